What follows belongs to an exercise in optimizing a design on an open flow for small area and a short achievable clock period; a production flow would make more cautious choices.
At most, simulation tests tie the RTL to the original design; equivalence was not proved.
The runs stand in the order in which they began. Some may have run side by side, so a run need not build on the results above it, and the first need not be the original design.
The series may have gaps, and a smaller design here may also do less where the tests do not look.
The RTL of runs 3 and 4 was laid out without a check of its function.

<file path="flow/config.mk">
export PLATFORM = sky130hd
export DESIGN_NAME = mmio_event_queue
export DESIGN_NICKNAME = mmio_event_queue
export VERILOG_FILES = /design/flow/design.v
export SDC_FILE = /design/flow/constraint.sdc
export NUM_CORES = 4
export LEC_CHECK = 0
export CAP_MARGIN = 20
export CORE_MARGIN = 2
export CORE_UTILIZATION = 40
export SLEW_MARGIN = 20
</file>
<file path="flow/design.v">
package MMIOStruct;
  localparam int unsigned MMIO_W       = 101;
  localparam int unsigned MMIO_STORE   = 100;
  localparam int unsigned MMIO_SRC_NUM = 3;
  localparam logic [MMIO_W-1:0] MMIO_IDLE = '0;
endpackage
module mmio_push_compact (
  input  logic [MMIOStruct::MMIO_W-1:0]                              timer_i,
  input  logic [MMIOStruct::MMIO_W-1:0]                              disp_i,
  input  logic [MMIOStruct::MMIO_W-1:0]                              uart_i,
  output logic [MMIOStruct::MMIO_SRC_NUM-1:0][MMIOStruct::MMIO_W-1:0] packs_o,
  output logic [1:0]                                                 n_o
);
  logic [MMIOStruct::MMIO_SRC_NUM-1:0][MMIOStruct::MMIO_W-1:0] src;
  logic [1:0]                                                 slot;
  assign src = {uart_i, disp_i, timer_i};
  always_comb begin
    packs_o = {MMIOStruct::MMIO_SRC_NUM{MMIOStruct::MMIO_IDLE}};
    slot    = '0;
    for (int unsigned s = 0; s < MMIOStruct::MMIO_SRC_NUM; s++) begin
      if (src[s][MMIOStruct::MMIO_STORE]) begin
        packs_o[slot] = src[s];
        slot          = slot + 2'd1;
      end
    end
    n_o = slot;
  end
endmodule
module mmio_event_queue
#(
  parameter int unsigned DEPTH = 8,
  parameter int unsigned CNT_W = $clog2(DEPTH + 1)
) (
  input  logic             clk,
  input  logic             rstn,
  input  logic [MMIOStruct::MMIO_W-1:0]          timer_mmio,
  input  logic [MMIOStruct::MMIO_W-1:0]          disp_mmio,
  input  logic [MMIOStruct::MMIO_W-1:0]          uart_mmio,
  input  logic             cosim_ready,
  output logic [MMIOStruct::MMIO_W-1:0]          cosim_mmio,
  output logic [CNT_W-1:0] count,
  output logic             overflow
);
  localparam int unsigned PTR_W = $clog2(DEPTH);
  logic [MMIOStruct::MMIO_SRC_NUM-1:0][MMIOStruct::MMIO_W-1:0] packs;
  logic    [1:0]              n;
  logic    [1:0]              acc;
  logic    [CNT_W:0]          free;
  logic                       pop;
  logic [MMIOStruct::MMIO_W-1:0] mem [DEPTH];
  logic [PTR_W-1:0] rd_ptr_q, rd_ptr_d;
  logic [PTR_W-1:0] wr_ptr_q, wr_ptr_d;
  logic [CNT_W-1:0] count_q, count_d;
  logic             overflow_q, overflow_d;
  mmio_push_compact u_compact (
    .timer_i (timer_mmio),
    .disp_i  (disp_mmio),
    .uart_i  (uart_mmio),
    .packs_o (packs),
    .n_o     (n)
  );
  always_comb begin
    pop  = (count_q != '0) && cosim_ready;
    free = (CNT_W+1)'(DEPTH) - {1'b0, count_q} + {{CNT_W{1'b0}}, pop};
    if ({{(CNT_W-1){1'b0}}, n} <= free) acc = n;
    else                                acc = free[1:0];
    rd_ptr_d   = rd_ptr_q + PTR_W'(pop);
    wr_ptr_d   = wr_ptr_q + PTR_W'(acc);
    count_d    = count_q + CNT_W'(acc) - CNT_W'(pop);
    overflow_d = overflow_q | (n != acc);
  end
  always_ff @(posedge clk) begin
    if (!rstn) begin
      rd_ptr_q   <= '0;
      wr_ptr_q   <= '0;
      count_q    <= '0;
      overflow_q <= 1'b0;
    end else begin
      rd_ptr_q   <= rd_ptr_d;
      wr_ptr_q   <= wr_ptr_d;
      count_q    <= count_d;
      overflow_q <= overflow_d;
    end
  end
  always_ff @(posedge clk) begin
    if (rstn) begin
      for (int unsigned i = 0; i < MMIOStruct::MMIO_SRC_NUM; i++) begin
        if (i < 32'(acc)) mem[wr_ptr_q + PTR_W'(i)] <= packs[i];
      end
    end
  end
  always_comb begin
    cosim_mmio = MMIOStruct::MMIO_IDLE;
    if (count_q != '0) begin
      cosim_mmio       = mem[rd_ptr_q];
      cosim_mmio[MMIOStruct::MMIO_STORE] = 1'b1;
    end
  end
  assign count    = count_q;
  assign overflow = overflow_q;
endmodule
</file>
<file path="flow/run.sh">
#!/bin/bash
# synth_recipe.tcl (not shown) runs the flow's synth.tcl, then flattens the netlist and writes it again
# the make line also repeats each setting of config.mk as NAME=value (left out here)
make -C /OpenROAD-flow-scripts/flow DESIGN_CONFIG=/design/flow/config.mk WORK_HOME=/design/flow/orfs CLKGATE_MAP_FILE= SYNTH_SCRIPT=/design/flow/synth_recipe.tcl finish
</file>
<file path="flow/constraint.sdc">
create_clock -name core_clock -period 5.0 [get_ports {clk}]
set_input_delay 1.0000 -clock core_clock [delete_from_list [all_inputs] [get_ports {clk}]]
set_output_delay 1.0000 -clock core_clock [all_outputs]
set_load 0.01 [all_outputs]
</file>
==> results of run 1 <==
[layer usage]
metal  share of wire  vias to the layer above  GRT usage  routed length (microns)
li1                -                    19000          -                        -
met1            0.41                    21700      0.420                    80500
met2            0.45                     2949      0.455                    88800
met3            0.11                      443     0.0571                    22000
met4           0.038                        2      0.115                     7460
met5        0.000065                        -          0                       13
[state kept, by name (all words and copies together) (netlist names)]
register	count
overflow_q	1
count_q	4
wr_ptr_q	3
mem	800
rd_ptr_q	3
[path summary, 6_finish.rpt]
check | startpoint | end | slack (ns) | depth (start not counted)
setup reg to reg | count_q[2]$_SDFF_PN0_ | mem[0][80]$_DFFE_PP_ | 0.79 | 15
setup / recovery | rd_ptr_q[0]$_SDFF_PN0_ | cosim_mmio[85] | 0.55 | 6
hold reg to reg | overflow_q$_SDFF_PN0_ | overflow_q$_SDFF_PN0_ | 0.47 | 1
hold / removal | overflow_q$_SDFF_PN0_ | overflow_q$_SDFF_PN0_ | 0.47 | 1
[worst reg2reg max path, cell delays in order (launching register included)]
cell      delay, ns
dfxtp_2        0.32
inv_2          0.10
ha_1           0.16
and3_4         0.20
inv_2          0.05
nand2_2        0.07
ha_2           0.19
inv_2          0.06
ha_4           0.33
inv_4          0.06
ha_4           0.27
a21o_1         0.17
o2111a_1       0.29
o211ai_1       0.24
o311ai_4       1.01
buf_12         0.35
[placed cells by master (no fill, tap or decap), types with 95 or more instances in the layout]
cell	count
o22ai_1	400
mux4_2	200
edfxtp_1	800
buf_12	99
a21oi_1	104
nor2_1	514
nand3_1	417
a221oi_1	99
mux2i_1	500
o21ai_0	730
clkbuf_16	95
nand2_1	215
clkdlybuf4s50_1	410
a22o_1	100
[cell families (layout without fill, tap and decap cells)]
logic type                 after synthesis  in the layout  share of synthesized area
AOI/OAI and AO/OA                     1526           1526                      0.177
xor gates and xnor gates                10             10                    0.00173
adders and majority gates               18             18                    0.00474
buffers and inverters                  529            762                     0.0448
DFF                                    811            811                      0.479
muxes                                  720            720                      0.193
and+or+nand+nor                       1186           1186                      0.100
[area by class of cell]
type	instances	area [sq um]
clock buffer	116	2460
multi-input combinational	3460	24500
fill	11200	65200
sequential	811	24300
tap	1650	2060
inverter	16	67.6
timing repair buffer	581	6630
clock inverter	49	372
[through the flow]
stage	std cells	hold slack [ns]
6_report	6683	0.474
5_1_grt	6683	0.511
4_1_cts	6683	0.476
3_5_place_dp	6518	0.462
3_3_place_gp	6518	0.456
2_1_floorplan	4800	0.509
==> flow_summary.yaml, run 1 <==
run_status:
  status: "timing/DRC/antenna clean"
yosys:
  synthArstFlopShare: 0
  syn-cell-area_sq_um: 50600
  netlist_top_cells_count: "edfxtp_1 (800), o21ai_0 (733), nor2_1 (516)"
  syn_area_per_cell_sq_um: 10.5
  yosys_warnings: 2
  synth.most_common_cell: "edfxtp_1"
  synth_cells: 4800
  synth.top_cells.by_area: "edfxtp_1 (47%), mux2i_1 (10%), mux4_2 (8.9%)"
  synth-seq-cells: 811
  synth_top_area_share: 0.474
  synth_ff_type: "edfxtp_1"
  synth.largest_area_cell: "edfxtp_1"
  ys_types: 52
  synth_edf_count: 800
  ys_seq_area_frac: 0.479
  syn_nets: 5124
grt:
  antenna_found_initial: 3
  grt_max_degree: 163
  grt.total_usage: 0.298
  first_global_vias: 42700
  grt_first_pass_wirelength_mm: 292
  grt_overflow: 0
cells_and_area:
  syn2layout_area_growth_pct: 19.2
  final_util: 0.481
  diodes: 0
  fin_area_sq_um: 60300
  layout.nets: 5288
  drive_above_1_share: 0.110
sta:
  layout_setup_ws_ns: 0.549
  max_slew_margin: 0.203
  hold_violations: 0
  finClkSkew_ns: 0.0159
  fin_crit_ns: 4.45
  fin_crit_sh: 0.890
  setup_viol: 0
  fin_tns_setup_ns: 0
  slew_viol_final: 0
  max_clock_freq_mhz: 225
  worst_pin_slew_ns: 1.19
  rsz0062_at_grt: "false"
setup_path:
  crit_chain: "buf_12 > buf_4 > mux4_2 > mux2i_1 > nor2_1 > clkdlybuf4s50_1"
  cp-start-kind: "flip-flop"
  required_ns: 4.00
  arrival_ns: 3.45
  critPathBufInv: 3
  cp_slowest_cell: "mux4_2"
  endpoint_kind: "output pin"
  slowest_delay_ns: 0.59
  cp_max_fo: 43
  critical-path-top-delay-family: "buffers and inverters"
  crit_type: "flip-flop to output pin"
clocking:
  clockRootBuffer: "clkbuf_16"
  cts_num_sinks: 811
  numCtsBuffers: 94
  cts_tree: "done"
  postCtsHoldBufs: 0
  insertion_delay_ns: 0.68
  clkTransAtPathRegs_ns: 0.06
  h-tree-depth: 3
  post_cts_buffers: 0
  clk_path_buf_depth: 3
  cts.repair.resized: 0
routing:
  route.antenna.remaining_nets: 0
  vias: 44100
  drtIter0Drc: 6512
  drcViolationCount: 0
  first_pass_iters: 6
  wirelength_mm: 199
  routed_via_density: 6.60
  wl_per_cell_microns: 29.7
placement:
  dp_hpwl_mm: 118
  pre_cts_slack_ns: 0.225
  io_buffers: 411
  gp_congestion: 0.876
  placed_cell_area_sq_um: 57500
die:
  start_util: 0.403
  fp.coreArea_sq_um: 126000
  rows: 130
  dieWidth_microns: 360
  top_level_ports: 412
  dieArea_sq_um: 129000
  die_y_microns: 360
worst_hold_path:
  hold_path.class: "flip-flop to flip-flop"
job:
  drv_cap: 0
Power of run 1 is not shown: the default activity estimate is doubtful for this run.
==> run 2: changes to the inputs <==
==> flow/design.v (replaced) <==
package MMIOStruct;
  localparam int unsigned MMIO_W       = 101;
  localparam int unsigned MMIO_STORE   = 100;
  localparam int unsigned MMIO_SRC_NUM = 3;
  localparam logic [MMIO_W-1:0] MMIO_IDLE = '0;
endpackage
module mmio_push_compact #(
  parameter int unsigned DEPTH = 8
) (
  input  logic [DEPTH:0]   base_oh_i,   
  input  logic             t_st_i,
  input  logic             d_st_i,
  input  logic             u_st_i,
  output logic [DEPTH-1:0] sel_t_o,
  output logic [DEPTH-1:0] sel_d_o,
  output logic [DEPTH-1:0] sel_u_o
);
  always_comb begin
    for (int unsigned i = 0; i < DEPTH; i++) begin
      sel_t_o[i] = t_st_i & base_oh_i[i];
      sel_d_o[i] = d_st_i & (t_st_i ? ((i >= 1) ? base_oh_i[i-1] : 1'b0) : base_oh_i[i]);
      case ({t_st_i, d_st_i})
        2'b00:         sel_u_o[i] = u_st_i & base_oh_i[i];
        2'b01, 2'b10:  sel_u_o[i] = u_st_i & ((i >= 1) ? base_oh_i[i-1] : 1'b0);
        default:       sel_u_o[i] = u_st_i & ((i >= 2) ? base_oh_i[i-2] : 1'b0);
      endcase
    end
  end
endmodule
module mmio_event_queue
#(
  parameter int unsigned DEPTH = 8,
  parameter int unsigned CNT_W = $clog2(DEPTH + 1)
) (
  input  logic             clk,
  input  logic             rstn,
  input  logic [MMIOStruct::MMIO_W-1:0]          timer_mmio,
  input  logic [MMIOStruct::MMIO_W-1:0]          disp_mmio,
  input  logic [MMIOStruct::MMIO_W-1:0]          uart_mmio,
  input  logic             cosim_ready,
  output logic [MMIOStruct::MMIO_W-1:0]          cosim_mmio,
  output logic [CNT_W-1:0] count,
  output logic             overflow
);
  localparam int unsigned DW = MMIOStruct::MMIO_STORE;   
  logic [DW-1:0]    mem_q [DEPTH];
  logic [DW-1:0]    mem_d [DEPTH];
  logic [CNT_W-1:0] count_q, count_d;
  logic             valid_q;
  logic             overflow_q, overflow_d;
  logic             t_st, d_st, u_st, pop;
  logic [DEPTH:0]   cnt_oh;
  logic [DEPTH:0]   base_oh;
  logic [DEPTH-1:0] sel_t, sel_d, sel_u, sel_hold, sel_shift;
  logic [CNT_W+1:0] total;
  assign t_st = timer_mmio[MMIOStruct::MMIO_STORE];
  assign d_st = disp_mmio[MMIOStruct::MMIO_STORE];
  assign u_st = uart_mmio[MMIOStruct::MMIO_STORE];
  assign pop  = valid_q & cosim_ready;
  always_comb begin
    for (int unsigned k = 0; k <= DEPTH; k++) cnt_oh[k] = (count_q == CNT_W'(k));
    for (int unsigned k = 0; k <= DEPTH; k++)
      base_oh[k] = pop ? ((k < DEPTH) ? cnt_oh[k+1] : 1'b0) : cnt_oh[k];
  end
  mmio_push_compact #(.DEPTH(DEPTH)) u_compact (
    .base_oh_i (base_oh),
    .t_st_i    (t_st),
    .d_st_i    (d_st),
    .u_st_i    (u_st),
    .sel_t_o   (sel_t),
    .sel_d_o   (sel_d),
    .sel_u_o   (sel_u)
  );
  always_comb begin
    for (int unsigned i = 0; i < DEPTH; i++) begin
      sel_hold[i]  = !pop && (32'(count_q) > i);
      sel_shift[i] =  pop && (32'(count_q) > i + 1);
    end
    for (int unsigned i = 0; i < DEPTH; i++) begin
      mem_d[i] = ({DW{sel_hold[i]}} & mem_q[i])
               | ({DW{sel_t[i]}}    & timer_mmio[DW-1:0])
               | ({DW{sel_d[i]}}    & disp_mmio[DW-1:0])
               | ({DW{sel_u[i]}}    & uart_mmio[DW-1:0]);
      if (i + 1 < DEPTH)
        mem_d[i] = mem_d[i] | ({DW{sel_shift[i]}} & mem_q[i+1]);
    end
    total      = (CNT_W+2)'(count_q) - (CNT_W+2)'(pop)
               + (CNT_W+2)'(t_st) + (CNT_W+2)'(d_st) + (CNT_W+2)'(u_st);
    count_d    = (total > (CNT_W+2)'(DEPTH)) ? CNT_W'(DEPTH) : CNT_W'(total);
    overflow_d = overflow_q | (total > (CNT_W+2)'(DEPTH));
  end
  always_ff @(posedge clk) begin
    if (!rstn) begin
      count_q    <= '0;
      valid_q    <= 1'b0;
      overflow_q <= 1'b0;
      mem_q[0]   <= '0;
    end else begin
      count_q    <= count_d;
      valid_q    <= (count_d != '0);
      overflow_q <= overflow_d;
      mem_q[0]   <= mem_d[0];
    end
  end
  always_ff @(posedge clk) begin
    for (int unsigned i = 1; i < DEPTH; i++) mem_q[i] <= mem_d[i];
  end
  assign cosim_mmio = {valid_q, mem_q[0]};
  assign count      = count_q;
  assign overflow   = overflow_q;
endmodule
==> flow_summary.yaml, run 2 <==
clocking:
  h-tree-depth: 3
  numCtsBuffers: 92
  postCtsHoldBufs: 0
  clkTransAtPathRegs_ns: 0.06
  post_cts_buffers: 0
  cts_tree: "done"
  cts_num_sinks: 806
  insertion_delay_ns: 0.69
  clk_path_buf_depth: 3
  clockRootBuffer: "clkbuf_16"
  cts.repair.resized: 0
routing:
  vias: 41900
  drtIter0Drc: 6638
  drcViolationCount: 0
  wl_per_cell_microns: 31.9
  routed_via_density: 7.20
  route.antenna.remaining_nets: 0
  first_pass_iters: 9
  wirelength_mm: 185
sta:
  slew_viol_final: 0
  max_slew_margin: 0.172
  fin_crit_ns: 3.73
  rsz0062_at_grt: "false"
  hold_violations: 0
  fin_crit_sh: 0.746
  finClkSkew_ns: 0.0195
  worst_pin_slew_ns: 1.24
  max_clock_freq_mhz: 268
  fin_tns_setup_ns: 0
  setup_viol: 0
grt:
  antenna_found_initial: 19
  first_global_vias: 40500
  grt_overflow: 0
  grt_first_pass_wirelength_mm: 269
  grt_max_degree: 101
  grt.total_usage: 0.359
setup_path:
  crit_type: "input port to flip-flop"
  endpoint_kind: "flip-flop"
  cp_max_fo: 41
  arrival_ns: 4.28
  cp_num_cells: 7
  r2r_cells: 6
  required_ns: 5.56
  critPathBufInv: 2
  slowest_delay_ns: 0.81
  critical-path-top-delay-family: "compound AO/OA/AOI/OAI gates"
  crit_chain: "clkdlybuf4s50_1 > and2_1 > o21ai_1 > nand2_4 > o221a_4 > buf_4 > o211ai_2"
  cp-start-kind: "input port"
  cp_slowest_cell: "o221a_4"
cells_and_area:
  largest_register_ffs: 800
  regMostFlops: "mem_q"
  reg.largest.list: "mem_q (800), count_q (4)"
  final_cell_mix: "dfxtp_1 (806), a22oi_1 (440), clkdlybuf4s50_1 (409), o21ai_0 (388), nand2_1 (374)"
  syn2layout_area_growth_pct: 21.4
  layout.nets: 4775
  final_common_cell: "dfxtp_1"
  drive_above_1_share: 0.0697
die:
  dieWidth_microns: 314
  die_y_microns: 314
  rows: 113
  start_util: 0.404
  dieArea_sq_um: 98800
  fp.coreArea_sq_um: 95300
  top_level_ports: 412
yosys:
  synth_top_area_share: 0.419
  synth_cells: 4316
  synth_edf_count: 0
  syn_nets: 4629
  ys_types: 66
  ys_seq_area_frac: 0.419
  syn-cell-area_sq_um: 38500
  synth.top_cells.by_area: "dfxtp_1 (42%), a22oi_1 (8.6%), a221o_1 (5.9%)"
  yosys_warnings: 4
  synth.most_common_cell: "dfxtp_1"
  synth_ff_type: "dfxtp_1"
  synthArstFlopShare: 0
  synth-seq-cells: 806
  synth.largest_area_cell: "dfxtp_1"
  netlist_top_cells_count: "dfxtp_1 (806), a22oi_1 (440), o21ai_0 (388)"
  syn_area_per_cell_sq_um: 8.93
placement:
  dp_hpwl_mm: 100
  gp_congestion: 0.854
  io_buffers: 411
job:
  drv_cap: 0
worst_hold_path:
  hold_path.class: "flip-flop to flip-flop"
  whs_path_depth: 2
run_status:
  status: "timing/DRC/antenna clean"
## run 2: cell types whose count changed after synthesis, moves of 159 or more
cell / delta
mux4_2: -200
a22oi_1: +439
o221ai_1: +257
a222oi_1: +159
o21ai_0: -345
nand3_1: -413
o22ai_1: -398
a221o_1: +228
dfxtp_1: +795
mux2i_1: -512
a21o_1: +159
edfxtp_1: -800
## run 2: cell families after synthesis
family                     after synthesis  share of synthesized area
DFF                                    806                      0.419
and+or+nand+nor                        844                     0.0886
buffers and inverters                  566                     0.0622
AOI/OAI and AO/OA                     2089                      0.427
xor gates and xnor gates                 4                   0.000909
adders and majority gates                7                    0.00266
## run 2: stage by stage
step           hold WS [ns]  instance area, sq um  cells  worst slack, ns   util
2_1_floorplan         0.459                 38500   4316             1.46      -
3_3_place_gp          0.475                 43700   5633            0.699  0.458
3_5_place_dp          0.479                 43700   5633            0.650  0.458
4_1_cts               0.492                 46700   5797             1.35  0.491
5_1_grt               0.509                 46800   5807             1.05  0.491
6_report              0.495                 46800   5812             1.27  0.491
## run 2: final cells by class
cell class | instances | area (sq um)
fill | 9085 | 48500
inverter | 109 | 414
timing repair buffer | 509 | 5180
antenna | 15 | 37.5
clock buffer | 139 | 2760
clock inverter | 25 | 305
multi-input combinational | 2944 | 20400
sequential | 806 | 16100
tap | 1265 | 1580
## run 2: final timing paths
path	start	end	slack (ns)
min reg2reg	mem_q[7][64]$_DFF_P_	mem_q[6][64]$_DFF_P_	0.50
max reg2reg	count_q[2]$_SDFF_PN0_	mem_q[4][93]$_DFF_P_	1.35
max	cosim_ready	mem_q[3][95]$_DFF_P_	1.27
min	mem_q[7][64]$_DFF_P_	mem_q[6][64]$_DFF_P_	0.50
## run 2: worst min-delay path, stage by stage, from the launching register on
cell and delay, ns:
dfxtp_1 0.33, a221oi_1 0.07, o221ai_1 0.06
## run 2: per-layer routing
metal  wire length (microns)  GRT usage  part of all wire
met1                   71900      0.476              0.39
met2                   81500      0.554              0.44
met3                   23500     0.0818              0.13
met4                    8420      0.163             0.045
met5                     159          0           0.00086
Power of run 2 is not shown: the default activity estimate is doubtful for this run.
==> run 3: changes to the inputs <==
==> flow/design.v (replaced) <==
package MMIOStruct;
  localparam int unsigned MMIO_W       = 101;
  localparam int unsigned MMIO_STORE   = 100;
  localparam int unsigned MMIO_SRC_NUM = 3;
  localparam logic [MMIO_W-1:0] MMIO_IDLE = '0;
endpackage
module mmio_push_compact #(
  parameter int unsigned DEPTH = 8
) (
  input  logic [DEPTH:0]   base_oh_i,
  input  logic             t_st_i,
  input  logic             d_st_i,
  input  logic             u_st_i,
  output logic [DEPTH-1:0] sel_t_o,
  output logic [DEPTH-1:0] sel_d_o,
  output logic [DEPTH-1:0] sel_u_o
);
  logic [DEPTH+1:0] b;   
  always_comb begin
    b = {base_oh_i, 1'b0} << 1;
    for (int unsigned i = 0; i < DEPTH; i++) begin
      sel_t_o[i] = t_st_i & b[i+2];
      sel_d_o[i] = d_st_i & (t_st_i ? b[i+1] : b[i+2]);
      case ({t_st_i, d_st_i})
        2'b00:        sel_u_o[i] = u_st_i & b[i+2];
        2'b11:        sel_u_o[i] = u_st_i & b[i];
        default:      sel_u_o[i] = u_st_i & b[i+1];
      endcase
    end
  end
endmodule
module mmio_event_queue
#(
  parameter int unsigned DEPTH = 8,
  parameter int unsigned CNT_W = $clog2(DEPTH + 1)
) (
  input  logic             clk,
  input  logic             rstn,
  input  logic [MMIOStruct::MMIO_W-1:0]          timer_mmio,
  input  logic [MMIOStruct::MMIO_W-1:0]          disp_mmio,
  input  logic [MMIOStruct::MMIO_W-1:0]          uart_mmio,
  input  logic             cosim_ready,
  output logic [MMIOStruct::MMIO_W-1:0]          cosim_mmio,
  output logic [CNT_W-1:0] count,
  output logic             overflow
);
  localparam int unsigned DW = MMIOStruct::MMIO_STORE;   
  logic [DW-1:0]    mem_q [DEPTH];
  logic [DW-1:0]    mem_d [DEPTH];
  logic [CNT_W-1:0] count_q, count_d;
  logic [DEPTH:0]   oh_q, oh_d;        
  logic [DEPTH-1:0] th_q, th_d;        
  logic             overflow_q, overflow_d;
  logic             t_st, d_st, u_st, rdy;
  logic [DEPTH:0]   base_oh;           
  logic [DEPTH-1:0] sel_t, sel_d, sel_u, sel_hold, sel_shift, go;
  assign t_st = timer_mmio[MMIOStruct::MMIO_STORE];
  assign d_st = disp_mmio[MMIOStruct::MMIO_STORE];
  assign u_st = uart_mmio[MMIOStruct::MMIO_STORE];
  assign rdy  = cosim_ready;
  always_comb begin
    base_oh[0] = oh_q[0] | (rdy & oh_q[1]);
    for (int unsigned k = 1; k < DEPTH; k++)
      base_oh[k] = rdy ? oh_q[k+1] : oh_q[k];
    base_oh[DEPTH] = !rdy & oh_q[DEPTH];
  end
  mmio_push_compact #(.DEPTH(DEPTH)) u_compact (
    .base_oh_i (base_oh),
    .t_st_i    (t_st),
    .d_st_i    (d_st),
    .u_st_i    (u_st),
    .sel_t_o   (sel_t),
    .sel_d_o   (sel_d),
    .sel_u_o   (sel_u)
  );
  always_comb begin
    for (int unsigned i = 0; i < DEPTH; i++) begin
      sel_hold[i]  = !rdy && th_q[i];
      sel_shift[i] = (i + 1 < DEPTH) ? (rdy && th_q[(i+1) % DEPTH]) : 1'b0;
      go[i]        = (i == 0) ? rstn : 1'b1;
    end
    for (int unsigned i = 0; i < DEPTH; i++) begin
      mem_d[i] = ({DW{go[i] & sel_hold[i]}}  & mem_q[i])
               | ({DW{go[i] & sel_shift[i]}} & mem_q[(i+1) % DEPTH])
               | ({DW{go[i] & sel_t[i]}}     & timer_mmio[DW-1:0])
               | ({DW{go[i] & sel_d[i]}}     & disp_mmio[DW-1:0])
               | ({DW{go[i] & sel_u[i]}}     & uart_mmio[DW-1:0]);
    end
  end
  always_comb begin
    logic [1:0]       n;
    logic [DEPTH+3:0] sum_oh;    
    n = 2'(t_st) + 2'(d_st) + 2'(u_st);
    sum_oh = (DEPTH+4)'(base_oh) << n;
    oh_d = sum_oh[DEPTH:0];
    oh_d[DEPTH] = |sum_oh[DEPTH+3:DEPTH];
    overflow_d = overflow_q | (|sum_oh[DEPTH+3:DEPTH+1]);
    for (int unsigned k = 0; k < DEPTH; k++) th_d[k] = |(sum_oh >> (k + 1));
    count_d = '0;
    for (int unsigned k = 0; k <= DEPTH; k++)
      if (oh_d[k]) count_d = count_d | CNT_W'(k);
  end
  always_ff @(posedge clk) begin
    if (!rstn) begin
      count_q    <= '0;
      oh_q       <= (DEPTH+1)'(1);
      th_q       <= '0;
      overflow_q <= 1'b0;
    end else begin
      count_q    <= count_d;
      oh_q       <= oh_d;
      th_q       <= th_d;
      overflow_q <= overflow_d;
    end
  end
  always_ff @(posedge clk) begin
    for (int unsigned i = 0; i < DEPTH; i++) mem_q[i] <= mem_d[i];
  end
  assign cosim_mmio = {th_q[0], mem_q[0]};
  assign count      = count_q;
  assign overflow   = overflow_q;
endmodule
==> flow_summary.yaml, run 3 <==
run_status:
  status: "timing/DRC/antenna clean"
setup_path:
  timing.rr.start: "oh_q[4]$_SDFF_PN0_"
  required_ns: 5.50
  arrival_ns: 4.17
  endpoint_kind: "flip-flop"
  cp-start-kind: "input port"
  startpoint: "disp_mmio[100]"
  reg2reg_slack_ns: 2.31
  r2r-end: "mem_q[4][75]$_DFF_P_"
  cp_max_fo: 14
  r2r_cells: 6
  crit_type: "input port to flip-flop"
  endpoint: "th_q[0]$_SDFF_PN0_"
routing:
  wirelength_mm: 163
  first_pass_iters: 10
  route.antenna.remaining_nets: 0
  drcViolationCount: 0
  wl_per_cell_microns: 27.8
  vias: 39700
  drtIter0Drc: 8563
  routed_via_density: 6.78
grt:
  grt_max_degree: 101
  antenna_found_initial: 22
  grt_overflow: 0
  first_global_vias: 37100
  grt_first_pass_wirelength_mm: 245
  grt.total_usage: 0.315
sta:
  holdWs_ns: 0.474
  slew_viol_final: 0
  worst_pin_slew_ns: 1.17
  fin_crit_ns: 3.67
  max_clock_freq_mhz: 272
  fin_tns_setup_ns: 0
  max_slew_margin: 0.221
  hold_violations: 0
  fin_crit_sh: 0.735
  setup_viol: 0
  finClkSkew_ns: 0.0267
  rsz0062_at_grt: "false"
cells_and_area:
  drive_above_1_share: 0.0602
  syn2layout_area_growth_pct: 17.3
  regMostFlops: "mem_q"
  reg.largest.list: "mem_q (800), oh_q (8), th_q (8)"
  n_fill_cell: 9029
  final_common_cell: "nand2_1"
  layout.nets: 4818
  largest_register_ffs: 800
  final_cell_mix: "nand2_1 (1218), dfxtp_1 (820), a222oi_1 (800), nand3_1 (505), clkdlybuf4s50_1 (410)"
yosys:
  synth.largest_area_cell: "dfxtp_1"
  synth.top_cells.by_area: "dfxtp_1 (43%), a222oi_1 (21%), nand2_1 (12%)"
  synth_ff_type: "dfxtp_1"
  netlist_top_cells_count: "nand2_1 (1218), dfxtp_1 (820), a222oi_1 (800)"
  syn-cell-area_sq_um: 38500
  yosys_warnings: 4
  ys_seq_area_frac: 0.427
  synth_edf_count: 0
  syn_area_per_cell_sq_um: 8.24
  syn_nets: 4976
  synthArstFlopShare: 0
  synth-seq-cells: 820
  synth.most_common_cell: "nand2_1"
  synth_cells: 4667
  synth_top_area_share: 0.427
  ys_types: 58
die:
  top_level_ports: 412
  start_util: 0.404
  fp.coreArea_sq_um: 95200
  die_y_microns: 314
  rows: 113
  dieWidth_microns: 314
  dieArea_sq_um: 98700
clocking:
  clkTransAtPathRegs_ns: 0.06
  numCtsBuffers: 93
  h-tree-depth: 3
  cts.repair.resized: 0
  insertion_delay_ns: 0.66
  clk_path_buf_depth: 3
  clockRootBuffer: "clkbuf_16"
  postCtsHoldBufs: 0
  cts_num_sinks: 820
  cts_tree: "done"
  post_cts_buffers: 0
job:
  drv_cap: 0
placement:
  io_buffers: 411
  dp_hpwl_mm: 91.7
  gp_congestion: 0.847
worst_hold_path:
  hold_path.class: "flip-flop to flip-flop"
-- run 3: cells by family (layout without fill, tap and decap cells) --
group | Yosys count | in the layout | share of synthesized area
AND/OR/NAND/NOR | 1804 | 1804 | 0.197
AO/OA/AOI/OAI | 1156 | 1156 | 0.271
buffers and inverters | 858 | 773 | 0.0972
flip-flops | 820 | 820 | 0.427
multiplexers | 23 | 23 | 0.00647
adder cells (fa/ha/maj) | 3 | 3 | 0.00117
XOR/XNOR | 3 | 3 | 0.000683
other | 0 | 13 | 0
-- run 3: critical path, cell delays in order --
cell	delay (ns)
clkdlybuf4s50_1	0.63
inv_2	0.24
fa_1	0.90
buf_4	0.29
mux2_2	0.36
nand2_1	0.07
nand2_1	0.07
nor4_1	0.41
a31oi_1	0.18
-- run 3: how the worst min path moves through the flow --
stage                     depth (start not counted)                   end  slack [ns]                 start
after floorplan                                   2   mem_q[7][0]$_DFF_P_        0.45   mem_q[7][0]$_DFF_P_
after global placement                            2  mem_q[0][52]$_DFF_P_        0.45  mem_q[0][52]$_DFF_P_
after detailed placement                          2  mem_q[0][93]$_DFF_P_        0.46  mem_q[0][93]$_DFF_P_
after CTS                                         2  mem_q[0][26]$_DFF_P_        0.47  mem_q[0][26]$_DFF_P_
after global routing                              2  mem_q[0][50]$_DFF_P_        0.49  mem_q[0][50]$_DFF_P_
final                                             2  mem_q[0][82]$_DFF_P_        0.47  mem_q[0][82]$_DFF_P_
-- run 3: per-stage QoR --
step	utilization	cell area, sq um	setup slack [ns]	instances
2_1_floorplan	-	38500	1.78	4667
3_3_place_gp	0.442	42000	0.833	5678
3_5_place_dp	0.442	42100	0.812	5679
4_1_cts	0.474	45100	1.47	5847
5_1_grt	0.474	45100	1.28	5852
6_report	0.474	45100	1.33	5860
-- run 3: routing by layer --
metal / GRT usage / vias to the layer above / routed length, microns
li1: - / 17400 / -
met1: 0.427 / 19200 / 66100
met2: 0.492 / 2691 / 71800
met3: 0.0722 / 357 / 19500
met4: 0.107 / 22 / 5130
met5: 0 / - / 133
-- run 3: final cells by class --
cell class | instances | area [sq um] | share of cell area
tap | 1265 | 1580 | 0.0351
antenna | 13 | 32.5 | 0.000721
timing repair buffer | 490 | 5090 | 0.113
sequential | 820 | 16400 | 0.364
clock buffer | 149 | 2840 | 0.0630
clock inverter | 19 | 193 | 0.00427
multi-input combinational | 2989 | 18500 | 0.411
inverter | 115 | 432 | 0.00956
Power of run 3 is not shown: the default activity estimate is doubtful for this run.
==> run 4: changes to the inputs <==
--- a/flow/config.mk
+++ b/flow/config.mk
@@ -9,3 +9,4 @@
 export CORE_MARGIN = 2
 export CORE_UTILIZATION = 40
+export SETUP_SLACK_MARGIN = 3.0
 export SLEW_MARGIN = 20
==> flow_summary.yaml, run 4 <==
run_status:
  status: "timing/DRC/antenna clean"
setup_path:
  timing.rr.start: "th_q[7]$_SDFF_PN0_"
  cp_max_fo: 7
  crit_chain: "buf_12 > buf_6 > buf_8 > buf_12 > mux2_4 > nor2_4 > a211oi_4 > buf_12 > buf_12 > buf_16 > a222oi_1 > o21ai_1"
  crit_type: "input port to flip-flop"
  endpoint_kind: "flip-flop"
  arrival_ns: 3.07
  slowest_delay_ns: 0.42
  cp-start-kind: "input port"
  cp_slowest_cell: "a222oi_1"
  required_ns: 5.59
  path_common_cell: "buf_12"
  startpoint: "timer_mmio[100]"
grt:
  grt.busiest_layer: "met2"
  antenna_found_initial: 47
  grt_first_pass_wirelength_mm: 303
  grt_use_met1: 0.522
  grt.total_usage: 0.416
  first_global_vias: 41300
  grt_use_met2: 0.593
  grt_overflow: 0
  grt.met3_usage: 0.164
  grt_max_degree: 77
cells_and_area:
  drive_above_1_share: 0.422
  final_common_cell: "a222oi_1"
  syn2layout_area_growth_pct: 59.0
  reg.largest.list: "mem_q (800), oh_q (8), th_q (8)"
  regMostFlops: "mem_q"
  final_util: 0.643
  final_cell_mix: "a222oi_1 (800), dfxtp_1 (707), nand2_1 (681), nand2_4 (464), nand3_2 (464)"
  layout.nets: 5252
  largest_register_ffs: 800
  instances_no_fill: 6300
sta:
  hold_violations: 0
  finClkSkew_ns: 0.0466
  slew_viol_final: 0
  max_clock_freq_mhz: 404
  worst_pin_slew_ns: 1.26
  fin_crit_sh: 0.495
  rsz0062_at_grt: "true"
  fin_crit_ns: 2.48
  setup_viol: 0
  layout_setup_ws_ns: 2.52
  max_slew_margin: 0.158
  fin_tns_setup_ns: 0
yosys:
  synth_cells: 4667
  ys_seq_area_frac: 0.427
  synth.most_common_cell: "nand2_1"
  synthArstFlopShare: 0
  syn_nets: 4976
  ys_types: 58
  synth.largest_area_cell: "dfxtp_1"
  synth.top_cells.by_area: "dfxtp_1 (43%), a222oi_1 (21%), nand2_1 (12%)"
  synth-seq-cells: 820
  netlist_top_cells_count: "nand2_1 (1218), dfxtp_1 (820), a222oi_1 (800)"
  yosys_warnings: 4
  synth_ff_type: "dfxtp_1"
  synth_edf_count: 0
  synth_top_area_share: 0.427
  syn_area_per_cell_sq_um: 8.24
  syn-cell-area_sq_um: 38500
placement:
  dp_hpwl_mm: 92.2
  gp_congestion: 0.852
  pre_cts_slack_ns: 0.842
  io_buffers: 411
  place_inst: 5681
routing:
  drtIter0Drc: 13300
  routed_via_density: 7.71
  route.antenna.remaining_nets: 0
  drcViolationCount: 0
  wirelength_mm: 251
  first_pass_iters: 17
  wl_per_cell_microns: 39.8
  vias: 48600
die:
  rows: 113
  fp.coreArea_sq_um: 95200
  dieWidth_microns: 314
  die_y_microns: 314
  top_level_ports: 412
  start_util: 0.404
  dieArea_sq_um: 98700
clocking:
  numCtsBuffers: 92
  h-tree-depth: 3
  cts_num_sinks: 820
  postCtsHoldBufs: 0
  clockRootBuffer: "clkbuf_16"
  cts_tree: "done"
  clkTransAtPathRegs_ns: 0.07
  insertion_delay_ns: 0.73
  clk_path_buf_depth: 3
worst_hold_path:
  hp-start: "mem_q[0][65]$_DFF_P_"
  hold_path.class: "flip-flop to flip-flop"
job:
  drv_cap: 0
run 4: cell counts after synthesis:
No cell type changed its count.
run 4: worst paths after layout:
kind	slack [ns]	depth (start not counted)	endpoint
worst max-delay path	2.52	12	mem_q[7][58]$_DFF_P_
worst max register to register	2.69	7	th_q[0]$_SDFF_PN0_
worst min-delay path	0.47	2	mem_q[0][65]$_DFF_P_
worst min register to register	0.47	2	mem_q[0][65]$_DFF_P_
run 4: cell families (layout without fill, tap and decap cells):
family | Yosys count | after routing | synth area share
flip-flops | 820 | 820 | 0.427
XOR/XNOR | 3 | 3 | 0.000683
AND/OR/NAND/NOR | 1804 | 1826 | 0.197
other | 0 | 28 | 0
adder cells (fa/ha/maj) | 3 | 3 | 0.00117
AO/OA/AOI/OAI | 1156 | 1159 | 0.271
multiplexers | 23 | 23 | 0.00647
buffers and inverters | 858 | 1173 | 0.0972
run 4: metal layers:
metal | up-vias | wire (microns)
met4 | 46 | 25000
met2 | 5025 | 98100
met1 | 23400 | 81400
met3 | 1653 | 45800
met5 | - | 557
li1 | 18500 | -
run 4: layout make-up:
cell class / instances / area, sq um
repair buffers: 900 / 13500
clock inverters: 14 / 191
well taps: 1265 / 1580
diodes: 28 / 70.1
fillers: 7229 / 34000
multi-input cells: 3014 / 26000
clock buffers: 144 / 2760
flip-flops and latches: 820 / 16600
inverters: 115 / 478
run 4: worst max-delay path, delay by kind of cell:
kind,cells,cell delay (ns)
compound gates,3,0.62
simple gates,1,0.11
mux,1,0.33
buf+inv,7,0.98
run 4: repair_timing:
item                        CTS  global route
pin swaps                   378           719
cloned                      132            82
setup buffers               166            53
resized for setup          1456          1340
setup endpoints to repair   926           925
run 4: stage by stage:
| step | hold slack, ns | instance area [sq um] |
|---|---|---|
| 2_1_floorplan | 0.453 | 39000 |
| 3_5_place_dp | 0.457 | 42200 |
| 4_1_cts | 0.472 | 53200 |
| 6_report | 0.474 | 61200 |
| 5_1_grt | 0.493 | 61100 |
| 3_3_place_gp | 0.456 | 42200 |
Power of run 4 is not shown: the default activity estimate is doubtful for this run.
==> run 5: changes to the inputs <==
--- a/flow/design.v
+++ b/flow/design.v
@@ -89,15 +89,27 @@
   end
   always_comb begin
-    logic [1:0]       n;
-    logic [DEPTH+3:0] sum_oh;    
-    n = 2'(t_st) + 2'(d_st) + 2'(u_st);
-    sum_oh = (DEPTH+4)'(base_oh) << n;
-    oh_d = sum_oh[DEPTH:0];
-    oh_d[DEPTH] = |sum_oh[DEPTH+3:DEPTH];
-    overflow_d = overflow_q | (|sum_oh[DEPTH+3:DEPTH+1]);
-    for (int unsigned k = 0; k < DEPTH; k++) th_d[k] = |(sum_oh >> (k + 1));
+    logic          n_ge1, n_ge2, n_ge3;
+    logic [DEPTH:0] base_th;           
+    n_ge1 = t_st | d_st | u_st;
+    n_ge2 = (t_st & d_st) | (t_st & u_st) | (d_st & u_st);
+    n_ge3 = t_st & d_st & u_st;
+    for (int unsigned k = 0; k < DEPTH; k++)
+      base_th[k] = rdy ? ((k + 1 < DEPTH) ? th_q[(k+1) % DEPTH] : 1'b0) : th_q[k];
+    base_th[DEPTH] = 1'b0;
+    for (int unsigned k = 0; k < DEPTH; k++)
+      th_d[k] = base_th[k]
+              | (base_oh[k] & n_ge1)
+              | ((k >= 1) ? (base_oh[(k+DEPTH) % (DEPTH+1)] & n_ge2) : 1'b0)
+              | ((k >= 2) ? (base_oh[(k+DEPTH-1) % (DEPTH+1)] & n_ge3) : 1'b0);
+    oh_d[0] = !base_th[0] & !n_ge1;
+    for (int unsigned k = 1; k < DEPTH; k++) oh_d[k] = th_d[k-1] & !th_d[k];
+    oh_d[DEPTH] = th_d[DEPTH-1];
+    overflow_d = overflow_q
+               | (base_oh[DEPTH] & n_ge1)
+               | (base_oh[DEPTH-1] & n_ge2)
+               | (base_oh[DEPTH-2] & n_ge3);
     count_d = '0;
-    for (int unsigned k = 0; k <= DEPTH; k++)
-      if (oh_d[k]) count_d = count_d | CNT_W'(k);
+    for (int unsigned k = 0; k < DEPTH; k++)
+      if (th_d[k] && (k + 1 == DEPTH || !th_d[(k+1) % DEPTH])) count_d = CNT_W'(k + 1);
   end
   always_ff @(posedge clk) begin
==> flow/flow/run.sh (new file) <==
#!/bin/bash
# The standard layout, with the ports buffered by buf_2 cells rather than
# the delay buffers buffer_ports picks by default.
set -euo pipefail
export BUFFER_PORTS_ARGS="-buffer_cell sky130_fd_sc_hd__buf_2"
bash standard.sh > standard.log 2>&1
==> flow/standard.sh (new file) <==
#!/bin/bash
# synth_recipe.tcl (not shown) runs the flow's synth.tcl, then flattens the netlist and writes it again
# the make line also repeats each setting of config.mk as NAME=value (left out here)
make -C /OpenROAD-flow-scripts/flow DESIGN_CONFIG=/design/flow/config.mk WORK_HOME=/design/flow/orfs CLKGATE_MAP_FILE= SYNTH_SCRIPT=/design/flow/synth_recipe.tcl "${@:-finish}"
--- a/flow/config.mk
+++ b/flow/config.mk
@@ -9,4 +9,4 @@
 export CORE_MARGIN = 2
 export CORE_UTILIZATION = 40
-export SETUP_SLACK_MARGIN = 3.0
+export SETUP_SLACK_MARGIN = 2.6
 export SLEW_MARGIN = 20
removed: flow/run.sh
==> flow_summary.yaml, run 5 <==
placement:
  gp_congestion: 0.824
  dp_hpwl_mm: 91.2
  place_inst: 5631
  placed_cell_area_sq_um: 39700
  io_buffers: 411
worst_hold_path:
  hold_path.class: "flip-flop to flip-flop"
yosys:
  synth_cells: 4617
  synth_comb_area_leader: "compound AO/OA/AOI/OAI gates"
  synth-seq-cells: 820
  synthArstFlopShare: 0
  synth.largest_area_cell: "dfxtp_1"
  ys_seq_area_frac: 0.429
  synth_edf_count: 0
  synthAdderAreaFrac: 0.000654
  ys_types: 56
  synth_ff_type: "dfxtp_1"
  syn_area_per_cell_sq_um: 8.29
  yosys_warnings: 4
  netlist_top_cells_count: "nand2_1 (1215), dfxtp_1 (820), a222oi_1 (800)"
  synth.most_common_cell: "nand2_1"
  muxShareOfSynthArea: 0.00618
  synth_top_area_share: 0.429
  synth.top_cells.by_area: "dfxtp_1 (43%), a222oi_1 (21%), nand2_1 (12%)"
  syn-cell-area_sq_um: 38300
  synth_xor_area_frac: 0
  syn_nets: 4925
  synth-compound-area-share: 0.273
  synth-simple-area-share: 0.193
clocking:
  clkTransAtPathRegs_ns: 0.06
  cts_num_sinks: 820
  postCtsHoldBufs: 0
  clk_path_buf_depth: 3
  numCtsBuffers: 92
  cts_tree: "done"
  clockRootBuffer: "clkbuf_16"
  h-tree-depth: 3
  insertion_delay_ns: 0.69
sta:
  worst_pin_slew_ns: 1.17
  slew_viol_final: 0
  hold_violations: 0
  max_clock_freq_mhz: 406
  fin_crit_ns: 2.46
  rsz0062_at_grt: "true"
  finClkSkew_ns: 0.0256
  fin_tns_setup_ns: 0
  max_slew_margin: 0.218
  setup_viol: 0
  fin_crit_sh: 0.492
grt:
  grt.total_usage: 0.354
  grt_first_pass_wirelength_mm: 265
  grt_max_degree: 101
  antenna_found_initial: 39
  first_global_vias: 38200
  grt_overflow: 0
die:
  start_util: 0.404
  top_level_ports: 412
  fp.coreArea_sq_um: 94900
  dieArea_sq_um: 98200
  die_y_microns: 313
  rows: 113
  dieWidth_microns: 313
cells_and_area:
  layout.nets: 4831
  final_cell_mix: "nand2_1 (1213), dfxtp_1 (819), a222oi_1 (800), nand3_1 (501), buf_2 (407)"
  final_util: 0.463
  regMostFlops: "mem_q"
  multi_input_area_sq_um: 18700
  largest_register_ffs: 800
  syn2layout_area_growth_pct: 14.6
  layout.area.seq_sq_um: 16400
  reg.largest.list: "mem_q (800), oh_q (8), th_q (8)"
  instances_no_fill: 5881
  final_common_cell: "nand2_1"
  n_fill_cell: 9116
  drive_above_1_share: 0.168
  fin_area_sq_um: 43900
run_status:
  status: "timing/DRC/antenna clean"
routing:
  wirelength_mm: 185
  first_pass_iters: 13
  drcViolationCount: 0
  route.antenna.remaining_nets: 0
  drtIter0Drc: 9400
  wl_per_cell_microns: 31.4
  routed_via_density: 6.98
  vias: 41000
setup_path:
  crit_chain: "buf_4 > inv_8 > ha_4 > clkinvlp_4 > or3_1 > a21boi_4 > buf_12 > bufbuf_16 > a22oi_1 > nand2_1"
  cp_slowest_cell: "or3_1"
  endpoint_kind: "flip-flop"
  cp-start-kind: "input port"
  crit_type: "input port to flip-flop"
  slowest_delay_ns: 0.42
  cp_max_fo: 27
  reg2reg_slack_ns: 2.63
  required_ns: 5.62
  arrival_ns: 3.08
job:
  drv_cap: 0
## run 5: cell types whose count changed after synthesis, sizes merged, moves of 5 or more
cell,previous run,this run
clkbuf,434,383
clkdlybuf4s25,0,30
buf,309,325
inv,114,106
nor2,29,21
a21o,6,1
o21a,1,6
## run 5: cells by family (layout without fill, tap and decap cells)
family	after synthesis	count (layout)
DFF	820	820
and+or+nand+nor	1779	1794
adders and majority gates	2	2
muxes	19	19
AOI/OAI and AO/OA	1153	1159
buffers and inverters	844	801
other	0	21
## run 5: per-layer routing
layer	wire, microns	track usage	vias up
li1	-	-	17400
met1	71100	0.469	19800
met2	79300	0.537	3209
met3	25500	0.101	588
met4	8460	0.151	36
met5	210	0	-
## run 5: worst paths after layout
kind,start,to,cells past startpoint
worst max register to register,th_q[3]$_SDFF_PN0_,mem_q[3][55]$_DFF_P_,4
worst min-delay path,mem_q[0][14]$_DFF_P_,mem_q[0][14]$_DFF_P_,2
worst max-delay path,timer_mmio[100],mem_q[1][70]$_DFF_P_,10
worst min register to register,mem_q[0][14]$_DFF_P_,mem_q[0][14]$_DFF_P_,2
## run 5: repair_timing
item / 4_1_cts / 5_1_grt
cloned: 21 / 6
pin swaps: 13 / 6
setup buffers: 26 / 9
resized for setup: 38 / 34
setup endpoints to repair: 785 / 552
## run 5: cell type report
class / count / share of cell area
Tap cell: 1265 / 0.0361
Clock inverter: 24 / 0.00750
Antenna cell: 21 / 0.00120
Sequential cell: 820 / 0.374
Multi-Input combinational cell: 2974 / 0.427
Inverter: 106 / 0.00941
Timing Repair Buffer: 529 / 0.0805
Clock buffer: 142 / 0.0643
## run 5: worst max-delay path: cells and delay by family
| family | cells | cell delay, ns |
|---|---|---|
| buffers and inverters | 5 | 0.96 |
| AND/OR/NAND/NOR | 2 | 0.54 |
| adder cells (fa/ha/maj) | 1 | 0.18 |
| AO/OA/AOI/OAI | 2 | 0.37 |
## run 5: metrics by stage
step                      hold WS [ns]  worst slack [ns]
final                            0.462              2.54
after global routing             0.479              2.55
after CTS                        0.464              2.60
after detailed placement         0.451             0.905
after global placement           0.448             0.934
after floorplan                  0.442              2.40
Power of run 5 is not shown: the default activity estimate is doubtful for this run.
==> run 6: changes to the inputs <==
--- a/flow/design.v
+++ b/flow/design.v
@@ -16,15 +16,18 @@
   output logic [DEPTH-1:0] sel_u_o
 );
-  logic [DEPTH+1:0] b;   
+  logic [DEPTH+1:0] b;               
+  logic             d0, d1;          
+  logic             u0, u1, u2;      
   always_comb begin
-    b = {base_oh_i, 1'b0} << 1;
+    d0 = d_st_i & !t_st_i;
+    d1 = d_st_i &  t_st_i;
+    u0 = u_st_i & !t_st_i & !d_st_i;
+    u1 = u_st_i & (t_st_i ^ d_st_i);
+    u2 = u_st_i &  t_st_i &  d_st_i;
+    b  = {base_oh_i, 1'b0} << 1;
     for (int unsigned i = 0; i < DEPTH; i++) begin
       sel_t_o[i] = t_st_i & b[i+2];
-      sel_d_o[i] = d_st_i & (t_st_i ? b[i+1] : b[i+2]);
-      case ({t_st_i, d_st_i})
-        2'b00:        sel_u_o[i] = u_st_i & b[i+2];
-        2'b11:        sel_u_o[i] = u_st_i & b[i];
-        default:      sel_u_o[i] = u_st_i & b[i+1];
-      endcase
+      sel_d_o[i] = (d0 & b[i+2]) | (d1 & b[i+1]);
+      sel_u_o[i] = (u0 & b[i+2]) | (u1 & b[i+1]) | (u2 & b[i]);
     end
   end
--- a/flow/config.mk
+++ b/flow/config.mk
@@ -9,4 +9,6 @@
 export CORE_MARGIN = 2
 export CORE_UTILIZATION = 40
+export CTS_CLUSTER_DIAMETER = 150
+export CTS_CLUSTER_SIZE = 25
 export SETUP_SLACK_MARGIN = 2.6
 export SLEW_MARGIN = 20
==> flow_summary.yaml, run 6 <==
yosys:
  synth.largest_area_cell: "dfxtp_1"
  syn_nets: 5003
  synth_cells: 4694
  syn_area_per_cell_sq_um: 8.10
  synth-seq-cells: 820
  synth_top_area_share: 0.432
  syn-cell-area_sq_um: 38000
  yosys_warnings: 4
  synth.most_common_cell: "nand2_1"
  ys_seq_area_frac: 0.432
  synth_ff_type: "dfxtp_1"
  synthArstFlopShare: 0
  ys_types: 52
  synth.top_cells.by_area: "dfxtp_1 (43%), a222oi_1 (21%), nand2_1 (13%)"
  netlist_top_cells_count: "nand2_1 (1316), dfxtp_1 (820), a222oi_1 (800)"
  synth_edf_count: 0
grt:
  grt_max_degree: 102
  grt_overflow: 0
  antenna_found_initial: 49
  grt_first_pass_wirelength_mm: 258
  grt.total_usage: 0.345
  first_global_vias: 37100
clocking:
  clkTransAtPathRegs_ns: 0.11
  clockRootBuffer: "clkbuf_16"
  numCtsBuffers: 38
  h-tree-depth: 2
  insertion_delay_ns: 0.65
  cts_num_sinks: 820
  clk_path_buf_depth: 3
  cts_tree: "done"
sta:
  worst_pin_slew_ns: 1.24
  hold_violations: 0
  max_clock_freq_mhz: 418
  fin_crit_ns: 2.40
  finClkSkew_ns: 0.0344
  max_slew_margin: 0.171
  setup_viol: 0
  fin_crit_sh: 0.479
  layout_setup_ws_ns: 2.60
  rsz0062_at_grt: "true"
  holdWs_ns: 0.468
  slew_viol_final: 0
  fin_tns_setup_ns: 0
setup_path:
  endpoint_kind: "flip-flop"
  cp_max_fo: 50
  arrival_ns: 2.90
  crit_type: "input port to flip-flop"
  cp-start-kind: "input port"
  required_ns: 5.51
placement:
  placed_cell_area_sq_um: 40000
  pre_cts_slack_ns: 1.24
  dp_hpwl_mm: 91.9
  io_buffers: 411
  gp_congestion: 0.819
cells_and_area:
  regMostFlops: "mem_q"
  largest_register_ffs: 800
  n_fill_cell: 9245
  final_common_cell: "nand2_1"
  layout.nets: 4858
  fin_area_sq_um: 41900
  final_cell_mix: "nand2_1 (1314), dfxtp_1 (819), a222oi_1 (800), nand3_1 (601), buf_2 (408)"
  drive_above_1_share: 0.144
  syn2layout_area_growth_pct: 10.2
  reg.largest.list: "mem_q (800), oh_q (8), th_q (8)"
routing:
  vias: 40500
  drcViolationCount: 0
  drtIter0Drc: 9342
  first_pass_iters: 11
  routed_via_density: 6.93
  wl_per_cell_microns: 31.0
  route.antenna.remaining_nets: 0
  wirelength_mm: 181
die:
  start_util: 0.402
  top_level_ports: 412
  rows: 113
  dieWidth_microns: 312
  fp.coreArea_sq_um: 94600
  dieArea_sq_um: 97500
  die_y_microns: 312
job:
  drv_cap: 0
run_status:
  status: "timing/DRC/antenna clean"
worst_hold_path:
  hold_path.class: "flip-flop to flip-flop"
-- run 6: cell types whose count changed in the layout (fill, tap and decap cells not counted), moves of 8 or more --
cell,previous run,this run
a22oi_1,201,100
nand2_1,1213,1314
nand3_1,501,601
o21ai_1,100,18
o21ai_0,9,87
clkbuf_16,98,45
clkbuf_8,28,0
clkbuf_1,20,0
clkinv_2,12,0
nor2_1,15,5
diode_2,21,29
-- run 6: cells by family after synthesis --
logic type,Yosys count,share of synthesized area
AO/OA/AOI/OAI,1049,0.254
multiplexers,17,0.00566
AND/OR/NAND/NOR,1972,0.218
flip-flops,820,0.432
adder cells (fa/ha/maj),3,0.000988
buffers and inverters,833,0.0896
-- run 6: final cells by class --
type / instances / area (sq um) / area share
sequential: 820 / 16400 / 0.392
inverter: 103 / 394 / 0.00941
clock buffer: 38 / 951 / 0.0227
timing repair buffer: 531 / 3700 / 0.0883
tap: 1265 / 1580 / 0.0378
multi-input combinational: 3055 / 18700 / 0.447
antenna: 29 / 72.6 / 0.00173
clock inverter: 4 / 41.3 / 0.000986
-- run 6: through the flow --
stage,instances,utilization
floorplan,4694,-
CTS,5800,0.439
detailed placement,5718,0.423
finish,5845,0.443
global placement,5717,0.423
global route,5831,0.443
-- run 6: critical path, stage by stage --
cell       delay, ns
buf_12          0.18
buf_16          0.20
mux2_4          0.39
and2_4          0.24
clkbuf_16       0.28
a222oi_1        0.39
nand3_1         0.10
-- run 6: worst paths after layout --
kind	start	end	slack [ns]	cells past startpoint
worst max-delay path	cosim_ready	mem_q[6][99]$_DFF_P_	2.60	7
worst min-delay path	mem_q[1][63]$_DFF_P_	mem_q[0][63]$_DFF_P_	0.47	2
worst max register to register	th_q[2]$_SDFF_PN0_	mem_q[2][11]$_DFF_P_	2.85	4
worst min register to register	mem_q[1][63]$_DFF_P_	mem_q[0][63]$_DFF_P_	0.47	2
-- run 6: what timing repair did --
item,in CTS,in global routing
gates resized for setup,33,23
endpoints found under the setup margin,810,396
hold endpoints to repair,0,0
hold buffers,0,0
setup buffers,24,9
pin swaps,10,5
gates cloned,16,7
-- run 6: per-layer routing --
layer / wire (microns) / part of all wire / GRT usage
met1: 69800 / 0.38 / 0.459
met2: 79400 / 0.44 / 0.536
met3: 23900 / 0.13 / 0.0843
met4: 7980 / 0.044 / 0.136
met5: 299 / 0.0016 / 0
Power of run 6 is not shown: the default activity estimate is doubtful for this run.
==> run 7: changes to the inputs <==
==> flow/design.v (replaced) <==
package MMIOStruct;
  localparam int unsigned MMIO_W       = 101;
  localparam int unsigned MMIO_STORE   = 100;
  localparam int unsigned MMIO_SRC_NUM = 3;
  localparam logic [MMIO_W-1:0] MMIO_IDLE = '0;
endpackage
module mmio_push_compact #(
  parameter int unsigned DEPTH = 8
) (
  input  logic             rstn_i,
  input  logic             rdy_i,       
  input  logic [DEPTH:0]   oh_i,        
  input  logic [DEPTH-1:0] th_i,        
  input  logic             t_st_i,
  input  logic             d_st_i,
  input  logic             u_st_i,
  output logic [DEPTH-1:0] sel_hold_o,
  output logic [DEPTH-1:0] sel_shift_o,
  output logic [DEPTH-1:0] sel_t_o,
  output logic [DEPTH-1:0] sel_d_o,
  output logic [DEPTH-1:0] sel_u_o
);
  logic [DEPTH+1:0] b;               
  logic             d0, d1;          
  logic             u0, u1, u2;      
  logic             go;
  always_comb begin
    d0 = d_st_i & !t_st_i;
    d1 = d_st_i &  t_st_i;
    u0 = u_st_i & !t_st_i & !d_st_i;
    u1 = u_st_i & (t_st_i ^ d_st_i);
    u2 = u_st_i &  t_st_i &  d_st_i;
    b = '0;
    b[2] = oh_i[0] | (rdy_i & oh_i[1]);
    for (int unsigned k = 1; k < DEPTH; k++)
      b[k+2] = rdy_i ? oh_i[k+1] : oh_i[k];
    for (int unsigned i = 0; i < DEPTH; i++) begin
      go             = (i == 0) ? rstn_i : 1'b1;
      sel_hold_o[i]  = go & !rdy_i & th_i[i];
      sel_shift_o[i] = (i + 1 < DEPTH) ? (go & rdy_i & th_i[(i+1) % DEPTH]) : 1'b0;
      sel_t_o[i]     = go & t_st_i & b[i+2];
      sel_d_o[i]     = go & ((d0 & b[i+2]) | (d1 & b[i+1]));
      sel_u_o[i]     = go & ((u0 & b[i+2]) | (u1 & b[i+1]) | (u2 & b[i]));
    end
  end
endmodule
module mmio_event_queue
#(
  parameter int unsigned DEPTH = 8,
  parameter int unsigned CNT_W = $clog2(DEPTH + 1)
) (
  input  logic             clk,
  input  logic             rstn,
  input  logic [MMIOStruct::MMIO_W-1:0]          timer_mmio,
  input  logic [MMIOStruct::MMIO_W-1:0]          disp_mmio,
  input  logic [MMIOStruct::MMIO_W-1:0]          uart_mmio,
  input  logic             cosim_ready,
  output logic [MMIOStruct::MMIO_W-1:0]          cosim_mmio,
  output logic [CNT_W-1:0] count,
  output logic             overflow
);
  localparam int unsigned DW = MMIOStruct::MMIO_STORE;   
  logic [DW-1:0]    mem_q [DEPTH];
  logic [DW-1:0]    mem_d [DEPTH];
  logic [CNT_W-1:0] count_q, count_d;
  logic [DEPTH:0]   oh_q, oh_d;        
  logic [DEPTH-1:0] th_q, th_d;        
  logic             overflow_q, overflow_d;
  logic             t_st, d_st, u_st, rdy;
  logic [DEPTH-1:0] sel_t, sel_d, sel_u, sel_hold, sel_shift;
  assign t_st = timer_mmio[MMIOStruct::MMIO_STORE];
  assign d_st = disp_mmio[MMIOStruct::MMIO_STORE];
  assign u_st = uart_mmio[MMIOStruct::MMIO_STORE];
  assign rdy  = cosim_ready;
  mmio_push_compact #(.DEPTH(DEPTH)) u_compact (
    .rstn_i      (rstn),
    .rdy_i       (rdy),
    .oh_i        (oh_q),
    .th_i        (th_q),
    .t_st_i      (t_st),
    .d_st_i      (d_st),
    .u_st_i      (u_st),
    .sel_hold_o  (sel_hold),
    .sel_shift_o (sel_shift),
    .sel_t_o     (sel_t),
    .sel_d_o     (sel_d),
    .sel_u_o     (sel_u)
  );
  always_comb begin
    for (int unsigned i = 0; i < DEPTH; i++) begin
      mem_d[i] = ({DW{sel_hold[i]}}  & mem_q[i])
               | ({DW{sel_shift[i]}} & mem_q[(i+1) % DEPTH])
               | ({DW{sel_t[i]}}     & timer_mmio[DW-1:0])
               | ({DW{sel_d[i]}}     & disp_mmio[DW-1:0])
               | ({DW{sel_u[i]}}     & uart_mmio[DW-1:0]);
    end
  end
  mmio_occupancy #(.DEPTH(DEPTH), .CNT_W(CNT_W)) u_occupancy (
    .rdy_i      (rdy),
    .oh_i       (oh_q),
    .th_i       (th_q),
    .overflow_i (overflow_q),
    .t_st_i     (t_st),
    .d_st_i     (d_st),
    .u_st_i     (u_st),
    .oh_o       (oh_d),
    .th_o       (th_d),
    .count_o    (count_d),
    .overflow_o (overflow_d)
  );
  always_ff @(posedge clk) begin
    if (!rstn) begin
      count_q    <= '0;
      oh_q       <= (DEPTH+1)'(1);
      th_q       <= '0;
      overflow_q <= 1'b0;
    end else begin
      count_q    <= count_d;
      oh_q       <= oh_d;
      th_q       <= th_d;
      overflow_q <= overflow_d;
    end
  end
  always_ff @(posedge clk) begin
    for (int unsigned i = 0; i < DEPTH; i++) mem_q[i] <= mem_d[i];
  end
  assign cosim_mmio = {th_q[0], mem_q[0]};
  assign count      = count_q;
  assign overflow   = overflow_q;
endmodule
module mmio_occupancy #(
  parameter int unsigned DEPTH = 8,
  parameter int unsigned CNT_W = $clog2(DEPTH + 1)
) (
  input  logic             rdy_i,       
  input  logic [DEPTH:0]   oh_i,        
  input  logic [DEPTH-1:0] th_i,        
  input  logic             overflow_i,
  input  logic             t_st_i,
  input  logic             d_st_i,
  input  logic             u_st_i,
  output logic [DEPTH:0]   oh_o,
  output logic [DEPTH-1:0] th_o,
  output logic [CNT_W-1:0] count_o,
  output logic             overflow_o
);
  logic [DEPTH+3:0] b;         
  logic [DEPTH:0]   base_th;   
  logic [3:0]       n_eq;      
  logic [3:0]       n_ge;      
  always_comb begin
    n_ge[0] = 1'b1;
    n_ge[1] = t_st_i | d_st_i | u_st_i;
    n_ge[2] = (t_st_i & d_st_i) | (t_st_i & u_st_i) | (d_st_i & u_st_i);
    n_ge[3] = t_st_i & d_st_i & u_st_i;
    n_eq[0] = !n_ge[1];
    n_eq[1] = n_ge[1] & !n_ge[2];
    n_eq[2] = n_ge[2] & !n_ge[3];
    n_eq[3] = n_ge[3];
    b = '0;
    b[3] = oh_i[0] | (rdy_i & oh_i[1]);
    for (int unsigned k = 1; k < DEPTH; k++)
      b[k+3] = rdy_i ? oh_i[k+1] : oh_i[k];
    b[DEPTH+3] = !rdy_i & oh_i[DEPTH];
    for (int unsigned k = 0; k < DEPTH; k++)
      base_th[k] = rdy_i ? ((k + 1 < DEPTH) ? th_i[(k+1) % DEPTH] : 1'b0) : th_i[k];
    base_th[DEPTH] = 1'b0;
    for (int unsigned k = 0; k < DEPTH; k++) begin
      oh_o[k] = (b[k+3] & n_eq[0]) | (b[k+2] & n_eq[1]) | (b[k+1] & n_eq[2]) | (b[k] & n_eq[3]);
      th_o[k] = base_th[k] | (b[k+3] & n_ge[1]) | (b[k+2] & n_ge[2]) | (b[k+1] & n_ge[3]);
    end
    oh_o[DEPTH] = th_o[DEPTH-1];
    overflow_o = overflow_i
               | (b[DEPTH+3] & n_ge[1]) | (b[DEPTH+2] & n_ge[2]) | (b[DEPTH+1] & n_ge[3]);
    count_o = '0;
    for (int unsigned k = 1; k <= DEPTH; k++)
      for (int unsigned j = 0; j < CNT_W; j++)
        if (((k >> j) & 1) != 0) count_o[j] = count_o[j] | oh_o[k];
  end
endmodule
--- a/flow/config.mk
+++ b/flow/config.mk
@@ -13,2 +13,4 @@
 export SETUP_SLACK_MARGIN = 2.6
 export SLEW_MARGIN = 20
+export SYNTH_HIERARCHICAL = 1
+export SYNTH_MINIMUM_KEEP_SIZE = 0
==> flow_summary.yaml, run 7 <==
yosys:
  synth_ff_type: "dfxtp_1"
  yosys_warnings: 11
  synthArstFlopShare: 0
  netlist_top_cells_count: "dfxtp_1 (822), nand2_1 (815), a22oi_1 (806)"
  ys_types: 54
  synth_edf_count: 0
  synth-seq-cells: 822
  synth.top_cells.by_area: "dfxtp_1 (42%), a222oi_1 (21%), a22oi_1 (16%)"
  syn_area_per_cell_sq_um: 9.38
  syn-cell-area_sq_um: 39000
  synth_top_area_share: 0.422
  ys_seq_area_frac: 0.422
  synth.most_common_cell: "dfxtp_1"
  synth.largest_area_cell: "dfxtp_1"
  synth_cells: 4155
  syn_nets: 4463
routing:
  drtIter0Drc: 10200
  vias: 40500
  wl_per_cell_microns: 35.7
  drcViolationCount: 0
  routed_via_density: 7.61
  wirelength_mm: 190
  first_pass_iters: 13
  route.antenna.remaining_nets: 0
clocking:
  numCtsBuffers: 38
  clockRootBuffer: "clkbuf_16"
  clk_path_buf_depth: 3
  postCtsHoldBufs: 0
  h-tree-depth: 2
  insertion_delay_ns: 0.62
  cts_num_sinks: 822
  clkTransAtPathRegs_ns: 0.11
  cts_tree: "done"
die:
  dieWidth_microns: 316
  fp.coreArea_sq_um: 96600
  dieArea_sq_um: 99900
  start_util: 0.403
  die_y_microns: 316
  top_level_ports: 412
  rows: 114
setup_path:
  cp_max_fo: 23
  timing.rr.start: "th_q[6]$_SDFF_PN0_"
  startpoint: "th_q[6]$_SDFF_PN0_"
  slowest_delay_ns: 1.40
  cp-start-kind: "flip-flop"
  endpoint_kind: "flip-flop"
  required_ns: 5.57
  cp_slowest_cell: "and2b_1"
  crit_type: "flip-flop to flip-flop"
  arrival_ns: 2.99
  crit_chain: "and2b_1 > a222oi_1 > nand2_1"
grt:
  grt_max_degree: 101
  grt_first_pass_wirelength_mm: 263
  grt.total_usage: 0.347
  antenna_found_initial: 34
  grt_overflow: 0
  first_global_vias: 37300
cells_and_area:
  largest_register_ffs: 800
  reg.largest.list: "mem_q (800), oh_q (9), th_q (8)"
  final_common_cell: "dfxtp_1"
  syn2layout_area_growth_pct: 7.90
  final_cell_mix: "dfxtp_1 (821), nand2_1 (806), a222oi_1 (800), a22oi_1 (800), buf_2 (406)"
  regMostFlops: "mem_q"
  drive_above_1_share: 0.177
  layout.nets: 4339
sta:
  fin_crit_sh: 0.485
  max_clock_freq_mhz: 413
  fin_crit_ns: 2.42
  setup_viol: 0
  worst_pin_slew_ns: 1.78
  slew_viol_final: 24
  fin_tns_setup_ns: 0
  max_slew_margin: -0.188
  rsz0062_at_grt: "true"
  finClkSkew_ns: 0.0250
  hold_violations: 0
placement:
  gp_congestion: 0.809
  dp_hpwl_mm: 91.5
  io_buffers: 411
run_status:
  status: "finished with violations"
  failed_checks: "max-capacitance violations, max-slew violations"
worst_hold_path:
  hp-start: "mem_q[6][71]$_DFF_P_"
  hold_path.class: "flip-flop to flip-flop"
job:
  drv_cap: 1
[run 7: repair_timing]
item / CTS / global route
setup endpoints to repair: 807 / 690
setup buffers: 20 / 46
pin swaps: 20 / 20
cloned: 25 / 11
gates resized for setup: 38 / 29
[run 7: layer usage]
layer  GRT usage  vias to the layer above  part of all wire
met5           0                        -            0.0011
met1       0.491                    19900              0.39
li1            -                    16600                 -
met2       0.504                     3521              0.41
met4       0.116                       30             0.038
met3       0.102                      501              0.16
[run 7: area by class of cell]
cell class | count | area, sq um
flip-flops and latches | 822 | 16500
clock inverters | 2 | 13.8
well taps | 1276 | 1600
diodes | 17 | 42.5
multi-input cells | 2597 | 19000
clock buffers | 39 | 976
fillers | 9459 | 54500
repair buffers | 564 | 3930
inverters | 8 | 32.5
[run 7: worst max-delay path: cells and delay by family, from the launching register on]
family             cells  cell delay [ns]
and+or+nand+nor        2             1.54
DFF                    1             0.63
AOI/OAI and AO/OA      1             0.19
[run 7: stage by stage]
step                cell area [sq um]  instances  worst slack [ns]  hold slack, ns  utilization
global placement                39600       5164              1.22           0.448        0.410
detailed placement              39600       5164              1.15           0.453        0.410
CTS                             41300       5250              2.50           0.481        0.427
global route                    42000       5323              2.54           0.496        0.435
finish                          42000       5325              2.58           0.478        0.435
floorplan                       39400       4155              2.52           0.439            -
[run 7: cell families after synthesis]
family | share of synthesized area
AO/OA/AOI/OAI | 0.369
AND/OR/NAND/NOR | 0.0934
flip-flops | 0.422
buffers and inverters | 0.108
multiplexers | 0.00556
adder cells (fa/ha/maj) | 0.000899
XOR/XNOR | 0.000931
other | 0.0000962
[run 7: worst paths after layout]
check	end	slack, ns	cells after the start
min reg2reg	mem_q[6][71]$_DFF_P_	0.48	2
max reg2reg	mem_q[6][9]$_DFF_P_	2.58	3
min	mem_q[6][71]$_DFF_P_	0.48	2
max	mem_q[6][9]$_DFF_P_	2.58	3
Power of run 7 is not shown: the default activity estimate is doubtful for this run.
==> run 8: changes to the inputs <==
==> flow/design.v: back to that of run 6 <==
==> flow/config.mk (replaced) <==
export PLATFORM = sky130hd
export DESIGN_NAME = mmio_event_queue
export DESIGN_NICKNAME = mmio_event_queue
export VERILOG_FILES = /design/flow/design.v
export SDC_FILE = /design/flow/constraint.sdc
export NUM_CORES = 4
export LEC_CHECK = 0
export CAP_MARGIN = 30
export CORE_MARGIN = 2
export CORE_UTILIZATION = 40
export CTS_CLUSTER_DIAMETER = 100
export CTS_CLUSTER_SIZE = 20
export SETUP_SLACK_MARGIN = 2.8
export SLEW_MARGIN = 30
==> flow_summary.yaml, run 8 <==
run_status:
  status: "timing/DRC/antenna clean"
yosys:
  synth_top_area_share: 0.432
  yosys_warnings: 4
  ys_seq_area_frac: 0.432
  synth-seq-cells: 820
  netlist_top_cells_count: "nand2_1 (1316), dfxtp_1 (820), a222oi_1 (800)"
  synth_edf_count: 0
  synth_cells: 4694
  syn-cell-area_sq_um: 38000
  synth_ff_type: "dfxtp_1"
  syn_area_per_cell_sq_um: 8.10
  ys_types: 52
  syn_nets: 5003
  synth.top_cells.by_area: "dfxtp_1 (43%), a222oi_1 (21%), nand2_1 (13%)"
  synth.largest_area_cell: "dfxtp_1"
  synthArstFlopShare: 0
  synth.most_common_cell: "nand2_1"
sta:
  fin_crit_ns: 2.27
  max_slew_margin: 0.278
  rsz0062_at_grt: "true"
  hold_violations: 0
  finClkSkew_ns: 0.0455
  max_clock_freq_mhz: 441
  setup_viol: 0
  slew_viol_final: 0
  worst_pin_slew_ns: 1.08
  fin_tns_setup_ns: 0
  fin_crit_sh: 0.454
  layout_setup_ws_ns: 2.73
die:
  rows: 113
  start_util: 0.402
  fp.coreArea_sq_um: 94600
  top_level_ports: 412
  dieArea_sq_um: 97500
  die_y_microns: 312
  dieWidth_microns: 312
setup_path:
  required_ns: 5.56
  cp-start-kind: "input port"
  endpoint_kind: "flip-flop"
  crit_type: "input port to flip-flop"
  cp_max_fo: 12
  arrival_ns: 2.83
placement:
  pre_cts_slack_ns: 1.24
  io_buffers: 411
  dp_hpwl_mm: 93.2
  gp_congestion: 0.856
clocking:
  cts_num_sinks: 820
  clkTransAtPathRegs_ns: 0.09
  clockRootBuffer: "clkbuf_16"
  cts_tree: "done"
  numCtsBuffers: 47
  insertion_delay_ns: 0.64
  clk_path_buf_depth: 3
  postCtsHoldBufs: 0
  h-tree-depth: 2
grt:
  first_global_vias: 37000
  grt_max_degree: 101
  antenna_found_initial: 33
  grt_overflow: 0
  grt_first_pass_wirelength_mm: 256
  grt.total_usage: 0.340
routing:
  vias: 41000
  drcViolationCount: 0
  wirelength_mm: 184
  drtIter0Drc: 10300
  route.antenna.remaining_nets: 0
  routed_via_density: 6.97
  first_pass_iters: 14
  wl_per_cell_microns: 31.4
cells_and_area:
  final_common_cell: "nand2_1"
  drive_above_1_share: 0.159
  reg.largest.list: "mem_q (800), oh_q (8), th_q (8)"
  layout.nets: 4901
  syn2layout_area_growth_pct: 12.8
  regMostFlops: "mem_q"
  n_fill_cell: 9086
  largest_register_ffs: 800
  final_cell_mix: "nand2_1 (1312), a222oi_1 (800), dfxtp_1 (798), nand3_1 (601), buf_2 (401)"
job:
  drv_cap: 0
worst_hold_path:
  hold_path.class: "flip-flop to flip-flop"
run 8: cell types whose count changed after synthesis, moves of 70 or more:
cell and delta:
clkbuf_2 +100, buf_1 +91, o21ai_0 +101, inv_1 +93, a22oi_1 -706, buf_2 -285
clkbuf_1 +158, nand2_1 +501, nand3_1 +601, clkbuf_8 -70
run 8: final timing paths:
path / cells after the start / slack [ns] / end / start
hold reg to reg: 2 / 0.46 / mem_q[5][3]$_DFF_P_ / mem_q[6][3]$_DFF_P_
setup reg to reg: 5 / 2.81 / mem_q[7][6]$_DFF_P_ / th_q[7]$_SDFF_PN0_
setup / recovery: 11 / 2.73 / mem_q[6][49]$_DFF_P_ / cosim_ready
hold / removal: 2 / 0.46 / mem_q[5][3]$_DFF_P_ / mem_q[6][3]$_DFF_P_
run 8: routing by layer:
layer / up-vias / wire (microns) / track usage
met3: 467 / 26700 / 0.0776
met5: - / 218 / 0
li1: 17400 / - / -
met4: 34 / 7800 / 0.133
met2: 3312 / 79400 / 0.525
met1: 19700 / 70200 / 0.461
run 8: repair_timing:
action / CTS / global route
pin swaps: 17 / 17
setup buffers: 33 / 13
endpoints found under the setup margin: 836 / 698
cloned: 21 / 22
resized for setup: 81 / 61
run 8: stage by stage:
step / std cells / hold slack [ns] / area (sq um) / util
floorplan: 4694 / 0.442 / 38800 / -
global placement: 5716 / 0.456 / 39900 / 0.422
detailed placement: 5719 / 0.456 / 40000 / 0.423
CTS: 5826 / 0.473 / 42200 / 0.446
global route: 5868 / 0.502 / 42800 / 0.453
finish: 5880 / 0.459 / 42800 / 0.453
run 8: worst max-delay path: stages:
cell	delay, ns
buf_16	0.14
buf_12	0.15
mux2i_4	0.21
buf_12	0.16
buf_4	0.16
o31ai_4	0.29
buf_12	0.17
buf_6	0.16
buf_8	0.22
nand2_1	0.08
nand3_1	0.06
run 8: layout make-up:
type | instances | area, sq um | share of cell area
Multi-Input combinational cell | 3058 | 18800 | 0.439
Sequential cell | 820 | 16500 | 0.384
Timing Repair Buffer | 562 | 4310 | 0.101
Tap cell | 1265 | 1580 | 0.0369
Clock buffer | 48 | 1200 | 0.0280
Inverter | 103 | 394 | 0.00920
Clock inverter | 5 | 51.3 | 0.00120
Antenna cell | 19 | 47.5 | 0.00111
run 8: logic make-up (layout without fill, tap and decap cells):
| kind of cell | after synthesis | in the layout | share of synthesized area |
|---|---|---|---|
| AO/OA/AOI/OAI | 1049 | 1052 | 0.254 |
| adder cells (fa/ha/maj) | 3 | 3 | 0.000988 |
| buffers and inverters | 833 | 718 | 0.0896 |
| multiplexers | 17 | 17 | 0.00566 |
| other | 0 | 19 | 0 |
| AND/OR/NAND/NOR | 1972 | 1986 | 0.218 |
| flip-flops | 820 | 820 | 0.432 |
Power of run 8 is not shown: the default activity estimate is doubtful for this run.
==> run 9: changes to the inputs <==
--- a/flow/config.mk
+++ b/flow/config.mk
@@ -8,5 +8,5 @@
 export CAP_MARGIN = 30
 export CORE_MARGIN = 2
-export CORE_UTILIZATION = 40
+export CORE_UTILIZATION = 55
 export CTS_CLUSTER_DIAMETER = 100
 export CTS_CLUSTER_SIZE = 20
==> flow_summary.yaml, run 9 <==
setup_path:
  cp-start-kind: "input port"
  arrival_ns: 2.81
  cp_max_fo: 26
  endpoint_kind: "flip-flop"
  startpoint: "cosim_ready"
  required_ns: 5.57
  crit_type: "input port to flip-flop"
  timing.rr.start: "oh_q[1]$_SDFF_PN0_"
worst_hold_path:
  hold_path.class: "flip-flop to flip-flop"
  hp-start: "mem_q[1][97]$_DFF_P_"
yosys:
  synth_ff_type: "dfxtp_1"
  synth_cells: 4694
  muxShareOfSynthArea: 0.00566
  ys_seq_area_frac: 0.432
  netlist_top_cells_count: "nand2_1 (1316), dfxtp_1 (820), a222oi_1 (800)"
  synth_xor_area_frac: 0
  syn-cell-area_sq_um: 38000
  yosys_warnings: 4
  syn_area_per_cell_sq_um: 8.10
  synthAdderAreaFrac: 0.000988
  synthArstFlopShare: 0
  synth.top_cells.by_area: "dfxtp_1 (43%), a222oi_1 (21%), nand2_1 (13%)"
  ys_types: 52
  synth_top_area_share: 0.432
  synth-compound-area-share: 0.254
  synth_edf_count: 0
  synth_comb_area_leader: "compound AO/OA/AOI/OAI gates"
  synth-simple-area-share: 0.218
  synth.most_common_cell: "nand2_1"
  synth-seq-cells: 820
  synth.largest_area_cell: "dfxtp_1"
  syn_nets: 5003
routing:
  drtIter0Drc: 11500
  wl_per_cell_microns: 32.6
  routed_via_density: 7.63
  route.antenna.remaining_nets: 0
  vias: 42300
  first_pass_iters: 14
  wirelength_mm: 180
  drcViolationCount: 0
cells_and_area:
  reg.largest.list: "mem_q (800), oh_q (8), th_q (8)"
  drive_above_1_share: 0.160
  layout.nets: 4915
  largest_register_ffs: 800
  final_cell_mix: "nand2_1 (1311), dfxtp_1 (801), a222oi_1 (800), nand3_1 (601), buf_2 (403)"
  regMostFlops: "mem_q"
  final_common_cell: "nand2_1"
  n_fill_cell: 5950
  syn2layout_area_growth_pct: 11.3
grt:
  grt_overflow: 0
  grt_first_pass_wirelength_mm: 254
  first_global_vias: 37600
  grt_max_degree: 67
  antenna_found_initial: 53
  grt.total_usage: 0.471
placement:
  dp_hpwl_mm: 86.7
  io_buffers: 411
  gp_congestion: 0.886
sta:
  finClkSkew_ns: 0.0267
  hold_violations: 0
  rsz0062_at_grt: "true"
  max_slew_margin: 0.243
  fin_tns_setup_ns: 0
  fin_crit_sh: 0.448
  worst_pin_slew_ns: 1.14
  max_clock_freq_mhz: 446
  fin_crit_ns: 2.24
  slew_viol_final: 0
  setup_viol: 0
clocking:
  insertion_delay_ns: 0.65
  clockRootBuffer: "clkbuf_16"
  clk_path_buf_depth: 3
  cts_num_sinks: 820
  postCtsHoldBufs: 0
  h-tree-depth: 2
  clkTransAtPathRegs_ns: 0.09
  numCtsBuffers: 46
  cts_tree: "done"
die:
  die_y_microns: 267
  top_level_ports: 412
  rows: 96
  dieWidth_microns: 267
  start_util: 0.555
  fp.coreArea_sq_um: 68500
  dieArea_sq_um: 71200
job:
  drv_cap: 0
run_status:
  status: "timing/DRC/antenna clean"
==> run 9: worst paths after layout <==
| check | cells after the start | slack (ns) | endpoint |
|---|---|---|---|
| max | 6 | 2.76 | mem_q[6][9]$_DFF_P_ |
| min | 2 | 0.48 | mem_q[0][97]$_DFF_P_ |
| max reg2reg | 5 | 2.88 | mem_q[0][42]$_DFF_P_ |
| min reg2reg | 2 | 0.48 | mem_q[0][97]$_DFF_P_ |
==> run 9: final cells by class <==
type                            count  area, sq um  share of cell area
Sequential cell                   820        16500               0.389
Clock inverter                      1         8.76            0.000207
Inverter                          103          403             0.00952
Multi-Input combinational cell   3063        18800               0.445
Clock buffer                       47         1180              0.0278
Tap cell                          882         1100              0.0261
Antenna cell                       50          125             0.00296
Timing Repair Buffer              572         4210              0.0996
==> run 9: critical path, stage by stage <==
cell	delay (ns)
buf_16	0.14
mux2_4	0.29
and2_4	0.59
buf_4	0.46
a222oi_1	0.15
nand3_1	0.16
==> run 9: cell families (layout without fill, tap and decap cells) <==
logic type | after synthesis | count (layout)
buf+inv | 833 | 723
compound gates | 1049 | 1054
other cells | 0 | 50
fa+ha+maj | 3 | 3
mux | 17 | 17
simple gates | 1972 | 1989
flops | 820 | 820
==> run 9: timing repair <==
action | 4_1_cts | 5_1_grt
resized for setup | 67 | 33
gates cloned | 27 | 12
pin swaps | 21 | 4
setup buffers | 45 | 11
setup endpoints to repair | 829 | 697
==> run 9: metrics by stage <==
| stage | util | setup slack (ns) | area (sq um) | hold WS, ns | cells |
|---|---|---|---|---|---|
| after global routing | 0.617 | 2.76 | 42300 | 0.496 | 5518 |
| final | 0.618 | 2.76 | 42300 | 0.480 | 5538 |
| after detailed placement | 0.577 | 1.19 | 39500 | 0.460 | 5344 |
| after global placement | 0.577 | 1.23 | 39500 | 0.452 | 5342 |
| after floorplan | - | 2.54 | 38800 | 0.442 | 4694 |
| after CTS | 0.609 | 2.71 | 41700 | 0.480 | 5464 |
==> run 9: routing by layer <==
layer	part of all wire	track usage	wire (microns)	up-vias
met1	0.35	0.622	63900	19800
li1	-	-	-	17600
met3	0.17	0.153	31500	773
met5	0.00089	0	161	-
met4	0.058	0.233	10500	22
met2	0.41	0.691	74400	4076
Power of run 9 is not shown: the default activity estimate is doubtful for this run.
==> run 10: changes to the inputs <==
==> flow/design.v: back to that of run 7 <==
--- a/flow/config.mk
+++ b/flow/config.mk
@@ -8,7 +8,9 @@
 export CAP_MARGIN = 30
 export CORE_MARGIN = 2
-export CORE_UTILIZATION = 55
+export CORE_UTILIZATION = 40
 export CTS_CLUSTER_DIAMETER = 100
 export CTS_CLUSTER_SIZE = 20
 export SETUP_SLACK_MARGIN = 2.8
 export SLEW_MARGIN = 30
+export SYNTH_HIERARCHICAL = 1
+export SYNTH_MINIMUM_KEEP_SIZE = 0
==> flow_summary.yaml, run 10 <==
yosys:
  syn-cell-area_sq_um: 39000
  synth_comb_area_leader: "compound AO/OA/AOI/OAI gates"
  synth_top_area_share: 0.422
  synth-compound-area-share: 0.369
  synth-simple-area-share: 0.0934
  synthArstFlopShare: 0
  synth_ff_type: "dfxtp_1"
  synth.most_common_cell: "dfxtp_1"
  yosys_warnings: 11
  synth.largest_area_cell: "dfxtp_1"
  synth-seq-cells: 822
  synthAdderAreaFrac: 0.000899
  ys_types: 54
  ys_seq_area_frac: 0.422
  synth.top_cells.by_area: "dfxtp_1 (42%), a222oi_1 (21%), a22oi_1 (16%)"
  syn_nets: 4463
  synth_edf_count: 0
  synth_xor_area_frac: 0.000931
  syn_area_per_cell_sq_um: 9.38
  netlist_top_cells_count: "dfxtp_1 (822), nand2_1 (815), a22oi_1 (806)"
  synth_cells: 4155
  muxShareOfSynthArea: 0.00556
worst_hold_path:
  hp-start: "mem_q[4][54]$_DFF_P_"
  min_to: "mem_q[4][54]$_DFF_P_"
  whs_path_depth: 2
  hold_path.class: "flip-flop to flip-flop"
grt:
  grt.total_usage: 0.360
  grt_max_degree: 101
  antenna_found_initial: 49
  grt_overflow: 0
  first_global_vias: 37800
  grt_first_pass_wirelength_mm: 269
cells_and_area:
  instances_no_fill: 5413
  final_cell_mix: "nand2_1 (805), a22oi_1 (801), a222oi_1 (800), dfxtp_1 (768), buf_2 (388)"
  regMostFlops: "mem_q"
  final_common_cell: "nand2_1"
  reg.largest.list: "mem_q (800), oh_q (9), th_q (8)"
  drive_above_1_share: 0.206
  syn2layout_area_growth_pct: 11.1
  multi_input_area_sq_um: 19200
  layout.nets: 4410
  n_fill_cell: 9439
  largest_register_ffs: 800
  layout.area.seq_sq_um: 16600
sta:
  setup_viol: 0
  max_slew_margin: 0.186
  finClkSkew_ns: 0.0340
  hold_violations: 0
  fin_tns_setup_ns: 0
  fin_crit_sh: 0.456
  max_clock_freq_mhz: 438
  rsz0062_at_grt: "true"
  worst_pin_slew_ns: 1.22
  slew_viol_final: 0
  fin_crit_ns: 2.28
placement:
  gp_congestion: 0.834
  dp_hpwl_mm: 93.6
  io_buffers: 411
  place_inst: 5179
clocking:
  clk_path_buf_depth: 3
  insertion_delay_ns: 0.65
  postCtsHoldBufs: 0
  clkTransAtPathRegs_ns: 0.09
  numCtsBuffers: 47
  cts_tree: "done"
  h-tree-depth: 2
  clockRootBuffer: "clkbuf_16"
  cts_num_sinks: 822
die:
  dieArea_sq_um: 99900
  rows: 114
  die_y_microns: 316
  start_util: 0.403
  fp.coreArea_sq_um: 96600
  dieWidth_microns: 316
  top_level_ports: 412
setup_path:
  r2r_cells: 5
  required_ns: 5.50
  critical-path-top-delay-family: "simple AND/OR/NAND/NOR gates"
  arrival_ns: 2.78
  r2r-end: "mem_q[1][80]$_DFF_P_"
  cp_slowest_cell: "and2b_1"
  reg2reg_slack_ns: 2.79
  timing.rr.start: "oh_q[1]$_SDFF_PN0_"
  endpoint_kind: "flip-flop"
  crit_type: "input port to flip-flop"
  slowest_delay_ns: 0.68
  cp-start-kind: "input port"
  startpoint: "cosim_ready"
  crit_chain: "buf_16 > clkbuf_8 > and2b_1 > a222oi_1 > nand2_1"
  critPathBufInv: 2
  cp_max_fo: 45
routing:
  route.antenna.remaining_nets: 0
  drtIter0Drc: 10600
  wl_per_cell_microns: 36.1
  routed_via_density: 7.59
  first_pass_iters: 22
  wirelength_mm: 195
  drcViolationCount: 0
  vias: 41100
job:
  drv_cap: 0
run_status:
  status: "timing/DRC/antenna clean"
run 10: changes by cell type after synthesis, moves of 11 or more:
| cell | delta |
|---|---|
| nand3_1 | -601 |
| and2_1 | +19 |
| a22oi_1 | +706 |
| clkbuf_2 | -100 |
| nand2_1 | -501 |
| buf_6 | +12 |
| buf_2 | +285 |
| clkbuf_8 | +70 |
| o21ai_0 | -101 |
| inv_1 | -93 |
| buf_4 | +11 |
| buf_1 | -91 |
| clkbuf_1 | -158 |
run 10: area by class of cell:
cell class | instances | area share
diodes | 29 | 0.00168
clock buffers | 51 | 0.0285
clock inverters | 4 | 0.000953
inverters | 8 | 0.000751
multi-input cells | 2613 | 0.444
flip-flops and latches | 822 | 0.382
well taps | 1276 | 0.0369
repair buffers | 610 | 0.105
run 10: metal layers:
layer / wire length (microns) / vias up / track usage
li1: - / 16800 / -
met4: 10800 / 29 / 0.181
met1: 72400 / 19900 / 0.472
met5: 276 / - / 0
met2: 82000 / 3682 / 0.532
met3: 29800 / 716 / 0.112
run 10: how the worst max path moves through the flow:
stage | slack (ns) | cells after the start | end
finish | 2.72 | 5 | mem_q[5][75]$_DFF_P_
global route | 2.76 | 7 | mem_q[5][36]$_DFF_P_
CTS | 2.79 | 8 | mem_q[1][83]$_DFF_P_
detailed placement | 1.25 | 10 | mem_q[7][23]$_DFF_P_
global placement | 1.32 | 8 | mem_q[1][85]$_DFF_P_
floorplan | 2.52 | 10 | mem_q[1][10]$_DFF_P_
run 10: stage by stage:
stage                      util  cell area (sq um)  setup WS [ns]  hold WS (ns)
after floorplan               -              39500           2.52         0.436
after global placement    0.411              39700           1.32         0.448
after detailed placement  0.412              39800           1.25         0.453
after CTS                 0.441              42500           2.79         0.475
after global routing      0.448              43300           2.76         0.487
final                     0.448              43300           2.72         0.473
run 10: worst reg2reg max path, stage by stage, from the launching register on:
cell and delay (ns):
dfxtp_1 0.60, mux2_4 0.36, and2_4 0.61, buf_12 0.31, a22oi_1 0.15, nand2_1 0.09
run 10: logic make-up after synthesis:
kind of cell,Yosys count
compound gates,1647
simple gates,898
flops,822
buf+inv,766
mux,16
fa+ha+maj,3
xor+xnor,2
other cells,1
run 10: repair_timing:
| item | in CTS | in global routing |
|---|---|---|
| pin swaps | 24 | 44 |
| cloned | 42 | 14 |
| setup buffers | 70 | 23 |
| gates resized for setup | 129 | 88 |
| setup endpoints to repair | 855 | 777 |
Power of run 10 is not shown: the default activity estimate is doubtful for this run.
==> run 11: changes to the inputs <==
==> flow/design.v: back to that of run 6 <==
--- a/flow/config.mk
+++ b/flow/config.mk
@@ -11,6 +11,4 @@
 export CTS_CLUSTER_DIAMETER = 100
 export CTS_CLUSTER_SIZE = 20
-export SETUP_SLACK_MARGIN = 2.8
+export SETUP_SLACK_MARGIN = 2.9
 export SLEW_MARGIN = 30
-export SYNTH_HIERARCHICAL = 1
-export SYNTH_MINIMUM_KEEP_SIZE = 0
==> flow_summary.yaml, run 11 <==
cells_and_area:
  n_fill_cell: 8889
  drive_above_1_share: 0.196
  final_common_cell: "nand2_1"
  final_cell_mix: "nand2_1 (1299), a222oi_1 (800), dfxtp_1 (714), nand3_1 (590), buf_2 (302)"
  largest_register_ffs: 800
  fin_area_sq_um: 44800
  reg.largest.list: "mem_q (800), oh_q (8), th_q (8)"
  regMostFlops: "mem_q"
  syn2layout_area_growth_pct: 17.9
  layout.nets: 4982
setup_path:
  critical-path-top-delay-family: "buffers and inverters"
  crit_type: "input port to flip-flop"
  slowest_delay_ns: 0.59
  required_ns: 5.57
  cp-start-kind: "input port"
  endpoint_kind: "flip-flop"
  arrival_ns: 2.79
  crit_chain: "clkbuf_16 > buf_4 > nor2b_4 > buf_12 > a222oi_1 > nand3_1"
  cp_max_fo: 78
  cp_slowest_cell: "nor2b_4"
  critPathBufInv: 3
yosys:
  synth_top_area_share: 0.432
  ys_seq_area_frac: 0.432
  synth-seq-cells: 820
  muxShareOfSynthArea: 0.00566
  syn_area_per_cell_sq_um: 8.10
  synth.most_common_cell: "nand2_1"
  synth.largest_area_cell: "dfxtp_1"
  yosys_warnings: 4
  netlist_top_cells_count: "nand2_1 (1316), dfxtp_1 (820), a222oi_1 (800)"
  synth_comb_area_leader: "compound AO/OA/AOI/OAI gates"
  synthAdderAreaFrac: 0.000988
  synth_ff_type: "dfxtp_1"
  synth_cells: 4694
  ys_types: 52
  synth_edf_count: 0
  syn_nets: 5003
  synth-compound-area-share: 0.254
  synth-simple-area-share: 0.218
  synth_xor_area_frac: 0
  synthArstFlopShare: 0
  syn-cell-area_sq_um: 38000
  synth.top_cells.by_area: "dfxtp_1 (43%), a222oi_1 (21%), nand2_1 (13%)"
grt:
  grt_overflow: 0
  grt_max_degree: 81
  grt_first_pass_wirelength_mm: 265
  grt.total_usage: 0.354
  first_global_vias: 37900
  antenna_found_initial: 40
sta:
  fin_crit_ns: 2.22
  fin_tns_setup_ns: 0
  finClkSkew_ns: 0.0268
  max_clock_freq_mhz: 451
  setup_viol: 0
  rsz0062_at_grt: "true"
  max_slew_margin: 0.295
  fin_crit_sh: 0.444
  worst_pin_slew_ns: 1.06
  slew_viol_final: 0
  hold_violations: 0
die:
  die_y_microns: 312
  start_util: 0.402
  dieArea_sq_um: 97500
  rows: 113
  top_level_ports: 412
  fp.coreArea_sq_um: 94600
  dieWidth_microns: 312
worst_hold_path:
  hold_path.class: "flip-flop to flip-flop"
routing:
  drcViolationCount: 0
  drtIter0Drc: 10000
  first_pass_iters: 14
  route.antenna.remaining_nets: 0
  wirelength_mm: 190
  routed_via_density: 7.02
  wl_per_cell_microns: 31.9
  vias: 41900
clocking:
  h-tree-depth: 2
  insertion_delay_ns: 0.65
  clk_path_buf_depth: 3
  numCtsBuffers: 47
  clockRootBuffer: "clkbuf_16"
  cts_num_sinks: 820
  cts_tree: "done"
  clkTransAtPathRegs_ns: 0.09
job:
  drv_cap: 0
run_status:
  status: "timing/DRC/antenna clean"
placement:
  dp_hpwl_mm: 93.7
  gp_congestion: 0.878
  placed_cell_area_sq_um: 40000
  io_buffers: 411
-- run 11: cell count changes in the layout (fill, tap and decap cells not counted), moves of 14 or more --
cell | before | now
inv_1 | 7 | 100
buf_2 | 388 | 302
dfxtp_2 | 42 | 92
buf_6 | 26 | 127
dfxtp_1 | 768 | 714
o21ai_0 | 3 | 84
a22o_4 | 19 | 5
a22oi_1 | 801 | 100
nand2_1 | 805 | 1299
nand3_1 | 1 | 590
buf_16 | 10 | 24
o21ai_1 | 1 | 21
buf_4 | 135 | 114
and2_1 | 20 | 4
-- run 11: cells by family after synthesis --
group | after synthesis
and+or+nand+nor | 1972
muxes | 17
AOI/OAI and AO/OA | 1049
buffers and inverters | 833
DFF | 820
adders and majority gates | 3
-- run 11: timing repair --
item                                    4_1_cts  5_1_grt
gates resized for setup                     331      106
setup buffers                                82       26
hold buffers                                  0        0
pin swaps                                    16       42
gates cloned                                 36       22
endpoints found under the setup margin      921      772
-- run 11: path summary, 6_finish.rpt --
path	startpoint	end	slack, ns	cells past startpoint
worst min register to register	mem_q[1][69]$_DFF_P_	mem_q[0][69]$_DFF_P_	0.48	2
worst min-delay path	mem_q[1][69]$_DFF_P_	mem_q[0][69]$_DFF_P_	0.48	2
worst max register to register	th_q[6]$_SDFF_PN0_	mem_q[6][71]$_DFF_P_	2.81	4
worst max-delay path	cosim_ready	mem_q[6][71]$_DFF_P_	2.78	6
-- run 11: tightest hold or removal path, delay by kind of cell (launching register included) --
family / cells / cell delay (ns)
flip-flops: 1 / 0.34
AO/OA/AOI/OAI: 1 / 0.06
AND/OR/NAND/NOR: 1 / 0.05
-- run 11: routing by layer --
| metal | GRT usage | part of all wire |
|---|---|---|
| met5 | 0 | 0.0011 |
| met1 | 0.457 | 0.37 |
| met3 | 0.107 | 0.14 |
| met2 | 0.539 | 0.43 |
| met4 | 0.171 | 0.059 |
-- run 11: area by class of cell --
cell class                      instances  area (sq um)  area share
Clock inverter                          2          25.0    0.000559
Antenna cell                           23          57.6     0.00128
Inverter                              103           408     0.00911
Multi-Input combinational cell       3068         19100       0.426
Sequential cell                       820         16600       0.370
Clock buffer                           50          1230      0.0275
Tap cell                             1265          1580      0.0353
Timing Repair Buffer                  633          5830       0.130
-- run 11: per-stage QoR --
stage                util  setup WS [ns]  hold WS [ns]  std cells
floorplan               -           2.54         0.442       4694
global placement    0.422           1.10         0.457       5719
detailed placement  0.423           1.05         0.459       5723
CTS                 0.461           2.84         0.477       5893
global route        0.473           2.81         0.495       5955
finish              0.474           2.78         0.478       5964
Power of run 11 is not shown: the default activity estimate is doubtful for this run.
==> run 12: changes to the inputs <==
==> flow/flow/run.sh (replaced) <==
#!/bin/bash
# The standard layout, with the ports buffered by small plain buffers rather
# than the delay buffers buffer_ports picks by default: buf_1 on the inputs
# (before global placement, as standard) and buf_2 on the outputs (at the
# start of the resize step, before repair_design sizes them).
set -euo pipefail
export BUFFER_PORTS_ARGS="-inputs -buffer_cell sky130_fd_sc_hd__buf_1"
export PRE_RESIZE_TCL="$(pwd)/flow/pre_resize.tcl"
bash standard.sh > standard.log 2>&1
==> flow/flow/pre_resize.tcl (new file) <==
# Buffer the outputs with buf_2 cells; the inputs were buffered with buf_1
# cells before global placement.
buffer_ports -outputs -buffer_cell sky130_fd_sc_hd__buf_2
--- a/flow/config.mk
+++ b/flow/config.mk
@@ -11,4 +11,4 @@
 export CTS_CLUSTER_DIAMETER = 100
 export CTS_CLUSTER_SIZE = 20
-export SETUP_SLACK_MARGIN = 2.9
+export SETUP_SLACK_MARGIN = 2.8
 export SLEW_MARGIN = 30
==> flow_summary.yaml, run 12 <==
yosys:
  ys_types: 52
  synth.top_cells.by_area: "dfxtp_1 (43%), a222oi_1 (21%), nand2_1 (13%)"
  ys_seq_area_frac: 0.432
  synthArstFlopShare: 0
  synth-seq-cells: 820
  synth.largest_area_cell: "dfxtp_1"
  syn_nets: 5003
  syn-cell-area_sq_um: 38000
  yosys_warnings: 4
  synth_ff_type: "dfxtp_1"
  synth.most_common_cell: "nand2_1"
  netlist_top_cells_count: "nand2_1 (1316), dfxtp_1 (820), a222oi_1 (800)"
  synth_cells: 4694
  synth_edf_count: 0
  synth_top_area_share: 0.432
  syn_area_per_cell_sq_um: 8.10
die:
  dieWidth_microns: 312
  rows: 113
  fp.coreArea_sq_um: 94600
  dieArea_sq_um: 97500
  start_util: 0.402
  die_y_microns: 312
  top_level_ports: 412
cells_and_area:
  drive_above_1_share: 0.0960
  syn2layout_area_growth_pct: 11.7
  layout.nets: 4910
  final_util: 0.449
  reg.largest.list: "mem_q (800), oh_q (8), th_q (8)"
  largest_register_ffs: 800
  final_cell_mix: "nand2_1 (1311), a222oi_1 (800), dfxtp_1 (791), nand3_1 (601), buf_1 (301)"
  regMostFlops: "mem_q"
  final_common_cell: "nand2_1"
setup_path:
  slowest_delay_ns: 0.48
  path_common_cell: "buf_12"
  r2r-end: "mem_q[4][57]$_DFF_P_"
  cp_slowest_cell: "buf_8"
  cp-start-kind: "input port"
  arrival_ns: 2.79
  r2r_cells: 5
  cp_max_fo: 49
  crit_type: "input port to flip-flop"
  crit_chain: "buf_12 > buf_12 > buf_4 > and2_4 > buf_8 > a222oi_1 > nand3_1"
  reg2reg_slack_ns: 2.90
  endpoint_kind: "flip-flop"
  timing.rr.start: "oh_q[4]$_SDFF_PN0_"
  required_ns: 5.57
routing:
  route.antenna.remaining_nets: 0
  wirelength_mm: 184
  drtIter0Drc: 9416
  routed_via_density: 6.98
  drcViolationCount: 0
  wl_per_cell_microns: 31.3
  first_pass_iters: 14
  vias: 41100
worst_hold_path:
  hold_path.class: "flip-flop to flip-flop"
  min_to: "mem_q[0][54]$_DFF_P_"
  hp-start: "mem_q[1][54]$_DFF_P_"
  whs_path_depth: 2
clocking:
  clkTransAtPathRegs_ns: 0.09
  clockRootBuffer: "clkbuf_16"
  postCtsHoldBufs: 0
  numCtsBuffers: 47
  insertion_delay_ns: 0.64
  cts_tree: "done"
  clk_path_buf_depth: 3
  cts_num_sinks: 820
  h-tree-depth: 2
sta:
  setup_viol: 0
  max_slew_margin: 0.288
  fin_tns_setup_ns: 0
  finClkSkew_ns: 0.0241
  rsz0062_at_grt: "true"
  max_clock_freq_mhz: 451
  holdWs_ns: 0.479
  fin_crit_sh: 0.443
  slew_viol_final: 0
  fin_crit_ns: 2.22
  worst_pin_slew_ns: 1.06
  hold_violations: 0
run_status:
  status: "timing/DRC/antenna clean"
grt:
  antenna_found_initial: 25
  first_global_vias: 38000
  grt_first_pass_wirelength_mm: 262
  grt_overflow: 0
  grt.total_usage: 0.350
  grt_max_degree: 101
placement:
  dp_hpwl_mm: 92.3
  io_buffers: 305
  gp_congestion: 0.865
job:
  drv_cap: 0
## run 12: cell types whose count changed in the layout (fill, tap and decap cells not counted), sizes merged
cell    change
clkinv      +1
buf        -64
diode      -12
a22o        -2
inv         +2
mux2        -1
nor2        +3
o21ai       -2
clkbuf      -6
and2        -1
## run 12: worst max-delay path by stage
| stage | startpoint | endpoint | slack, ns | cells past startpoint |
|---|---|---|---|---|
| floorplan | cosim_ready | mem_q[3][79]$_DFF_P_ | 2.54 | 9 |
| global placement | timer_mmio[100] | mem_q[7][40]$_DFF_P_ | 1.34 | 6 |
| detailed placement | cosim_ready | mem_q[2][11]$_DFF_P_ | 1.36 | 7 |
| CTS | cosim_ready | mem_q[4][36]$_DFF_P_ | 2.77 | 11 |
| global route | cosim_ready | count_q[0]$_SDFF_PP0_ | 2.75 | 8 |
| finish | cosim_ready | mem_q[4][96]$_DFF_P_ | 2.78 | 7 |
## run 12: area by class of cell
cell class / count / area (sq um)
fillers: 9220 / 52100
inverters: 103 / 405
multi-input cells: 3065 / 18800
diodes: 11 / 27.5
clock inverters: 5 / 50.0
flip-flops and latches: 820 / 16500
clock buffers: 49 / 1200
repair buffers: 564 / 3860
well taps: 1265 / 1580
## run 12: timing repair
item                       4_1_cts  5_1_grt
setup buffers                   32       18
hold endpoints to repair         0        0
cloned                          35        9
setup endpoints to repair      841      710
resized for setup              111       46
pin swaps                       13       11
## run 12: kinds of logic (layout without fill, tap and decap cells)
group                    after synthesis  in the layout  synth area share
AO/OA/AOI/OAI                       1049           1050             0.254
AND/OR/NAND/NOR                     1972           1995             0.218
other                                  0             11                 0
buffers and inverters                833            721            0.0896
flip-flops                           820            820             0.432
adder cells (fa/ha/maj)                3              3          0.000988
multiplexers                          17             17           0.00566
## run 12: worst max-delay path: cells and delay by family
family,cells,cell delay (ns)
AND/OR/NAND/NOR,2,0.60
AO/OA/AOI/OAI,1,0.19
buffers and inverters,4,0.93
## run 12: per-layer routing
metal / up-vias / global-route usage / routed length [microns]
li1: 17500 / - / -
met1: 19900 / 0.459 / 71200
met2: 3136 / 0.540 / 80100
met3: 493 / 0.0864 / 23800
met4: 26 / 0.168 / 8750
met5: - / 0 / 149
## run 12: metrics by stage
stage	area, sq um	std cells	setup WS [ns]
3_3_place_gp	39000	5613	1.34
2_1_floorplan	38800	4694	2.54
5_1_grt	42400	5876	2.75
4_1_cts	42000	5844	2.77
3_5_place_dp	39600	5723	1.36
6_report	42400	5882	2.78
Power of run 12 is not shown: the default activity estimate is doubtful for this run.
==> run 13: changes to the inputs <==
--- a/flow/config.mk
+++ b/flow/config.mk
@@ -11,4 +11,4 @@
 export CTS_CLUSTER_DIAMETER = 100
 export CTS_CLUSTER_SIZE = 20
-export SETUP_SLACK_MARGIN = 2.8
+export SETUP_SLACK_MARGIN = 2.7
 export SLEW_MARGIN = 30
==> flow_summary.yaml, run 13 <==
cells_and_area:
  layout.nets: 4878
  n_fill_cell: 9297
  final_common_cell: "nand2_1"
  syn2layout_area_growth_pct: 10.1
  drive_above_1_share: 0.0844
  regMostFlops: "mem_q"
  fin_area_sq_um: 41800
  final_cell_mix: "nand2_1 (1314), dfxtp_1 (811), a222oi_1 (800), nand3_1 (602), buf_1 (300)"
  reg.largest.list: "mem_q (800), oh_q (8), th_q (8)"
  largest_register_ffs: 800
job:
  drv_cap: 0
placement:
  placed_cell_area_sq_um: 39600
  dp_hpwl_mm: 90.8
  gp_congestion: 0.881
  io_buffers: 305
yosys:
  synth-seq-cells: 820
  yosys_warnings: 4
  synth.most_common_cell: "nand2_1"
  synth_edf_count: 0
  syn_nets: 5003
  synth_ff_type: "dfxtp_1"
  ys_types: 52
  syn-cell-area_sq_um: 38000
  synthArstFlopShare: 0
  synth_cells: 4694
  ys_seq_area_frac: 0.432
  syn_area_per_cell_sq_um: 8.10
  synth_top_area_share: 0.432
  synth.top_cells.by_area: "dfxtp_1 (43%), a222oi_1 (21%), nand2_1 (13%)"
  synth.largest_area_cell: "dfxtp_1"
  netlist_top_cells_count: "nand2_1 (1316), dfxtp_1 (820), a222oi_1 (800)"
routing:
  highest-signal-layer: "met5"
  met2_length_mm: 80.3
  route.antenna.remaining_nets: 0
  drtIter0Drc: 8922
  wl_per_cell_microns: 30.3
  drcViolationCount: 0
  first_pass_iters: 13
  wl_met3_mm: 22.1
  wl_met1_mm: 66.6
  routed_via_density: 6.93
  vias: 40500
  wirelength_mm: 177
clocking:
  insertion_delay_ns: 0.64
  clk_path_buf_depth: 3
  clkTransAtPathRegs_ns: 0.09
  numCtsBuffers: 47
  cts_num_sinks: 820
  h-tree-depth: 2
  cts_tree: "done"
  clockRootBuffer: "clkbuf_16"
  postCtsHoldBufs: 0
sta:
  fin_crit_sh: 0.470
  max_slew_margin: 0.290
  finClkSkew_ns: 0.0211
  setup_viol: 0
  max_clock_freq_mhz: 426
  slew_viol_final: 0
  fin_tns_setup_ns: 0
  fin_crit_ns: 2.35
  hold_violations: 0
  worst_pin_slew_ns: 1.06
  rsz0062_at_grt: "true"
grt:
  grt_max_degree: 101
  antenna_found_initial: 31
  grt.total_usage: 0.335
  grt_first_pass_wirelength_mm: 254
  first_global_vias: 37400
  grt_overflow: 0
die:
  start_util: 0.402
  rows: 113
  fp.coreArea_sq_um: 94600
  top_level_ports: 412
  dieArea_sq_um: 97500
  die_y_microns: 312
  dieWidth_microns: 312
setup_path:
  crit_type: "input port to flip-flop"
  endpoint_kind: "flip-flop"
  required_ns: 5.57
  cp-start-kind: "input port"
  arrival_ns: 2.92
  cp_max_fo: 70
worst_hold_path:
  hold_path.class: "flip-flop to flip-flop"
run_status:
  status: "timing/DRC/antenna clean"
## run 13: cell count changes in the layout (fill, tap and decap cells not counted), moves of 4 or more
cell,previous run,this run
buf_6,22,11
dfxtp_1,791,811
buf_4,75,70
dfxtp_2,21,9
clkbuf_16,56,52
buf_16,13,8
buf_2,102,107
dfxtp_4,8,0
## run 13: worst max-delay path: stages
cell      delay (ns)
buf_8           0.22
inv_8           0.11
nor2_4          0.63
buf_12          0.47
a222oi_1        0.21
nand3_1         0.14
## run 13: path summary, 6_finish.rpt
check	from	end	slack, ns	cells past startpoint
worst max register to register	oh_q[2]$_SDFF_PN0_	mem_q[2][10]$_DFF_P_	2.74	5
worst min register to register	mem_q[1][31]$_DFF_P_	mem_q[0][31]$_DFF_P_	0.48	2
worst max-delay path	timer_mmio[100]	mem_q[2][10]$_DFF_P_	2.65	6
worst min-delay path	mem_q[1][31]$_DFF_P_	mem_q[0][31]$_DFF_P_	0.48	2
## run 13: metrics by stage
| step | utilization | worst slack [ns] | hold WS (ns) | instances |
|---|---|---|---|---|
| global route | 0.442 | 2.67 | 0.501 | 5844 |
| detailed placement | 0.419 | 1.18 | 0.459 | 5718 |
| finish | 0.442 | 2.65 | 0.480 | 5852 |
| floorplan | - | 2.54 | 0.442 | 4694 |
| global placement | 0.412 | 1.12 | 0.455 | 5610 |
| CTS | 0.439 | 2.66 | 0.480 | 5819 |
## run 13: kinds of logic (layout without fill, tap and decap cells)
group,Yosys count,in the layout,synth area share
AND/OR/NAND/NOR,1972,1985,0.218
adder cells (fa/ha/maj),3,3,0.000988
buffers and inverters,833,696,0.0896
AO/OA/AOI/OAI,1049,1052,0.254
other,0,14,0
multiplexers,17,17,0.00566
flip-flops,820,820,0.432
## run 13: final cells by class
cell class	instances	area [sq um]	area share
clock buffer	48	1200	0.0287
clock inverter	5	55.1	0.00132
timing repair buffer	540	3420	0.0817
inverter	103	397	0.00948
multi-input combinational	3057	18700	0.448
antenna	14	35.0	0.000837
sequential	820	16400	0.393
tap	1265	1580	0.0378
## run 13: timing repair
| item | 4_1_cts | 5_1_grt |
|---|---|---|
| endpoints found under the setup margin | 822 | 595 |
| cloned | 17 | 10 |
| pin swaps | 12 | 2 |
| setup buffers | 31 | 9 |
| gates resized for setup | 47 | 12 |
## run 13: per-layer routing
metal  up-vias  track usage
li1      17400            -
met1     19500        0.432
met2      3070        0.546
met3       504       0.0713
met4        34        0.136
met5         -            0
Power of run 13 is not shown: the default activity estimate is doubtful for this run.
==> run 14: changes to the inputs <==
--- a/flow/config.mk
+++ b/flow/config.mk
@@ -8,7 +8,7 @@
 export CAP_MARGIN = 30
 export CORE_MARGIN = 2
-export CORE_UTILIZATION = 40
+export CORE_UTILIZATION = 50
 export CTS_CLUSTER_DIAMETER = 100
 export CTS_CLUSTER_SIZE = 20
-export SETUP_SLACK_MARGIN = 2.7
+export SETUP_SLACK_MARGIN = 2.8
 export SLEW_MARGIN = 30
==> flow_summary.yaml, run 14 <==
cells_and_area:
  final_common_cell: "nand2_1"
  final_cell_mix: "nand2_1 (1312), a222oi_1 (800), dfxtp_1 (781), nand3_1 (601), buf_1 (300)"
  drive_above_1_share: 0.108
  largest_register_ffs: 800
  reg.largest.list: "mem_q (800), oh_q (8), th_q (8)"
  layout.nets: 4957
  regMostFlops: "mem_q"
  syn2layout_area_growth_pct: 12.8
placement:
  io_buffers: 305
  gp_congestion: 0.844
  dp_hpwl_mm: 92.5
sta:
  max_slew_margin: 0.333
  worst_pin_slew_ns: 1.00
  fin_tns_setup_ns: 0
  holdWs_ns: 0.479
  fin_crit_sh: 0.457
  slew_viol_final: 0
  finClkSkew_ns: 0.0187
  fin_crit_ns: 2.29
  hold_violations: 0
  setup_viol: 0
  rsz0062_at_grt: "true"
  max_clock_freq_mhz: 438
die:
  dieWidth_microns: 280
  die_y_microns: 280
  rows: 101
  dieArea_sq_um: 78200
  fp.coreArea_sq_um: 75600
  start_util: 0.503
  top_level_ports: 412
setup_path:
  r2r_cells: 6
  r2r-end: "mem_q[6][18]$_DFF_P_"
  cp_max_fo: 43
  endpoint_kind: "flip-flop"
  crit_type: "flip-flop to flip-flop"
  cp-start-kind: "flip-flop"
  timing.rr.start: "th_q[7]$_SDFF_PN0_"
  arrival_ns: 2.86
  reg2reg_slack_ns: 2.71
  required_ns: 5.57
routing:
  wl_per_cell_microns: 33.6
  wirelength_mm: 190
  routed_via_density: 7.46
  route.antenna.remaining_nets: 0
  drcViolationCount: 0
  drtIter0Drc: 10300
  vias: 42200
  first_pass_iters: 14
yosys:
  yosys_warnings: 4
  syn-cell-area_sq_um: 38000
  synth_edf_count: 0
  synth_ff_type: "dfxtp_1"
  synth.top_cells.by_area: "dfxtp_1 (43%), a222oi_1 (21%), nand2_1 (13%)"
  ys_types: 52
  synthArstFlopShare: 0
  synth_cells: 4694
  synth.largest_area_cell: "dfxtp_1"
  syn_nets: 5003
  synth-seq-cells: 820
  ys_seq_area_frac: 0.432
  netlist_top_cells_count: "nand2_1 (1316), dfxtp_1 (820), a222oi_1 (800)"
  syn_area_per_cell_sq_um: 8.10
  synth.most_common_cell: "nand2_1"
  synth_top_area_share: 0.432
run_status:
  status: "timing/DRC/antenna clean"
grt:
  grt_first_pass_wirelength_mm: 262
  grt_max_degree: 101
  first_global_vias: 37900
  grt.total_usage: 0.445
  antenna_found_initial: 34
  grt_overflow: 0
clocking:
  clkTransAtPathRegs_ns: 0.10
  insertion_delay_ns: 0.63
  postCtsHoldBufs: 0
  clockRootBuffer: "clkbuf_16"
  numCtsBuffers: 46
  cts_tree: "done"
  clk_path_buf_depth: 3
  h-tree-depth: 2
  cts_num_sinks: 820
worst_hold_path:
  whs_path_depth: 2
  min_to: "mem_q[0][54]$_DFF_P_"
  hp-start: "mem_q[1][54]$_DFF_P_"
  hold_path.class: "flip-flop to flip-flop"
job:
  drv_cap: 0
[run 14: timing repair]
action	4_1_cts	5_1_grt
resized for setup	110	114
endpoints found under the setup margin	844	650
pin swaps	25	20
gates cloned	29	19
setup buffers	64	22
[run 14: cell type report]
class / count / area [sq um]
well taps: 978 / 1220
diodes: 34 / 85.1
flip-flops and latches: 820 / 16500
multi-input cells: 3064 / 18900
clock inverters: 1 / 8.76
clock buffers: 47 / 1180
fillers: 6903 / 32700
inverters: 103 / 402
repair buffers: 613 / 4590
[run 14: critical path, stage by stage (launching register included)]
cell and delay [ns]:
dfxtp_4 0.42, buf_12 0.12, and2_4 0.31, buf_8 0.43, buf_6 0.51, a222oi_1 0.23, nand3_1 0.14
[run 14: per-layer routing]
layer / wire (microns) / part of all wire / track usage
met4: 10900 / 0.057 / 0.227
met1: 70500 / 0.37 / 0.601
met3: 31000 / 0.16 / 0.143
met5: 299 / 0.0016 / 0.0144
met2: 77500 / 0.41 / 0.634
[run 14: worst max path at each step]
stage                       endpoint          startpoint  slack, ns  cells after the start
4_1_cts        count_q[2]$_SDFF_PP0_         cosim_ready       2.80                      7
2_1_floorplan   mem_q[3][79]$_DFF_P_         cosim_ready       2.54                      9
3_3_place_gp    mem_q[3][39]$_DFF_P_     timer_mmio[100]       1.15                      9
3_5_place_dp    mem_q[3][39]$_DFF_P_     timer_mmio[100]       1.10                      9
5_1_grt         mem_q[7][16]$_DFF_P_      uart_mmio[100]       2.75                      9
6_report        mem_q[6][18]$_DFF_P_  th_q[7]$_SDFF_PN0_       2.71                      6
[run 14: cell families after synthesis]
logic type	after synthesis	share of synthesized area
buffers and inverters	833	0.0896
adders and majority gates	3	0.000988
DFF	820	0.432
muxes	17	0.00566
AOI/OAI and AO/OA	1049	0.254
and+or+nand+nor	1972	0.218
[run 14: metrics by stage]
step                setup slack, ns  instance area [sq um]  cells   util
floorplan                      2.54                  38800   4694      -
global placement               1.15                  38800   5336  0.514
detailed placement             1.10                  39400   5444  0.522
CTS                            2.80                  41900   5585  0.555
global route                   2.75                  42800   5639  0.567
finish                         2.71                  42900   5660  0.567
Power of run 14 is not shown: the default activity estimate is doubtful for this run.
==> run 15: changes to the inputs <==
--- a/flow/config.mk
+++ b/flow/config.mk
@@ -8,7 +8,7 @@
 export CAP_MARGIN = 30
 export CORE_MARGIN = 2
-export CORE_UTILIZATION = 50
-export CTS_CLUSTER_DIAMETER = 100
-export CTS_CLUSTER_SIZE = 20
+export CORE_UTILIZATION = 40
+export CTS_CLUSTER_DIAMETER = 150
+export CTS_CLUSTER_SIZE = 25
 export SETUP_SLACK_MARGIN = 2.8
 export SLEW_MARGIN = 30
==> flow_summary.yaml, run 15 <==
cells_and_area:
  n_fill_cell: 9243
  syn2layout_area_growth_pct: 11.2
  layout.nets: 4904
  largest_register_ffs: 800
  regMostFlops: "mem_q"
  drive_above_1_share: 0.0935
  fin_area_sq_um: 42300
  reg.largest.list: "mem_q (800), oh_q (8), th_q (8)"
  final_cell_mix: "nand2_1 (1314), a222oi_1 (800), dfxtp_1 (794), nand3_1 (601), buf_1 (301)"
  final_util: 0.447
  final_common_cell: "nand2_1"
clocking:
  clkTransAtPathRegs_ns: 0.12
  h-tree-depth: 2
  clk_path_buf_depth: 3
  insertion_delay_ns: 0.65
  numCtsBuffers: 38
  cts_num_sinks: 820
  cts_tree: "done"
  clockRootBuffer: "clkbuf_16"
yosys:
  synth_edf_count: 0
  netlist_top_cells_count: "nand2_1 (1316), dfxtp_1 (820), a222oi_1 (800)"
  synth_top_area_share: 0.432
  ys_seq_area_frac: 0.432
  synth.most_common_cell: "nand2_1"
  synth.largest_area_cell: "dfxtp_1"
  yosys_warnings: 4
  syn-cell-area_sq_um: 38000
  synth_cells: 4694
  syn_area_per_cell_sq_um: 8.10
  synth_ff_type: "dfxtp_1"
  synthArstFlopShare: 0
  synth-seq-cells: 820
  syn_nets: 5003
  synth.top_cells.by_area: "dfxtp_1 (43%), a222oi_1 (21%), nand2_1 (13%)"
  ys_types: 52
die:
  dieArea_sq_um: 97500
  top_level_ports: 412
  die_y_microns: 312
  dieWidth_microns: 312
  fp.coreArea_sq_um: 94600
  rows: 113
  start_util: 0.402
setup_path:
  cp-start-kind: "flip-flop"
  arrival_ns: 1.20
  startpoint: "mem_q[0][49]$_DFF_P_"
  r2r_cells: 8
  slowest_delay_ns: 0.43
  crit_type: "flip-flop to output pin"
  reg2reg_slack_ns: 2.85
  cp_max_fo: 2
  critical-path-top-delay-family: "flip-flops"
  timing.rr.start: "th_q[7]$_SDFF_PN0_"
  r2r-end: "mem_q[7][91]$_DFF_P_"
  cp_num_cells: 1
  required_ns: 4.00
  crit_chain: "buf_6"
  endpoint_kind: "output pin"
  critPathBufInv: 1
  cp_slowest_cell: "dfxtp_4"
  endpoint: "cosim_mmio[49]"
placement:
  placed_cell_area_sq_um: 39600
  io_buffers: 305
  gp_congestion: 0.865
  pre_cts_slack_ns: 1.36
  dp_hpwl_mm: 92.3
grt:
  antenna_found_initial: 24
  grt.total_usage: 0.348
  first_global_vias: 37900
  grt_overflow: 0
  grt_max_degree: 101
  grt_first_pass_wirelength_mm: 261
sta:
  fin_tns_setup_ns: 0
  setup_viol: 0
  finClkSkew_ns: 0.0551
  layout_setup_ws_ns: 2.80
  worst_pin_slew_ns: 1.09
  slew_viol_final: 0
  max_clock_freq_mhz: 454
  max_slew_margin: 0.277
  fin_crit_sh: 0.440
  rsz0062_at_grt: "true"
  hold_violations: 0
  fin_crit_ns: 2.20
worst_hold_path:
  whs_path_depth: 2
  hold_path.class: "flip-flop to flip-flop"
  hp-start: "mem_q[6][6]$_DFF_P_"
job:
  drv_cap: 0
routing:
  wl_per_cell_microns: 31.0
  route.antenna.remaining_nets: 0
  routed_via_density: 6.97
  first_pass_iters: 22
  drtIter0Drc: 9406
  drcViolationCount: 0
  vias: 40900
  wirelength_mm: 182
run_status:
  status: "timing/DRC/antenna clean"
==> run 15: cell types whose count changed in the layout (fill, tap and decap cells not counted), sizes merged, moves of 2 or more <==
| cell | before | now |
|---|---|---|
| a22o | 7 | 4 |
| buf | 595 | 553 |
| and3b | 1 | 3 |
| diode | 34 | 12 |
| nor2 | 10 | 12 |
| clkbuf | 64 | 48 |
| bufbuf | 1 | 4 |
==> run 15: area by class of cell <==
type	count	area [sq um]	area share
antenna	12	30.0	0.000710
clock buffer	38	951	0.0225
clock inverter	4	41.3	0.000977
inverter	103	402	0.00950
multi-input combinational	3065	18800	0.446
sequential	820	16500	0.390
tap	1265	1580	0.0374
timing repair buffer	567	3950	0.0934
==> run 15: cell families after synthesis <==
logic type / share of synthesized area
AND/OR/NAND/NOR: 0.218
multiplexers: 0.00566
adder cells (fa/ha/maj): 0.000988
buffers and inverters: 0.0896
flip-flops: 0.432
AO/OA/AOI/OAI: 0.254
==> run 15: per-layer routing <==
| layer | up-vias | wire (microns) | GRT usage |
|---|---|---|---|
| li1 | 17500 | - | - |
| met1 | 19800 | 70000 | 0.457 |
| met2 | 3074 | 78900 | 0.537 |
| met3 | 504 | 23800 | 0.0832 |
| met4 | 18 | 9300 | 0.169 |
| met5 | - | 108 | 0 |
==> run 15: worst min path at each step <==
stage	endpoint
global route	mem_q[5][6]$_DFF_P_
finish	mem_q[5][6]$_DFF_P_
CTS	mem_q[5][6]$_DFF_P_
floorplan	mem_q[0][10]$_DFF_P_
global placement	mem_q[0][74]$_DFF_P_
detailed placement	mem_q[0][3]$_DFF_P_
==> run 15: tightest hold or removal path, cell delays in order, from the launching register on <==
cell and delay, ns:
dfxtp_1 0.34, a222oi_1 0.07, nand3_1 0.07
==> run 15: metrics by stage <==
step	hold slack, ns	cells
3_5_place_dp	0.457	5723
5_1_grt	0.488	5869
4_1_cts	0.462	5842
3_3_place_gp	0.455	5613
2_1_floorplan	0.442	4694
6_report	0.468	5874
==> run 15: timing repair <==
action	4_1_cts	5_1_grt
setup endpoints to repair	839	484
gates cloned	36	9
pin swaps	21	10
hold buffers	0	0
gates resized for setup	123	44
setup buffers	41	10
Power of run 15 is not shown: the default activity estimate is doubtful for this run.

[static timing again, ports no longer ideal]
The results above use ideal ports. As a check the final layouts listed here were re-extracted and re-timed, cells and wires unchanged. Step 1 assumes that a clkbuf_16 drives the clock port and a buf_2 every other input. Step 2 moves the port delays by t, midway between the first and last clock arrival at a register: inputs arrive t later, outputs are due t later. That takes back most of the time a late clock gives input paths. Three values: ideal ports, drivers, drivers and shift; two values: the first two.
| run | t (ns) | setup WS [ns] | hold slack, ns |
|---|---|---|---|
| run 1 | 0.742 | 0.549 / 0.475 / 0.077 | 0.474 / 0.474 / 0.474 |
| run 2 | 0.764 | 1.272 / 1.202 / 0.439 | 0.495 / 0.495 / 0.495 |
| run 3 | 0.721 | 1.327 / 1.309 / 0.588 | 0.474 / 0.474 / 0.474 |
| run 4 | 0.780 | 2.524 / 2.462 / 1.682 | 0.474 / 0.474 / 0.474 |
| run 5 | 0.748 | 2.538 / 2.486 / 1.738 | 0.462 / 0.462 / 0.462 |
| run 6 | 0.700 | 2.605 / 2.542 / 1.843 | 0.468 / 0.468 / 0.468 |
| run 7 | 0.684 | 2.577 / 2.541 / 1.896 | 0.478 / 0.478 / 0.478 |
| run 8 | 0.698 | 2.731 / 2.630 / 1.932 | 0.459 / 0.459 / 0.459 |
| run 9 | 0.704 | 2.758 / 2.648 / 1.943 | 0.479 / 0.479 / 0.479 |
| run 10 | 0.707 | 2.719 / 2.535 / 1.828 | 0.473 / 0.473 / 0.473 |
| run 11 | 0.715 | 2.782 / 2.678 / 1.963 | 0.478 / 0.478 / 0.478 |
| run 12 | 0.700 | 2.784 / 2.714 / 2.014 | 0.479 / 0.479 / 0.479 |
| run 13 | 0.693 | 2.650 / 2.639 / 1.948 | 0.480 / 0.480 / 0.480 |
| run 14 | 0.697 | 2.715 / 2.651 / 1.955 | 0.479 / 0.479 / 0.479 |
| run 15 | 0.688 | 2.798 / 2.728 / 2.062 | 0.468 / 0.468 / 0.468 |
For run 10, which loses most, drivers alone change the setup slack by -0.184 ns; drivers and shift together by -0.891 ns.
